Source: an optimization exercise on an open RTL-to-GDS flow (aim: small area). Production flows keep margins and buffers that such runs may drop. Where RTL was checked, it was by simulation tests only, not by an equivalence proof against the original. The runs stand in the order in which they began. Some may have run side by side, so a run need not build on the results above it, and the first need not be the original design. Not every run is shown, and edits may drop behaviour that the tests do not exercise. Function not checked in runs 7 and 8: the RTL went through the layout flow alone. No activity file was given, so power comes from the tool's default toggle rates. No driver is modelled on the clock port, so clocking that relies on it looks cheaper here than on a real chip.

[config.mk]
export PLATFORM = sky130hd
export DESIGN_NAME = mips_trace_capture
export DESIGN_NICKNAME = mips_trace_capture
export VERILOG_FILES = /design/flow/design.v
export SDC_FILE = /design/flow/constraint.sdc
export NUM_CORES = 4
export LEC_CHECK = 0
export CAP_MARGIN = 20
export CORE_MARGIN = 2
export CORE_UTILIZATION = 40
export SLEW_MARGIN = 20
[constraint.sdc]
create_clock -name core_clock -period 6.0 [get_ports {clk}]
set_input_delay 1.2000 -clock core_clock [delete_from_list [all_inputs] [get_ports {clk}]]
set_output_delay 1.2000 -clock core_clock [all_outputs]
set_load 0.01 [all_outputs]
[design.v]
package mips_trace_pkg;
  localparam int STAMP_WIDTH    = 16;
  localparam int REC_WORD_WIDTH = 32;
  localparam int REC_WIDTH = 1 + 2 * REC_WORD_WIDTH + STAMP_WIDTH;
endpackage
module trace_fifo_dual_push #(
  parameter int DEPTH = 16,
  parameter int RW    = 81
) (
  input  logic             clk_i,
  input  logic [DEPTH-1:0] we_i,
  input  logic [RW-1:0]    bus_e_i,
  input  logic [RW-1:0]    bus_o_i,
  input  logic [DEPTH-1:0] rsel_i,
  output logic [RW-1:0]    head_o
);
  logic [RW-1:0] mem_q [DEPTH];
  for (genvar i = 0; i < DEPTH; i++) begin : g_slot
    always_ff @(posedge clk_i) begin
      if (we_i[i]) mem_q[i] <= (i % 2 == 0) ? bus_e_i : bus_o_i;
    end
  end
  always_comb begin
    head_o = '0;
    for (int i = 0; i < DEPTH; i++) head_o = head_o | (mem_q[i] & {RW{rsel_i[i]}});
  end
endmodule
module mips_trace_capture #(
  parameter int DEPTH      = 16,
  parameter int WORD_WIDTH = 32
) (
  input  logic                    clk,
  input  logic                    reset,
  input  logic                    capture_en,
  input  logic                    MEM_WB_RegWrite,
  input  logic [4:0]              MEM_WB_RegisterRd,
  input  logic [WORD_WIDTH-1:0]   RegWriteData,
  input  logic                    EX_MEM_MemWrite,
  input  logic [WORD_WIDTH-1:0]   EX_MEM_ALU_result,
  input  logic [WORD_WIDTH-1:0]   EX_MEM_MemWriteData,
  output logic                    trace_valid,
  input  logic                    trace_ready,
  output logic [1:0]              trace_kind,
  output logic [WORD_WIDTH-1:0]   trace_addr,
  output logic [WORD_WIDTH-1:0]   trace_data,
  output logic [mips_trace_pkg::STAMP_WIDTH-1:0] trace_stamp,
  output logic [$clog2(DEPTH):0]  fifo_count,
  output logic [15:0]             overflow_cnt
);
  localparam int AW = $clog2(DEPTH);
  localparam int CW = AW + 1;
  localparam int SW = mips_trace_pkg::STAMP_WIDTH;
  localparam int RW = 1 + 2 * WORD_WIDTH + SW;
  logic [SW-1:0]    cycle_q;
  logic [15:0]      ovf_q;
  logic [16:0]      ovf_sum;
  logic [AW-1:0]    rd_q, wr;
  logic [CW-1:0]    count_q;
  logic             reg_ev, mem_ev, ev0, ev1, push0, push1, do_pop, nonempty;
  logic [1:0]       dropped;
  logic             e_mem, o_mem;
  logic [RW-1:0]    bus_e, bus_o, head;
  logic [DEPTH-1:0] wdec, wdec1, we, rsel;
  assign reg_ev = capture_en && MEM_WB_RegWrite && (MEM_WB_RegisterRd != 5'd0);
  assign mem_ev = capture_en && EX_MEM_MemWrite;
  assign ev0      = reg_ev || mem_ev;
  assign ev1      = reg_ev && mem_ev;
  assign push0    = ev0 && !count_q[AW];
  assign push1    = ev1 && !count_q[AW] && (count_q[AW-1:0] != '1);
  assign nonempty = (count_q != '0);
  assign do_pop   = trace_ready && nonempty;
  assign wr       = rd_q + count_q[AW-1:0];
  assign e_mem = wr[0] || !reg_ev;
  assign o_mem = !wr[0] || !reg_ev;
  assign bus_e = {e_mem, e_mem ? EX_MEM_ALU_result : WORD_WIDTH'(MEM_WB_RegisterRd),
                  e_mem ? EX_MEM_MemWriteData : RegWriteData, cycle_q};
  assign bus_o = {o_mem, o_mem ? EX_MEM_ALU_result : WORD_WIDTH'(MEM_WB_RegisterRd),
                  o_mem ? EX_MEM_MemWriteData : RegWriteData, cycle_q};
  always_comb begin
    for (int i = 0; i < DEPTH; i++) begin
      wdec[i] = (wr == AW'(i));
      wdec1[i] = (wr == AW'(i - 1));
      rsel[i] = nonempty && (rd_q == AW'(i));
    end
  end
  assign we = (wdec & {DEPTH{push0}}) | (wdec1 & {DEPTH{push1}});
  trace_fifo_dual_push #(.DEPTH(DEPTH), .RW(RW)) u_fifo (
    .clk_i   (clk),
    .we_i    (we),
    .bus_e_i (bus_e),
    .bus_o_i (bus_o),
    .rsel_i  (rsel),
    .head_o  (head)
  );
  assign dropped = {1'b0, ev0 && !push0} + {1'b0, ev1 && !push1};
  assign ovf_sum = {1'b0, ovf_q} + 17'(dropped);
  always_ff @(posedge clk or posedge reset) begin
    if (reset) begin
      cycle_q <= '0;
      ovf_q   <= '0;
      rd_q    <= '0;
      count_q <= '0;
    end else begin
      cycle_q <= cycle_q + 1'b1;
      ovf_q   <= ovf_sum[16] ? 16'hFFFF : ovf_sum[15:0];
      rd_q    <= rd_q + AW'(do_pop);
      count_q <= count_q + CW'(push0) + CW'(push1) - CW'(do_pop);
    end
  end
  assign trace_valid  = nonempty;
  assign trace_kind   = {1'b0, head[RW-1]};
  assign trace_addr   = head[RW-2 -: WORD_WIDTH];
  assign trace_data   = head[SW +: WORD_WIDTH];
  assign trace_stamp  = head[SW-1:0];
  assign fifo_count   = count_q;
  assign overflow_cnt = ovf_q;
endmodule
[run.sh]
#!/bin/bash
# synth_recipe.tcl (not shown) runs the flow's synth.tcl, then flattens the netlist and writes it again
# the make line also repeats each setting of config.mk as NAME=value (left out here)
make -C /OpenROAD-flow-scripts/flow DESIGN_CONFIG=/design/flow/config.mk WORK_HOME=/design/flow/orfs CLKGATE_MAP_FILE= SYNTH_SCRIPT=/design/flow/synth_recipe.tcl finish
==> out/qor.yml, run 1 <==
critical_path_peak_fanout: 29
synth_top_area_share_pct: 74.7
worstSkewPairLatency_ns: 0.74
worstMarginPinSlew_ns: 1.22
fin_util_pct: 47.5
fp.dieArea_um2: 133000
critPathCaptureType: "output pin"
critPathRequiredTime_ns: 4.80
final.setup_skew_ns: 0.0289
cts-resized-gates: 0
synth_edf_count: 1296
maxCapViolCount: 0
async_flop_share_pct: 3.07
io_pins: 211
synth_top_cells_by_area: "edfxtp_1 (75%), mux2i_1 (3.5%), a22oi_1 (3.2%), dfrtp_1 (2.0%), mux2_2 (1.8%)"
period_share_pct: 95.5
dp_hpwl_um: 90500
cp.arrival_ns: 4.53
cts_tree: "done"
drv_slew: 0
p_per_area_nw_per_um2: 528
vias_per_cell: 5.92
relSlewSlack_pct: 18.5
drtPass1Iterations: 6
synth_cells: 3066
fp-row-count: 132
clock_sinks: 1337
vias: 30852
drive_gt1_share_pct: 13.8
rsz0062_at_grt: "false"
die_w_um: 365
grt_pass1_vias: 30261
tns_ns: 0
nets: 3479
synth_seq_area_share_pct: 76.6
grt_pass1_wl_um: 224000
finalHoldViolations: 0
antenna_found_initial: 6
grt.total_usage_pct: 23.6
synth.net_count: 3190
first_iter_violations: 4120
ys_seq_elements: 1337
ys_warn_count: 3
mostFrequentLayoutCells: "edfxtp_1 (1,296), a22oi_1 (221), clkdlybuf4s50_1 (209)"
max-vdd-ir-drop_mv: 0.380
post-place-ws_ns: 1.05
coreArea_um2: 129000
avgSynthCellArea_um2: 17.0
total_power_mw: 32.4
post_drt_wl_per_cell_um: 30.6
drt.antenna.violating_nets: 0
root_buffer: "clkbuf_16"
hold_depth: 2
cp-start-kind: "flop"
grt_max_degree: 82
reg2regPathDepth: 7
grt_overflow_total: 0
syn-cell-area_um2: 52100
routed_wl_um: 159000
postCtsHoldBufs: 0
setup-violations-final: 0
leakagePower_nw: 19.9
final_common_cell: "edfxtp_1"
fmax_ghz: 0.174
synth_top_area_cell: "edfxtp_1"
h-tree-depth: 4
hold_ws_ns: 0.545
area_delta_synth_final_pct: 17.9
numCtsBuffers: 141
min_path_type: "flop to flop"
place.gp.congestion: 0.808
cts_buffer_depth: 3
yosysUniqueCellTypes: 75
yosys_most_used_dff: "edfxtp_1"
portBuffers: 209
path_clk_slew_ns: 0.06
finalCriticalPeriod_ns: 5.73
crit_type: "flop to output pin"
status: "finished clean"
die_h_um: 365
layout_setup_ws_ns: 0.269
initial_core_util_pct: 40.3
postCtsSetupRepairBufs: 0
drc: 0
worst max-delay path: stages, from the launching register on:
cell	delay (ns)
dfrtp_1	0.44
inv_1	0.09
ha_1	0.18
nor4b_4	0.14
buf_4	0.30
nor2_2	1.03
a22oi_1	0.23
a311oi_1	0.42
a211o_1	0.29
clkdlybuf4s50_1	0.59
cell usage after synthesis, types with 10 or more instances:
cell and count:
ha_1 13, edfxtp_1 1296, nor3_1 47, xnor2_1 19, nor2_1 85, nand3_1 78, a222oi_1 31, o21ai_0 48
a22o_1 73, o22ai_1 52, a221oi_1 39, xor2_1 16, clkbuf_1 90, o2bb2ai_1 22, mux4_2 20, a22oi_1 221
mux2i_1 181, mux2_2 83, inv_1 11, a21oi_1 73, o32ai_1 11, buf_2 69, and2_1 31, o211a_1 12
and4_1 10, nand2_1 180, nand4_1 37, buf_1 11, nor2b_1 35, dfrtp_1 41, and3_1 10
routing by layer:
metal,track usage (%),share of wire [%]
met1,33.3,41
met2,38.1,48
met3,4.26,9.2
met4,5.73,2.0
met5,0,0.0082
final cells by class:
cell class	count	area [µm²]
clock inverters	64	552
well taps	1742	2180
flip-flops and latches	1337	40000
diodes	2	5.00
inverters	13	48.8
multi-input cells	1536	11600
repair buffers	326	3250
fillers	10990	68000
clock buffers	190	3860
power breakdown:
| group | switching [mW] | internal (mW) | total (mW) |
|---|---|---|---|
| Clock | 3.54 | 4.86 | 8.40 |
| Sequential | 0.506 | 12.1 | 12.6 |
| Combinational | 7.45 | 4.00 | 11.4 |
| Total | 11.5 | 20.9 | 32.4 |
per-stage QoR:
| stage | cells | cell area (µm²) |
|---|---|---|
| floorplan | 3066 | 52200 |
| global placement | 4954 | 57000 |
| detailed placement | 4954 | 57000 |
| CTS | 5208 | 61500 |
| global route | 5208 | 61500 |
| finish | 5210 | 61500 |
worst paths after layout:
kind                                           start                             end  slack, ns
worst max-delay path            count_q[3]$_DFF_PP0_                  trace_addr[31]       0.27
worst min-delay path              ovf_q[9]$_DFF_PP0_              ovf_q[9]$_DFF_PP0_       0.54
worst max register to register     rd_q[2]$_DFF_PP0_  u_fifo.mem_q[11][28]$_DFFE_PP_       1.44
worst min register to register    ovf_q[9]$_DFF_PP0_              ovf_q[9]$_DFF_PP0_       0.54
max in group asynchronous                      reset               rd_q[1]$_DFF_PP0_       4.24
min in group asynchronous                      reset            count_q[4]$_DFF_PP0_       1.05
registers in the layout, summed over array words and instances (netlist names):
signal        cells
rd_q              4
u_fifo.mem_q   1296
ovf_q            16
cycle_q          16
count_q           5
logic make-up (layout without fill, tap and decap cells):
kind of cell             after synthesis  in the layout  synth area share [%]
multiplexers                         284            284                  6.13
AND/OR/NAND/NOR                      561            561                  5.36
other                                  1              3               0.00719
flip-flops                          1337           1337                  76.6
AO/OA/AOI/OAI                        638            638                  9.18
buffers and inverters                193            593                  1.63
adder cells (fa/ha/maj)               17             17                 0.466
XOR/XNOR                              35             35                 0.588
==> inputs of run 2 (changes only) <==
--- a/config.mk
+++ b/config.mk
@@ -8,4 +8,5 @@
 export CAP_MARGIN = 20
 export CORE_MARGIN = 2
 export CORE_UTILIZATION = 40
+export CTS_BUF_LIST = sky130_fd_sc_hd__clkbuf_4
 export SLEW_MARGIN = 20
==> run 2 against run 1 <==
  * Largest cell class unchanged
  * Power fell by 1.6%
  * Non-clock buffer count rose by 5
  * Clock-buffer cell count rose by 318
  * Clock power fell by 7.0%
  * Register-to-register slack got worse by 0.04 ns
  * Sequential power barely moved
  * Still clean
  * Highest routed layer unchanged
==> out/qor.yml, run 2 <==
grt_max_degree: 82  # unchanged
cp-startpoint: "rd_q[0]$_DFF_PP0_"  # was count_q[3]$_DFF_PP0_
p_switching_mw: 11.6  # was 11.5 mW
largest_register_ffs: 1296  # unchanged
worstSkewPairLatency_ns: 1.25  # was 0.74 ns
dpl_cell_area_um2: 57000  # unchanged
total_power_mw: 31.9  # was 32.4 mW
synth_top_area_cell: "edfxtp_1"  # unchanged
root_buffer: "clkbuf_4"  # was clkbuf_16
fp.dieArea_um2: 133000  # unchanged
dp_hpwl_um: 90500  # unchanged
drtPass1Iterations: 6  # unchanged
synth_top_area_share_pct: 74.7  # unchanged
p_per_area_nw_per_um2: 519  # was 528 nW/µm²
synth_seq_area_share_pct: 76.6  # unchanged
area_delta_synth_final_pct: 18.0  # was 17.9%
vias_per_cell: 5.83  # was 5.92
fin_area_um2: 61500  # about the same
leakagePower_nw: 20.3  # was 19.9 nW
die_w_um: 365  # unchanged
postCtsHoldBufs: 0  # unchanged
mostFrequentLayoutCells: "edfxtp_1 (1,296), clkbuf_4 (508), a22oi_1 (221)"  # was edfxtp_1 (1,296), a22oi_1 (221), clkdlybuf4s50_1 (209)
p_sw_share_pct: 36.3  # was 35.4%
fin_util_pct: 47.5  # about the same
max-vdd-ir-drop_mv: 0.340  # was 0.380 mV
post_drt_wl_per_cell_um: 29.0  # was 30.6 µm
critical_path_peak_fanout: 28  # was 29
synth.net_count: 3190  # unchanged
fp-row-count: 132  # unchanged
path_clk_slew_ns: 0.06  # about the same
yosysMostFrequentCell: "edfxtp_1"  # unchanged
rsz0062_at_grt: "true"  # was false
yosysUniqueCellTypes: 75  # unchanged
synth_edf_count: 1296  # unchanged
clock_sinks: 1337  # unchanged
r2r-end: "u_fifo.mem_q[11][28]$_DFFE_PP_"  # unchanged
finalHoldViolations: 0  # unchanged
first_iter_violations: 3786  # was 4,120
numCtsBuffers: 355  # was 141
period_share_pct: 98.5  # was 95.5%
synth_top_cells_by_area: "edfxtp_1 (75%), mux2i_1 (3.5%), a22oi_1 (3.2%), dfrtp_1 (2.0%), mux2_2 (1.8%)"  # unchanged
initial_core_util_pct: 40.3  # unchanged
ys_seq_elements: 1337  # unchanged
synthTopCellsByCount: "edfxtp_1 (1,296), a22oi_1 (221), mux2i_1 (181)"  # unchanged
r2r_setup_slack_ns: 1.40  # was 1.44 ns
crit_type: "flop to output pin"  # unchanged
antenna_found_initial: 8  # was 6
ys_warn_count: 3  # unchanged
reg_top3: "u_fifo.mem_q (1296), cycle_q (16), ovf_q (16)"  # unchanged
cts_tree: "done"  # unchanged
finalCriticalPeriod_ns: 5.91  # was 5.73 ns
coreArea_um2: 129000  # unchanged
clkPwrFrac_pct: 24.5  # was 25.9%
worstMarginPinSlew_ns: 1.08  # was 1.22 ns
place.gp.congestion: 0.808  # unchanged
portBuffers: 209  # unchanged
setup-violations-final: 0  # unchanged
syn-cell-area_um2: 52100  # unchanged
relSlewSlack_pct: 27.9  # was 18.5%
tns_ns: 0  # unchanged
critPathCaptureType: "output pin"  # unchanged
top_register: "u_fifo.mem_q"  # unchanged
hold_ws_ns: 0.542  # was 0.545 ns
h-tree-depth: 5  # was 4
cp-start-kind: "flop"  # unchanged
r2r_start: "rd_q[2]$_DFF_PP0_"  # unchanged
grt_pass1_vias: 32444  # was 30,261
final_common_cell: "edfxtp_1"  # unchanged
synth_cells: 3066  # unchanged
cp-endpoint: "trace_stamp[2]"  # was trace_addr[31]
min_path_type: "flop to flop"  # unchanged
drt.antenna.violating_nets: 0  # unchanged
final.setup_skew_ns: 0.108  # was 0.0289 ns
status: "finished clean"  # unchanged
grt_overflow_total: 0  # unchanged
routed_wl_um: 161000  # was 159,000 µm
critPathRequiredTime_ns: 4.80  # about the same
nets: 3698  # was 3,479
drv_slew: 0  # unchanged
fmax_ghz: 0.169  # was 0.174 GHz
seqPwrFrac_pct: 39.4  # was 38.8%
reg2regPathDepth: 7  # unchanged
drc: 0  # unchanged
yosys_most_used_dff: "edfxtp_1"  # unchanged
vias: 32392  # was 30,852
grt_pass1_wl_um: 227000  # was 224,000 µm
io_pins: 211  # unchanged
grt.total_usage_pct: 23.9  # was 23.6%
comb_power_share_pct: 36.1  # was 35.3%
avgSynthCellArea_um2: 17.0  # unchanged
power.internal_mw: 20.3  # was 20.9 mW
drive_gt1_share_pct: 21.8  # was 13.8%
async_flop_share_pct: 3.07  # unchanged
maxCapViolCount: 0  # unchanged
die_h_um: 365  # unchanged
cp.arrival_ns: 4.71  # was 4.53 ns
cts_buffer_depth: 4  # was 3
-- run 2: power groups by stage --
stage | sequential (mW) | clock (mW) | combinational, mW
floorplan | 12.7 | 0 | 5.84
global placement | 12.7 | 0 | 11.4
detailed placement | 12.8 | 0 | 11.5
CTS | 12.6 | 7.92 | 11.5
global route | 12.7 | 8.39 | 12.1
finish | 12.6 | 7.81 | 11.5
-- run 2: through the flow --
step,instances,setup WS (ns)
after floorplan,3066,-1.98
after CTS,5542,0.0205
after global placement,4954,1.10
final,5555,0.0886
after detailed placement,4954,1.05
after global routing,5551,-0.142
-- run 2: cells by family after synthesis --
family | count (synthesis) | synth area share (%)
AO/OA/AOI/OAI | 638 | 9.18
XOR/XNOR | 35 | 0.588
adder cells (fa/ha/maj) | 17 | 0.466
buffers and inverters | 193 | 1.63
flip-flops | 1337 | 76.6
multiplexers | 284 | 6.13
other | 1 | 0.00719
AND/OR/NAND/NOR | 561 | 5.36
-- run 2: final cells by class --
class / instances / area (µm²)
Clock inverter: 75 / 518
Inverter: 13 / 48.8
Multi-Input combinational cell: 1536 / 11600
Clock buffer: 508 / 3810
Antenna cell: 13 / 32.5
Sequential cell: 1337 / 40000
Timing Repair Buffer: 331 / 3310
Tap cell: 1742 / 2180
Fill cell: 11212 / 68000
-- run 2: repair_timing --
action | in CTS | in global routing
endpoints found under the hold margin | 0 | 0
gates cloned | 0 | 0
pin swaps | 2 | 2
setup endpoints to repair | 22 | 17
gates resized for setup | 4 | 6
setup buffers | 5 | 0
-- run 2: how the worst min path moves through the flow --
stage                              startpoint             endpoint  depth (start not counted)
final                      ovf_q[9]$_DFF_PP0_   ovf_q[9]$_DFF_PP0_                          2
after global routing                    reset  ovf_q[12]$_DFF_PP0_                          2
after CTS                               reset  ovf_q[12]$_DFF_PP0_                          2
after detailed placement   ovf_q[9]$_DFF_PP0_   ovf_q[9]$_DFF_PP0_                          2
after global placement     ovf_q[9]$_DFF_PP0_   ovf_q[9]$_DFF_PP0_                          2
after floorplan           ovf_q[12]$_DFF_PP0_  ovf_q[12]$_DFF_PP0_                          1
-- run 2: worst max-delay path, stage by stage (launching register included) --
cell and delay (ns):
dfrtp_4 0.69, nand2b_1 0.57, nor3_4 0.78, buf_4 0.43
a22oi_1 0.14, o211a_1 0.15, nand4_1 0.17, clkdlybuf4s50_1 0.58
-- run 2: metal layers --
metal  part of all wire [%]  GRT usage, %  wire length (µm)
met2                     48          38.4             76700
met3                    9.4          4.93             15100
met4                    2.4          8.00              3810
met1                     41          32.6             65400
met5                 0.0081             0                13
==> inputs of run 3 (changes only) <==
--- a/design.v
+++ b/design.v
@@ -52,11 +52,13 @@
   localparam int SW = mips_trace_pkg::STAMP_WIDTH;
   localparam int RW = 1 + 2 * WORD_WIDTH + SW;
   logic [SW-1:0]    cycle_q;
+  logic             valid_q;
   logic [15:0]      ovf_q;
   logic [16:0]      ovf_sum;
   logic [AW-1:0]    rd_q, wr;
   logic [CW-1:0]    count_q;
   logic             reg_ev, mem_ev, ev0, ev1, push0, push1, do_pop, nonempty;
+  logic [CW-1:0]    count_d;
   logic [1:0]       dropped;
   logic             e_mem, o_mem;
   logic [RW-1:0]    bus_e, bus_o, head;
@@ -67,7 +69,7 @@
   assign ev1      = reg_ev && mem_ev;
   assign push0    = ev0 && !count_q[AW];
   assign push1    = ev1 && !count_q[AW] && (count_q[AW-1:0] != '1);
-  assign nonempty = (count_q != '0);
+  assign nonempty = valid_q;
   assign do_pop   = trace_ready && nonempty;
   assign wr       = rd_q + count_q[AW-1:0];
   assign e_mem = wr[0] || !reg_ev;
@@ -92,6 +94,7 @@
     .rsel_i  (rsel),
     .head_o  (head)
   );
+  assign count_d = count_q + CW'(push0) + CW'(push1) - CW'(do_pop);
   assign dropped = {1'b0, ev0 && !push0} + {1'b0, ev1 && !push1};
   assign ovf_sum = {1'b0, ovf_q} + 17'(dropped);
   always_ff @(posedge clk or posedge reset) begin
@@ -100,11 +103,13 @@
       ovf_q   <= '0;
       rd_q    <= '0;
       count_q <= '0;
+      valid_q <= 1'b0;
     end else begin
       cycle_q <= cycle_q + 1'b1;
       ovf_q   <= ovf_sum[16] ? 16'hFFFF : ovf_sum[15:0];
       rd_q    <= rd_q + AW'(do_pop);
-      count_q <= count_q + CW'(push0) + CW'(push1) - CW'(do_pop);
+      count_q <= count_d;
+      valid_q <= (count_d != '0);
     end
   end
   assign trace_valid  = nonempty;
==> flow/run.sh (new file) <==
#!/bin/bash
# Own layout flow: standard synthesis, an area re-map of its combinational logic (registers
# untouched), then the standard ORFS layout with small port buffers and a lighter clock tree.
set -euo pipefail
cd "$(dirname "$0")/.."
W=$PWD
R=$W/orfs/results/$FLOW_PLATFORM/mips_trace_capture/base
O=$W/orfs/objects/$FLOW_PLATFORM/mips_trace_capture/base
PLAT=$FLOW_HOME/platforms/$FLOW_PLATFORM

bash standard.sh synth > $W/synth.log 2>&1

cp $R/1_2_yosys.v $R/1_2_yosys_std.v
DU=$(sed -n '/DONT_USE_CELLS/,/^$/p' $PLAT/config.mk | grep -o "sky130_fd_sc_hd__[a-z0-9_]*" | sed 's/^/-dont_use /' | tr '\n' ' ')
if LIB=$PLAT/lib/sky130_fd_sc_hd__tt_025C_1v80.lib IN=$R/1_2_yosys_std.v OUT=$R/1_2_yosys_remap.v \
   TOP=$FLOW_TOP CONSTR=$O/abc.constr ABCSCRIPT=$W/flow/area.abc DONTUSE="$DU" \
   yosys -c $W/flow/remap.tcl > $W/remap.log 2>&1; then
  cp $R/1_2_yosys_remap.v $R/1_2_yosys.v
  rm -f $R/1_synth.odb $R/1_synth.sdc
else
  echo "remap failed; keeping the standard netlist" >> $W/remap.log
fi

export BUFFER_PORTS_ARGS="-buffer_cell sky130_fd_sc_hd__buf_1"
bash standard.sh finish > $W/finish.log 2>&1
==> flow/area.abc (new file) <==
strash
dch
amap
topo
stime -c
==> flow/remap.tcl (new file) <==
# Re-map the combinational logic of the standard synthesis netlist for area.
# Registers are black boxes here, so every register keeps its instance name and cell type.
# env: LIB IN OUT TOP CONSTR ABCSCRIPT DONTUSE
yosys -import
set lib $::env(LIB)
read_liberty -ignore_miss_func -ignore_buses $lib
blackbox sky130_fd_sc_hd__*df* sky130_fd_sc_hd__*dl* sky130_fd_sc_hd__conb_1
read_verilog $::env(IN)
hierarchy -top $::env(TOP)
tee -o $::env(OUT).before.stat stat -liberty $lib
flatten
opt_clean -purge
abc -script $::env(ABCSCRIPT) -liberty $lib -constr $::env(CONSTR) {*}$::env(DONTUSE)
opt_clean -purge
setundef -zero
hilomap -singleton -hicell sky130_fd_sc_hd__conb_1 HI -locell sky130_fd_sc_hd__conb_1 LO
splitnets
opt_clean -purge
tee -o $::env(OUT).stat stat -liberty $lib
write_verilog -noattr -noexpr -nohex -nodec $::env(OUT)
==> standard.sh (new file) <==
#!/bin/bash
# synth_recipe.tcl (not shown) runs the flow's synth.tcl, then flattens the netlist and writes it again
# the make line also repeats each setting of config.mk as NAME=value (left out here)
make -C /OpenROAD-flow-scripts/flow DESIGN_CONFIG=/design/flow/config.mk WORK_HOME=/design/flow/orfs CLKGATE_MAP_FILE= SYNTH_SCRIPT=/design/flow/synth_recipe.tcl "${@:-finish}"
--- a/config.mk
+++ b/config.mk
@@ -8,5 +8,4 @@
 export CAP_MARGIN = 20
 export CORE_MARGIN = 2
 export CORE_UTILIZATION = 40
-export CTS_BUF_LIST = sky130_fd_sc_hd__clkbuf_4
 export SLEW_MARGIN = 20
removed: run.sh
==> run 3 against run 2 <==
  * Clock skew shrank 0.085 ns
  * Maximum frequency rose by 5.3%
  * Sequential power rose by 3%
  * Clock-buffer cell count fell by 325
==> out/qor.yml, run 3 <==
status: "finished clean"  # unchanged
path_clk_slew_ns: 0.06  # about the same
clock_sinks: 1338  # was 1,337
numCtsBuffers: 137  # was 355
drc: 0  # unchanged
antenna_found_initial: 7  # was 8
cp_slowest_stage_delay_ns: 0.73  # was 0.78 ns
cp-start-kind: "flop"  # unchanged
period_share_pct: 93.6  # was 98.5%
power.internal_mw: 19.2  # was 20.3 mW
fin_util_pct: 47.2  # was 47.5%
place.gp.congestion: 0.756  # was 0.808
largest_register_ffs: 1296  # unchanged
reg_top3: "u_fifo.mem_q (1296), cycle_q (16), ovf_q (16)"  # unchanged
first_iter_violations: 4082  # was 3,786
postCtsSetupRepairBufs: 0  # was 5
die_h_um: 351  # was 365 µm
total_power_mw: 29.4  # was 31.9 mW
critPathRequiredTime_ns: 4.80  # about the same
vias_per_cell: 6.14  # was 5.83
fp-row-count: 127  # was 132
seqPwrFrac_pct: 44.3  # was 39.4%
crit_type: "flop to output pin"  # unchanged
synth.net_count: 2710  # was 3,190
multi_input_area_um2: 8020  # was 11,600 µm²
h-tree-depth: 4  # was 5
p_switching_mw: 10.2  # was 11.6 mW
grt_pass1_vias: 28558  # was 32,444
postCtsHoldBufs: 0  # unchanged
avgSynthCellArea_um2: 18.5  # was 17.0 µm²
comb_power_share_pct: 28.2  # was 36.1%
worstSkewPairLatency_ns: 0.76  # was 1.25 ns
finalHoldViolations: 0  # unchanged
setup-violations-final: 0  # unchanged
leakagePower_nw: 17.6  # was 20.3 nW
grt_overflow_total: 0  # unchanged
grt_pass1_wl_um: 207000  # was 227,000 µm
min_path_type: "flop to flop"  # unchanged
fp.dieArea_um2: 123000  # was 133,000 µm²
worstMarginPinSlew_ns: 1.08  # about the same
place_inst: 4510  # was 4,954
drt.antenna.violating_nets: 0  # unchanged
initial_core_util_pct: 40.3  # about the same
die_w_um: 351  # was 365 µm
ys_warn_count: 3  # unchanged
top_register: "u_fifo.mem_q"  # unchanged
coreArea_um2: 120000  # was 129,000 µm²
drv_slew: 0  # unchanged
post_drt_wl_per_cell_um: 30.9  # was 29.0 µm
instances_no_fill: 4753  # was 5,555
final-seq-area_um2: 40000  # about the same
root_buffer: "clkbuf_16"  # was clkbuf_4
drtPass1Iterations: 6  # unchanged
synth_cells: 2603  # was 3,066
final.setup_skew_ns: 0.0233  # was 0.108 ns
grt.total_usage_pct: 23.7  # was 23.9%
finalCriticalPeriod_ns: 5.61  # was 5.91 ns
portBuffers: 209  # unchanged
routed_wl_um: 147000  # was 161,000 µm
drive_gt1_share_pct: 9.78  # was 21.8%
cts_tree: "done"  # unchanged
vias: 29182  # was 32,392
grt_max_degree: 82  # unchanged
io_pins: 211  # unchanged
n_fill_cell: 10181  # was 11,212
dp_hpwl_um: 76300  # was 90,500 µm
rsz0062_at_grt: "false"  # was true
cts_buffer_depth: 3  # was 4
max-vdd-ir-drop_mv: 0.360  # was 0.340 mV
p_sw_share_pct: 34.6  # was 36.3%
syn-cell-area_um2: 48200  # was 52,100 µm²
relSlewSlack_pct: 28.1  # was 27.9%
mostFrequentLayoutCells: "edfxtp_1 (1,296), a22oi_1 (233), buf_1 (209)"  # was edfxtp_1 (1,296), clkbuf_4 (508), a22oi_1 (221)
p_per_area_nw_per_um2: 520  # was 519 nW/µm²
critical_path_peak_fanout: 30  # was 28
clkPwrFrac_pct: 27.6  # was 24.5%
critPathCaptureType: "output pin"  # unchanged
fmax_ghz: 0.178  # was 0.169 GHz
cts-resized-gates: 0  # was 4
cp_slowest_cell: "dfrtp_1"  # was nor3_4
final_common_cell: "edfxtp_1"  # unchanged
area_delta_synth_final_pct: 17.3  # was 18.0%
cp.arrival_ns: 4.41  # was 4.71 ns
nets: 3144  # was 3,698
maxCapViolCount: 0  # unchanged
path_cells: "clkinv_1 -> nand2_1 -> nor2_4 -> buf_4 -> a22o_1 -> a221o_1 -> a2111oi_0 -> o2111ai_1 -> a2111o_1 -> buf_1"  # was nand2b_1 -> nor3_4 -> buf_4 -> a22oi_1 -> o211a_1 -> nand4_1 -> clkdlybuf4s50_1
[run 3: worst max-delay path: cells and delay by family (launching register included)]
family | cells | cell delay [ns]
compound gates | 5 | 1.52
buf+inv | 3 | 0.97
flops | 1 | 0.73
simple gates | 2 | 0.46
[run 3: metrics by stage]
| step | setup slack [ns] | hold WS [ns] | setup TNS (ns) | cell area (µm²) |
|---|---|---|---|---|
| floorplan | -0.466 | 0.543 | -78.09 | 48300 |
| global placement | 1.28 | 0.511 | 0 | 52300 |
| detailed placement | 1.13 | 0.507 | 0 | 52300 |
| CTS | 0.330 | 0.524 | 0 | 56600 |
| global route | 0.0319 | 0.544 | 0 | 56600 |
| finish | 0.387 | 0.518 | 0 | 56600 |
[run 3: final cells by class]
cell class                      count  share of cell area [%]
Multi-Input combinational cell   1127                    14.2
Clock buffer                      183                    6.58
Inverter                          138                   0.916
Antenna cell                        1                 0.00442
Clock inverter                     59                   0.891
Sequential cell                  1338                    70.7
Tap cell                         1612                    3.57
Timing Repair Buffer              295                    3.19
[run 3: worst paths after layout]
path / start / cells after the start / end / slack, ns
min in group asynchronous: reset / 3 / cycle_q[7]$_DFF_PP0_ / 0.62
worst max register to register: rd_q[1]$_DFF_PP0_ / 9 / u_fifo.mem_q[4][74]$_DFFE_PP_ / 2.02
worst min register to register: ovf_q[15]$_DFF_PP0_ / 1 / ovf_q[15]$_DFF_PP0_ / 0.52
worst min-delay path: ovf_q[15]$_DFF_PP0_ / 1 / ovf_q[15]$_DFF_PP0_ / 0.52
max in group asynchronous: reset / 3 / cycle_q[13]$_DFF_PP0_ / 4.94
worst max-delay path: rd_q[1]$_DFF_PP0_ / 10 / trace_addr[29] / 0.39
[run 3: routing by layer]
layer	wire length (µm)	GRT usage [%]
met4	3510	6.96
met5	25	0
met3	14500	4.81
met1	59400	32.9
met2	69600	37.8
[run 3: power groups by stage]
stage               Clock, mW  Combinational, mW  Sequential [mW]
floorplan                   0               3.94             13.3
finish                   8.11               8.29             13.0
CTS                      8.19               8.31             13.0
detailed placement          0               8.28             13.2
global route             8.56               8.77             13.2
global placement            0               8.27             13.2
==> inputs of run 4 (changes only) <==
--- a/flow/run.sh
+++ b/flow/run.sh
@@ -22,4 +22,5 @@
 fi
 
 export BUFFER_PORTS_ARGS="-buffer_cell sky130_fd_sc_hd__buf_1"
+export CTS_ARGS="-sink_clustering_enable -repair_clock_nets -dont_use_dummy_load -buf_list sky130_fd_sc_hd__clkbuf_8 -sink_clustering_size 16 -sink_clustering_max_diameter 60"
 bash standard.sh finish > $W/finish.log 2>&1
--- a/config.mk
+++ b/config.mk
@@ -7,5 +7,6 @@
 export LEC_CHECK = 0
 export CAP_MARGIN = 20
 export CORE_MARGIN = 2
-export CORE_UTILIZATION = 40
+export CORE_UTILIZATION = 55
+export PLACE_DENSITY = 0.65
 export SLEW_MARGIN = 20
==> run 4 against run 3 <==
  * Clock skew rose by 0.043 ns
  * Cell area fell by 5.9%
  * Power shrank 14%
  * Routed wire length shrank 3.9%
  * Sequential power hardly changed
  * Setup slack improved by 0.035 ns
  * Highest routed layer unchanged
  * Global-route usage up 7.6 points
  * Via count fell by 0.29%
  * Critical endpoint is now trace_addr[5]
  * Clock power fell by 49%
  * Still clean on timing, DRC and antenna
  * Critical path depth is 1 lower
==> out/qor.yml, run 4 <==
status: "finished clean"  # unchanged
seqPwrFrac_pct: 51.5  # was 44.3%
syn-cell-area_um2: 48200  # unchanged
final.setup_skew_ns: 0.0661  # was 0.0233 ns
critPathRequiredTime_ns: 4.80  # about the same
cts-resized-gates: 0  # unchanged
leakagePower_nw: 16.3  # was 17.6 nW
drt.antenna.violating_nets: 0  # unchanged
mostFrequentLayoutCells: "edfxtp_1 (1,296), a22oi_1 (233), buf_1 (209)"  # unchanged
io_pins: 211  # unchanged
finalCriticalPeriod_ns: 5.58  # was 5.61 ns
r2r_setup_slack_ns: 1.57  # was 2.02 ns
crit_type: "flop to output pin"  # unchanged
drtPass1Iterations: 9  # was 6
initial_core_util_pct: 55.5  # was 40.3%
cp-start-kind: "flop"  # unchanged
cp_slowest_stage_delay_ns: 0.61  # was 0.73 ns
crit_top_cell: "nand2_1"
place.gp.congestion: 0.817  # was 0.756
grt_pass1_wl_um: 201000  # was 207,000 µm
vias: 29098  # was 29,182
fp-row-count: 108  # was 127
vias_per_cell: 6.99  # was 6.14
p_switching_mw: 9.16  # was 10.2 mW
largest_register_ffs: 1296  # unchanged
period_share_pct: 93.0  # was 93.6%
grt_overflow_total: 0  # unchanged
synth.net_count: 2710  # unchanged
fin_area_um2: 53200  # was 56,600 µm²
worstMarginPinSlew_ns: 1.12  # was 1.08 ns
cp_slowest_cell: "clkinv_1"  # was dfrtp_1
fmax_ghz: 0.179  # was 0.178 GHz
critPathCaptureType: "output pin"  # unchanged
clkPwrFrac_pct: 16.5  # was 27.6%
min_path_type: "flop to flop"  # unchanged
cp.arrival_ns: 4.38  # was 4.41 ns
portBuffers: 209  # unchanged
critical_path_peak_fanout: 40  # was 30
avgSynthCellArea_um2: 18.5  # unchanged
antenna_found_initial: 3  # was 7
dp_hpwl_um: 75100  # was 76,300 µm
drive_gt1_share_pct: 7.72  # was 9.78%
drv_slew: 0  # unchanged
path_cells: "clkinv_1 -> nand2_1 -> nor2_4 -> buf_12 -> a222oi_1 -> nand2_1 -> a2111oi_0 -> nand3_1 -> buf_1"  # was clkinv_1 -> nand2_1 -> nor2_4 -> buf_4 -> a22o_1 -> a221o_1 -> a2111oi_0 -> o2111ai_1 -> a2111o_1 -> buf_1
grt_pass1_vias: 29083  # was 28,558
die_w_um: 300  # was 351 µm
worstSkewPairLatency_ns: 0.76  # about the same
max-vdd-ir-drop_mv: 0.701  # was 0.360 mV
postCtsSetupRepairBufs: 0  # unchanged
maxCapViolCount: 0  # unchanged
nets: 3116  # was 3,144
postCtsHoldBufs: 0  # unchanged
numCtsBuffers: 99  # was 137
relSlewSlack_pct: 25.0  # was 28.1%
cts_tree: "done"  # unchanged
h-tree-depth: 3  # was 4
clock_sinks: 1338  # unchanged
reg_top3: "u_fifo.mem_q (1296), cycle_q (16), ovf_q (16)"  # unchanged
routed_wl_um: 141000  # was 147,000 µm
p_sw_share_pct: 36.2  # was 34.6%
setup-violations-final: 0  # unchanged
synth_cells: 2603  # unchanged
grt_max_degree: 82  # unchanged
rsz0062_at_grt: "false"  # unchanged
ys_warn_count: 3  # unchanged
dpl_cell_area_um2: 51900  # was 52,300 µm²
first_iter_violations: 4874  # was 4,082
path_clk_slew_ns: 0.10  # was 0.06 ns
root_buffer: "clkbuf_8"  # was clkbuf_16
instances_no_fill: 4163  # was 4,753
grt.total_usage_pct: 31.2  # was 23.7%
coreArea_um2: 86900  # was 120,000 µm²
finalHoldViolations: 0  # unchanged
post_drt_wl_per_cell_um: 33.9  # was 30.9 µm
cts_buffer_depth: 3  # unchanged
place_inst: 4062  # was 4,510
power.internal_mw: 16.1  # was 19.2 mW
crit_buf_inv: 3  # unchanged
total_power_mw: 25.3  # was 29.4 mW
top_register: "u_fifo.mem_q"  # unchanged
crit_family: "simple AND/OR/NAND/NOR gates"  # was compound AO/OA/AOI/OAI gates
comb_power_share_pct: 32.0  # was 28.2%
final_common_cell: "edfxtp_1"  # unchanged
fp.dieArea_um2: 90100  # was 123,000 µm²
die_h_um: 300  # was 351 µm
area_delta_synth_final_pct: 10.4  # was 17.3%
p_per_area_nw_per_um2: 475  # was 520 nW/µm²
drc: 0  # unchanged
-- run 4: cell types whose count changed in the layout (fill, tap and decap cells not counted), sizes merged --
cell and change:
clkinvlp -2, buf +10, clkbuf -84, clkinv -44, inv -9, bufinv -4
-- run 4: path summary, 6_finish.rpt --
path / start / to / depth (start not counted)
worst min-delay path: ovf_q[15]$_DFF_PP0_ / ovf_q[15]$_DFF_PP0_ / 1
worst max-delay path: rd_q[0]$_DFF_PP0_ / trace_addr[5] / 9
worst min register to register: ovf_q[15]$_DFF_PP0_ / ovf_q[15]$_DFF_PP0_ / 1
min in group asynchronous: reset / cycle_q[1]$_DFF_PP0_ / 2
max in group asynchronous: reset / cycle_q[14]$_DFF_PP0_ / 2
worst max register to register: rd_q[1]$_DFF_PP0_ / u_fifo.mem_q[2][6]$_DFFE_PP_ / 9
-- run 4: layout make-up --
| type | count | area (µm²) |
|---|---|---|
| inverter | 138 | 518 |
| tap | 1155 | 1450 |
| fill | 6211 | 33600 |
| clock buffer | 99 | 1360 |
| antenna | 1 | 2.50 |
| sequential | 1338 | 40000 |
| multi-input combinational | 1127 | 8020 |
| timing repair buffer | 305 | 1930 |
-- run 4: per-stage QoR --
step | worst slack (ns) | setup TNS [ns] | hold slack [ns] | util [%]
finish | 0.422 | 0 | 0.551 | 61.3
global route | 0.164 | 0 | 0.579 | 61.3
CTS | 0.453 | 0 | 0.540 | 61.3
detailed placement | 1.20 | 0 | 0.518 | 59.7
global placement | 1.26 | 0 | 0.504 | 59.6
floorplan | -0.466 | -78.09 | 0.543 | -
-- run 4: power groups by stage --
stage                     clock [mW]  combinational (mW)  sequential, mW
after CTS                       4.19                8.01            13.0
final                           4.17                8.10            13.0
after floorplan                    0                3.94            13.3
after global routing            4.50                8.47            13.2
after detailed placement           0                8.00            13.2
after global placement             0                7.91            13.2
-- run 4: routing by layer --
| metal | track usage (%) | vias up | wire length, µm | share of wire [%] |
|---|---|---|---|---|
| li1 | - | 11895 | - | - |
| met4 | 9.20 | 2 | 4120 | 2.9 |
| met2 | 48.8 | 2174 | 65700 | 46 |
| met5 | 0 | - | 14 | 0.0099 |
| met1 | 45.0 | 14772 | 52300 | 37 |
| met3 | 6.59 | 255 | 19100 | 14 |
==> inputs of run 5 (changes only) <==
--- a/config.mk
+++ b/config.mk
@@ -7,6 +7,5 @@
 export LEC_CHECK = 0
 export CAP_MARGIN = 20
 export CORE_MARGIN = 2
-export CORE_UTILIZATION = 55
-export PLACE_DENSITY = 0.65
+export CORE_UTILIZATION = 40
 export SLEW_MARGIN = 20
==> run 5 against run 4 <==
  * Still clean
  * Sequential power hardly changed
  * Combinational power is 2% higher
  * Register-to-register slack better by 0.33 ns
  * Clock skew is 0.026 ns higher
  * Sequential cell count stayed put
  * Largest cell class unchanged
==> out/qor.yml, run 5 <==
status: "finished clean"  # unchanged
syn-cell-area_um2: 48200  # unchanged
worstMarginPinSlew_ns: 1.07  # was 1.12 ns
dpl_cell_area_um2: 52300  # was 51,900 µm²
fp-row-count: 127  # was 108
portBuffers: 209  # unchanged
clock_sinks: 1338  # unchanged
grt_pass1_wl_um: 204000  # was 201,000 µm
critical_path_peak_fanout: 30  # was 40
leakagePower_nw: 16.3  # about the same
grt_pass1_vias: 28049  # was 29,083
grt.total_usage_pct: 23.4  # was 31.2%
antenna_found_initial: 7  # was 3
critPathCaptureType: "output pin"  # unchanged
final_common_cell: "edfxtp_1"  # unchanged
vias: 28684  # was 29,098
fp.dieArea_um2: 123000  # was 90,100 µm²
worstSkewPairLatency_ns: 0.80  # was 0.76 ns
n_fill_cell: 10407  # was 6,211
rsz0062_at_grt: "false"  # unchanged
finalCriticalPeriod_ns: 5.63  # was 5.58 ns
drt.antenna.violating_nets: 0  # unchanged
grt_overflow_total: 0  # unchanged
cp.arrival_ns: 4.43  # was 4.38 ns
final-seq-area_um2: 40000  # unchanged
maxCapViolCount: 0  # unchanged
critPathRequiredTime_ns: 4.80  # about the same
min_path_type: "flop to flop"  # unchanged
synth.net_count: 2710  # unchanged
multi_input_area_um2: 8020  # unchanged
root_buffer: "clkbuf_8"  # unchanged
final.setup_skew_ns: 0.0918  # was 0.0661 ns
setup-violations-final: 0  # unchanged
crit_type: "flop to output pin"  # unchanged
drtPass1Iterations: 9  # unchanged
vias_per_cell: 6.21  # was 6.99
die_h_um: 351  # was 300 µm
io_pins: 211  # unchanged
p_per_area_nw_per_um2: 476  # was 475 nW/µm²
total_power_mw: 25.6  # was 25.3 mW
synth_cells: 2603  # unchanged
avgSynthCellArea_um2: 18.5  # unchanged
cp-start-kind: "flop"  # unchanged
reg_top3: "u_fifo.mem_q (1296), cycle_q (16), ovf_q (16)"  # unchanged
path_clk_slew_ns: 0.10  # about the same
routed_wl_um: 146000  # was 141,000 µm
relSlewSlack_pct: 28.6  # was 25.0%
cts_buffer_depth: 3  # unchanged
numCtsBuffers: 104  # was 99
cts_tree: "done"  # unchanged
top_register: "u_fifo.mem_q"  # unchanged
hold_ws_ns: 0.519  # was 0.551 ns
largest_register_ffs: 1296  # unchanged
initial_core_util_pct: 40.3  # was 55.5%
dp_hpwl_um: 76300  # was 75,100 µm
max-vdd-ir-drop_mv: 0.333  # was 0.701 mV
ys_warn_count: 3  # unchanged
first_iter_violations: 4696  # was 4,874
tns_ns: 0  # unchanged
area_delta_synth_final_pct: 11.5  # was 10.4%
nets: 3111  # was 3,116
post_drt_wl_per_cell_um: 31.6  # was 33.9 µm
place.gp.congestion: 0.756  # was 0.817
die_w_um: 351  # was 300 µm
coreArea_um2: 120000  # was 86,900 µm²
drv_slew: 0  # unchanged
postCtsSetupRepairBufs: 0  # unchanged
period_share_pct: 93.8  # was 93.0%
h-tree-depth: 3  # unchanged
finalHoldViolations: 0  # unchanged
postCtsHoldBufs: 0  # unchanged
fin_area_um2: 53800  # was 53,200 µm²
grt_max_degree: 82  # unchanged
fmax_ghz: 0.178  # was 0.179 GHz
drc: 0  # unchanged
mostFrequentLayoutCells: "edfxtp_1 (1,296), a22oi_1 (233), buf_1 (209)"  # unchanged
drive_gt1_share_pct: 7.59  # was 7.72%
==> run 5: changes by cell type in the layout (fill, tap and decap cells not counted), sizes merged <==
cell and delta:
buf -10, diode +4, clkinv -1, clkbuf +5
clkinvlp +1
==> run 5: power breakdown <==
group	total, mW	leakage (nW)	internal (mW)	switching, mW
Combinational	8.28	3.17	2.08	6.20
Sequential	13.0	12.4	12.6	0.435
Clock	4.32	0.748	1.54	2.77
Total	25.6	16.3	16.2	9.41
==> run 5: worst paths after layout <==
path | from | end | slack [ns] | cells after the start
setup / recovery | rd_q[1]$_DFF_PP0_ | trace_addr[29] | 0.37 | 10
max in group asynchronous | reset | count_q[2]$_DFF_PP0_ | 4.96 | 3
min in group asynchronous | reset | count_q[0]$_DFF_PP0_ | 0.56 | 3
setup reg to reg | rd_q[1]$_DFF_PP0_ | u_fifo.mem_q[4][54]$_DFFE_PP_ | 1.90 | 9
hold reg to reg | ovf_q[15]$_DFF_PP0_ | ovf_q[15]$_DFF_PP0_ | 0.52 | 1
hold / removal | ovf_q[15]$_DFF_PP0_ | ovf_q[15]$_DFF_PP0_ | 0.52 | 1
==> run 5: what timing repair did <==
action	CTS	global route
setup endpoints to repair	0	1
gates resized for setup	0	1
endpoints found under the hold margin	0	0
==> run 5: layout make-up <==
| type | count | share of cell area [%] |
|---|---|---|
| clock buffer | 104 | 2.66 |
| inverter | 138 | 0.970 |
| timing repair buffer | 295 | 3.36 |
| tap | 1612 | 3.75 |
| multi-input combinational | 1127 | 14.9 |
| antenna | 5 | 0.0233 |
| sequential | 1338 | 74.3 |
==> run 5: critical path, cell delays in order (launching register included) <==
cell        delay [ns]
dfrtp_1           0.80
clkinvlp_4        0.46
nand2_1           0.36
nor2_4            0.05
buf_4             0.31
a22o_1            0.26
a221o_1           0.25
a2111oi_0         0.41
o2111ai_1         0.20
a2111o_1          0.38
buf_1             0.15
==> run 5: layer usage <==
metal | part of all wire [%] | track usage, % | vias up
met4 | 2.8 | 6.82 | 4
met3 | 11 | 4.84 | 246
li1 | - | - | 11869
met5 | 0.015 | 0 | -
met2 | 47 | 37.0 | 1696
met1 | 39 | 32.7 | 14869
==> run 5: stage by stage <==
stage          utilization [%]  worst slack, ns  cells
2_1_floorplan                -           -0.466   2603
3_3_place_gp              43.7             1.28   4510
3_5_place_dp              43.7             1.13   4510
4_1_cts                   44.9            0.249   4614
5_1_grt                   44.9           0.0409   4617
6_report                  44.9            0.369   4619
==> inputs of run 6 (changes only) <==
--- a/config.mk
+++ b/config.mk
@@ -5,7 +5,7 @@
 export SDC_FILE = /design/flow/constraint.sdc
 export NUM_CORES = 4
 export LEC_CHECK = 0
-export CAP_MARGIN = 20
+export CAP_MARGIN = 0
 export CORE_MARGIN = 2
 export CORE_UTILIZATION = 40
-export SLEW_MARGIN = 20
+export SLEW_MARGIN = 0
==> run 6 against run 5 <==
  * Still clean on timing, DRC and antenna
  * Non-clock buffer count is the same
  * Cell count unchanged
  * Setup slack stayed put
  * Critical path type unchanged
  * Highest routed layer unchanged
==> out/qor.yml, run 6 <==
status: "finished clean"  # unchanged
synth.net_count: 2710  # unchanged
dpl_cell_area_um2: 52300  # unchanged
fin_util_pct: 44.9  # unchanged
post_drt_wl_per_cell_um: 31.6  # unchanged
die_h_um: 351  # unchanged
cts_tree: "done"  # unchanged
post-place-ws_ns: 1.13  # unchanged
critPathCaptureType: "output pin"  # unchanged
min_path_type: "flop to flop"  # unchanged
crit_type: "flop to output pin"  # unchanged
seqPwrFrac_pct: 50.8  # about the same
period_share_pct: 93.8  # unchanged
fmax_ghz: 0.178  # unchanged
finalCriticalPeriod_ns: 5.63  # unchanged
drtPass1Iterations: 9  # unchanged
grt_pass1_wl_um: 204000  # unchanged
die_w_um: 351  # unchanged
fp-row-count: 127  # unchanged
rsz0062_at_grt: "false"  # unchanged
top_register: "u_fifo.mem_q"  # unchanged
p_sw_share_pct: 36.8  # unchanged
clkPwrFrac_pct: 16.9  # about the same
p_switching_mw: 9.41  # unchanged
first_iter_violations: 4696  # unchanged
drive_gt1_share_pct: 7.59  # unchanged
max-vdd-ir-drop_mv: 0.333  # unchanged
setup-violations-final: 0  # unchanged
final-seq-area_um2: 40000  # unchanged
drv_slew: 0  # unchanged
grt.total_usage_pct: 23.4  # unchanged
clock_sinks: 1338  # unchanged
synth_cells: 2603  # unchanged
vias_per_cell: 6.21  # unchanged
final_common_cell: "edfxtp_1"  # unchanged
routed_wl_um: 146000  # unchanged
comb_power_share_pct: 32.4  # about the same
critical_path_peak_fanout: 30  # unchanged
relSlewSlack_pct: 28.6  # unchanged
n_fill_cell: 10407  # unchanged
place.gp.congestion: 0.756  # unchanged
avgSynthCellArea_um2: 18.5  # unchanged
vias: 28684  # unchanged
crit_buf_inv: 3  # unchanged
critPathRequiredTime_ns: 4.80  # about the same
mostFrequentLayoutCells: "edfxtp_1 (1,296), a22oi_1 (233), buf_1 (209)"  # unchanged
grt_max_degree: 82  # unchanged
path_clk_slew_ns: 0.10  # about the same
instances_no_fill: 4619  # unchanged
grt_overflow_total: 0  # unchanged
coreArea_um2: 120000  # unchanged
initial_core_util_pct: 40.3  # unchanged
maxCapViolCount: 0  # unchanged
layout_setup_ws_ns: 0.369  # unchanged
cp_slowest_cell: "dfrtp_1"  # unchanged
area_delta_synth_final_pct: 11.5  # unchanged
antenna_found_initial: 7  # unchanged
final.setup_skew_ns: 0.0918  # unchanged
io_pins: 211  # unchanged
dp_hpwl_um: 76300  # unchanged
hold_ws_ns: 0.519  # unchanged
finalHoldViolations: 0  # unchanged
fp.dieArea_um2: 123000  # unchanged
reg_top3: "u_fifo.mem_q (1296), cycle_q (16), ovf_q (16)"  # unchanged
syn-cell-area_um2: 48200  # unchanged
drt.antenna.violating_nets: 0  # unchanged
p_per_area_nw_per_um2: 476  # unchanged
power.internal_mw: 16.2  # unchanged
cp_slowest_stage_delay_ns: 0.80  # about the same
cp-start-kind: "flop"  # unchanged
crit_family: "compound AO/OA/AOI/OAI gates"  # unchanged
multi_input_area_um2: 8020  # unchanged
cts_buffer_depth: 3  # unchanged
root_buffer: "clkbuf_8"  # unchanged
worstSkewPairLatency_ns: 0.80  # about the same
grt_pass1_vias: 28049  # unchanged
worstMarginPinSlew_ns: 1.07  # unchanged
ys_warn_count: 3  # unchanged
drc: 0  # unchanged
total_power_mw: 25.6  # unchanged
portBuffers: 209  # unchanged
place_inst: 4510  # unchanged
path_cells: "clkinvlp_4 -> nand2_1 -> nor2_4 -> buf_4 -> a22o_1 -> a221o_1 -> a2111oi_0 -> o2111ai_1 -> a2111o_1 -> buf_1"  # unchanged
leakagePower_nw: 16.3  # unchanged
nets: 3111  # unchanged
numCtsBuffers: 104  # unchanged
h-tree-depth: 3  # unchanged
fin_area_um2: 53800  # unchanged
tns_ns: 0  # unchanged
cp.arrival_ns: 4.43  # about the same
largest_register_ffs: 1296  # unchanged
==> run 6: layer usage <==
metal	up-vias	wire, µm	track usage [%]
met5	-	22	0
met4	4	4080	6.82
met3	246	16100	4.84
met2	1696	68100	37.0
met1	14869	57400	32.7
li1	11869	-	-
==> run 6: final cells by class <==
class / count / area share, %
Inverter: 138 / 0.970
Antenna cell: 5 / 0.0233
Multi-Input combinational cell: 1127 / 14.9
Sequential cell: 1338 / 74.3
Tap cell: 1612 / 3.75
Clock buffer: 104 / 2.66
Timing Repair Buffer: 295 / 3.36
==> run 6: repair_timing <==
action / in CTS / in global routing
resized for setup: 0 / 1
setup endpoints to repair: 0 / 1
setup buffers: 0 / 0
hold buffers: 0 / 0
==> run 6: worst paths after layout <==
kind / cells past startpoint / endpoint / startpoint / slack [ns]
worst max-delay path: 10 / trace_addr[29] / rd_q[1]$_DFF_PP0_ / 0.37
worst min-delay path: 1 / ovf_q[15]$_DFF_PP0_ / ovf_q[15]$_DFF_PP0_ / 0.52
worst max register to register: 9 / u_fifo.mem_q[4][54]$_DFFE_PP_ / rd_q[1]$_DFF_PP0_ / 1.90
worst min register to register: 1 / ovf_q[15]$_DFF_PP0_ / ovf_q[15]$_DFF_PP0_ / 0.52
max in group asynchronous: 3 / count_q[2]$_DFF_PP0_ / reset / 4.96
min in group asynchronous: 3 / count_q[0]$_DFF_PP0_ / reset / 0.56
==> run 6: power by group through the flow <==
stage	clock (mW)	combinational, mW	sequential (mW)
2_1_floorplan	0	3.94	13.3
3_3_place_gp	0	8.27	13.2
6_report	4.32	8.28	13.0
4_1_cts	4.35	8.31	13.0
5_1_grt	4.69	8.79	13.1
3_5_place_dp	0	8.28	13.2
==> run 6: worst reg2reg max path, stage by stage, from the launching register on <==
cell	delay, ns
dfrtp_1	0.80
o21ai_0	0.21
nor2_1	0.17
a21oi_1	0.09
o21ai_0	0.26
nor2_1	0.08
a21oi_1	0.51
clkinv_1	0.39
nor2_4	0.80
buf_4	0.44
==> inputs of run 7 (changes only) <==
--- a/design.v
+++ b/design.v
@@ -74,9 +74,11 @@
   assign wr       = rd_q + count_q[AW-1:0];
   assign e_mem = wr[0] || !reg_ev;
   assign o_mem = !wr[0] || !reg_ev;
-  assign bus_e = {e_mem, e_mem ? EX_MEM_ALU_result : WORD_WIDTH'(MEM_WB_RegisterRd),
+  assign bus_e = {e_mem, EX_MEM_ALU_result[WORD_WIDTH-1:5],
+                  e_mem ? EX_MEM_ALU_result[4:0] : MEM_WB_RegisterRd,
                   e_mem ? EX_MEM_MemWriteData : RegWriteData, cycle_q};
-  assign bus_o = {o_mem, o_mem ? EX_MEM_ALU_result : WORD_WIDTH'(MEM_WB_RegisterRd),
+  assign bus_o = {o_mem, EX_MEM_ALU_result[WORD_WIDTH-1:5],
+                  o_mem ? EX_MEM_ALU_result[4:0] : MEM_WB_RegisterRd,
                   o_mem ? EX_MEM_MemWriteData : RegWriteData, cycle_q};
   always_comb begin
     for (int i = 0; i < DEPTH; i++) begin
@@ -114,7 +116,8 @@
   end
   assign trace_valid  = nonempty;
   assign trace_kind   = {1'b0, head[RW-1]};
-  assign trace_addr   = head[RW-2 -: WORD_WIDTH];
+  assign trace_addr   = {head[RW-2 -: WORD_WIDTH-5] & {(WORD_WIDTH-5){head[RW-1]}},
+                         head[SW+WORD_WIDTH +: 5]};
   assign trace_data   = head[SW +: WORD_WIDTH];
   assign trace_stamp  = head[SW-1:0];
   assign fifo_count   = count_q;
--- a/config.mk
+++ b/config.mk
@@ -5,7 +5,7 @@
 export SDC_FILE = /design/flow/constraint.sdc
 export NUM_CORES = 4
 export LEC_CHECK = 0
-export CAP_MARGIN = 0
+export CAP_MARGIN = 20
 export CORE_MARGIN = 2
 export CORE_UTILIZATION = 40
-export SLEW_MARGIN = 0
+export SLEW_MARGIN = 20
==> run 7 against run 6 <==
  * Sequential power about the same
  * Register-to-register slack improved by 0.10 ns
  * Combinational power increased by 9.3%
  * Sequential share of layout area decreased by 0.25 points
  * Sequential cell count unchanged
  * First-iteration DRC count decreased by 18%
  * Area after synthesis decreased by 0.26%
==> out/qor.yml, run 7 <==
status: "finished clean"  # unchanged
avgSynthCellArea_um2: 18.6  # was 18.5 µm²
drt.antenna.violating_nets: 0  # unchanged
worstSkewPairLatency_ns: 0.82  # was 0.80 ns
grt_max_degree: 82  # unchanged
rsz0062_at_grt: "false"  # unchanged
largest_register_ffs: 1296  # unchanged
r2r_start: "count_q[2]$_DFF_PP0_"  # was rd_q[1]$_DFF_PP0_
root_buffer: "clkbuf_8"  # unchanged
drv_slew: 0  # unchanged
min_path_type: "flop to flop"  # unchanged
maxCapViolCount: 0  # unchanged
critPathRequiredTime_ns: 4.80  # about the same
initial_core_util_pct: 40.2  # was 40.3%
cp_slowest_stage_delay_ns: 0.64  # was 0.80 ns
syn-cell-area_um2: 48100  # was 48,200 µm²
first_iter_violations: 3863  # was 4,696
highest_layer: "met5"  # unchanged
grt.total_usage_pct: 23.4  # about the same
h-tree-depth: 3  # unchanged
drtPass1Iterations: 9  # unchanged
nets: 3110  # was 3,111
portBuffers: 209  # unchanged
tns_ns: 0  # unchanged
final_common_cell: "edfxtp_1"  # unchanged
postCtsSetupRepairBufs: 0  # unchanged
relSlewSlack_pct: 31.3  # was 28.6%
grt_overflow_total: 0  # unchanged
final.setup_skew_ns: 0.126  # was 0.0918 ns
period_share_pct: 94.0  # was 93.8%
p_per_area_nw_per_um2: 485  # was 476 nW/µm²
crit_top_cell: "nand2_1"
finalHoldViolations: 0  # unchanged
wl_met2_um: 70900  # was 68,100 µm
reg_top3: "u_fifo.mem_q (1296), cycle_q (16), ovf_q (16)"  # unchanged
fp-row-count: 127  # unchanged
vias: 28784  # was 28,684
grt_pass1_vias: 28066  # was 28,049
max-vdd-ir-drop_mv: 0.449  # was 0.333 mV
crit_type: "flop to output pin"  # unchanged
fmax_ghz: 0.177  # was 0.178 GHz
grt_pass1_wl_um: 207000  # was 204,000 µm
finalCriticalPeriod_ns: 5.64  # was 5.63 ns
dp_hpwl_um: 78800  # was 76,300 µm
hold_path.startpoint: "ovf_q[12]$_DFF_PP0_"  # was ovf_q[15]$_DFF_PP0_
instances_no_fill: 4614  # was 4,619
post_drt_wl_per_cell_um: 31.7  # was 31.6 µm
hold_depth: 2  # was 1
die_h_um: 351  # about the same
drive_gt1_share_pct: 8.40  # was 7.59%
ys_warn_count: 3  # unchanged
cp.arrival_ns: 4.44  # was 4.43 ns
cts-resized-gates: 0  # unchanged
path_clk_slew_ns: 0.10  # about the same
path_cells: "clkinv_1 -> nor2_1 -> nand2_1 -> nor2_4 -> buf_4 -> a222oi_1 -> nand2_1 -> a221oi_1 -> nand4_1 -> buf_1"  # was clkinvlp_4 -> nand2_1 -> nor2_4 -> buf_4 -> a22o_1 -> a221o_1 -> a2111oi_0 -> o2111ai_1 -> a2111o_1 -> buf_1
cp_slowest_cell: "buf_4"  # was dfrtp_1
wl_met3_um: 13400  # was 16,100 µm
cp-start-kind: "flop"  # unchanged
top_register: "u_fifo.mem_q"  # unchanged
holdPathEnd: "ovf_q[12]$_DFF_PP0_"  # was ovf_q[15]$_DFF_PP0_
drc: 0  # unchanged
synth.net_count: 2690  # was 2,710
crit_buf_inv: 3  # unchanged
critical_path_peak_fanout: 33  # was 30
r2r_setup_slack_ns: 2.00  # was 1.90 ns
cts_buffer_depth: 3  # unchanged
area_delta_synth_final_pct: 12.2  # was 11.5%
synth_cells: 2583  # was 2,603
vias_per_cell: 6.24  # was 6.21
place_inst: 4508  # was 4,510
reg2regPathDepth: 18  # was 9
numCtsBuffers: 105  # was 104
critPathCaptureType: "output pin"  # unchanged
n_fill_cell: 10372  # was 10,407
io_pins: 211  # unchanged
leakagePower_nw: 16.4  # was 16.3 nW
crit_family: "simple AND/OR/NAND/NOR gates"  # was compound AO/OA/AOI/OAI gates
die_w_um: 351  # about the same
fp.dieArea_um2: 123000  # about the same
worstMarginPinSlew_ns: 1.03  # was 1.07 ns
wl_met1_um: 58000  # was 57,400 µm
place.gp.congestion: 0.840  # was 0.756
coreArea_um2: 120000  # about the same
mostFrequentLayoutCells: "edfxtp_1 (1,296), buf_1 (209), a222oi_1 (204)"  # was edfxtp_1 (1,296), a22oi_1 (233), buf_1 (209)
clock_sinks: 1338  # unchanged
setup-violations-final: 0  # unchanged
routed_wl_um: 146000  # about the same
cts_tree: "done"  # unchanged
postCtsHoldBufs: 0  # unchanged
r2r-end: "ovf_q[0]$_DFF_PP0_"  # was u_fifo.mem_q[4][54]$_DFFE_PP_
antenna_found_initial: 3  # was 7
-- run 7: per-layer routing --
layer / vias up / GRT usage [%]
met1: 15041 / 32.5
met3: 247 / 3.21
met4: 2 / 6.04
met2: 1636 / 39.1
li1: 11858 / -
met5: - / 0
-- run 7: metrics by stage --
step	power [mW]	worst slack (ns)	utilization, %	instance area, µm²	hold slack, ns
floorplan	17.3	-1.03	-	48200	0.550
global placement	22.0	0.645	43.9	52500	0.534
detailed placement	22.1	0.591	43.9	52500	0.543
CTS	26.3	0.282	45.1	54000	0.539
global route	27.2	0.134	45.1	54000	0.561
finish	26.2	0.358	45.1	54000	0.554
-- run 7: area by class of cell --
cell class	instances	area [µm²]	area share (%)
sequential	1338	40000	74.1
tap	1612	2020	3.74
clock buffer	105	1450	2.68
antenna	1	2.50	0.00464
inverter	119	459	0.851
timing repair buffer	313	2090	3.87
multi-input combinational	1126	7980	14.8
-- run 7: worst max path at each step --
stage	from	to	slack [ns]	depth (start not counted)
4_1_cts	rd_q[2]$_DFF_PP0_	trace_addr[21]	0.28	9
2_1_floorplan	rd_q[0]$_DFF_PP0_	trace_kind[0]	-1.03	9
6_report	rd_q[2]$_DFF_PP0_	trace_stamp[5]	0.36	10
3_5_place_dp	MEM_WB_RegisterRd[4]	ovf_q[2]$_DFF_PP0_	0.59	20
5_1_grt	rd_q[2]$_DFF_PP0_	trace_addr[21]	0.13	9
3_3_place_gp	MEM_WB_RegisterRd[4]	ovf_q[5]$_DFF_PP0_	0.65	20
-- run 7: worst register-to-register path, delay by kind of cell, from the launching register on --
family / cells / cell delay (ns)
DFF: 1 / 0.49
AOI/OAI and AO/OA: 2 / 0.36
and+or+nand+nor: 14 / 2.79
buffers and inverters: 2 / 0.22
-- run 7: report_power, final --
group	internal, mW	switching (mW)	total (mW)
clock network	1.56	2.79	4.35
logic	2.38	6.67	9.05
registers	12.4	0.417	12.8
==> inputs of run 8 (changes only) <==
--- a/flow/run.sh
+++ b/flow/run.sh
@@ -22,5 +22,5 @@
 fi
 
 export BUFFER_PORTS_ARGS="-buffer_cell sky130_fd_sc_hd__buf_1"
-export CTS_ARGS="-sink_clustering_enable -repair_clock_nets -dont_use_dummy_load -buf_list sky130_fd_sc_hd__clkbuf_8 -sink_clustering_size 16 -sink_clustering_max_diameter 60"
+export CTS_ARGS="-sink_clustering_enable -repair_clock_nets -dont_use_dummy_load -buf_list sky130_fd_sc_hd__clkbuf_4 -sink_clustering_size 8 -sink_clustering_max_diameter 40"
 bash standard.sh finish > $W/finish.log 2>&1
==> run 8 against run 7 <==
  * Die area unchanged
  * Sequential cell count stayed put
  * Clock skew decreased by 0.030 ns
  * Non-clock buffer count did not move
  * Via count rose by 1.8%
  * Cell count is 2.0% higher
  * Largest cell class unchanged
==> out/qor.yml, run 8 <==
seqPwrFrac_pct: 48.8  # about the same
critPathRequiredTime_ns: 4.80  # about the same
h-tree-depth: 4  # was 3
cts_buffer_depth: 3  # unchanged
drtPass1Iterations: 9  # unchanged
cp-start-kind: "flop"  # unchanged
relSlewSlack_pct: 31.4  # was 31.3%
area_delta_synth_final_pct: 12.2  # about the same
p_sw_share_pct: 38.0  # was 37.7%
cts_tree: "done"  # unchanged
postCtsHoldBufs: 0  # unchanged
p_switching_mw: 9.96  # was 9.88 mW
grt_overflow_total: 0  # unchanged
cts-resized-gates: 1  # was 0
finalCriticalPeriod_ns: 5.81  # was 5.64 ns
fp-row-count: 127  # unchanged
portBuffers: 209  # unchanged
grt_pass1_wl_um: 209000  # was 207,000 µm
post_drt_wl_per_cell_um: 31.3  # was 31.7 µm
clock_sinks: 1338  # unchanged
r2r-end: "ovf_q[2]$_DFF_PP0_"  # was ovf_q[0]$_DFF_PP0_
reg_top3: "u_fifo.mem_q (1296), cycle_q (16), ovf_q (16)"  # unchanged
max-vdd-ir-drop_mv: 0.444  # was 0.449 mV
grt.total_usage_pct: 23.8  # was 23.4%
coreArea_um2: 120000  # unchanged
top_register: "u_fifo.mem_q"  # unchanged
leakagePower_nw: 16.5  # was 16.4 nW
path_clk_slew_ns: 0.09  # was 0.10 ns
avgSynthCellArea_um2: 18.6  # unchanged
r2r_setup_slack_ns: 1.94  # was 2.00 ns
maxCapViolCount: 0  # unchanged
r2r_start: "count_q[1]$_DFF_PP0_"  # was count_q[2]$_DFF_PP0_
multi_input_area_um2: 7980  # unchanged
clkPwrFrac_pct: 16.6  # about the same
fin_util_pct: 45.1  # about the same
drt.antenna.violating_nets: 0  # unchanged
rsz0062_at_grt: "false"  # unchanged
largest_register_ffs: 1296  # unchanged
grt_pass1_vias: 28822  # was 28,066
dp_hpwl_um: 78800  # unchanged
setup-violations-final: 0  # unchanged
critical_path_peak_fanout: 14  # was 33
fin_area_um2: 54000  # about the same
period_share_pct: 96.8  # was 94.0%
io_pins: 211  # unchanged
root_buffer: "clkbuf_4"  # was clkbuf_8
die_h_um: 351  # unchanged
synth_cells: 2583  # unchanged
dpl_cell_area_um2: 52500  # unchanged
hold_ws_ns: 0.280  # was 0.554 ns
first_iter_violations: 3840  # was 3,863
critPathCaptureType: "output pin"  # unchanged
mostFrequentLayoutCells: "edfxtp_1 (1,296), buf_1 (209), a222oi_1 (204)"  # unchanged
routed_wl_um: 147000  # was 146,000 µm
die_w_um: 351  # unchanged
layout_setup_ws_ns: 0.193  # was 0.358 ns
reg2regPathDepth: 18  # unchanged
vias_per_cell: 6.22  # was 6.24
synth.net_count: 2690  # unchanged
postCtsSetupRepairBufs: 0  # unchanged
grt_max_degree: 82  # unchanged
status: "finished clean"  # unchanged
final-seq-area_um2: 40000  # unchanged
antenna_found_initial: 3  # unchanged
crit_type: "flop to output pin"  # unchanged
fp.dieArea_um2: 123000  # unchanged
cp.arrival_ns: 4.61  # was 4.44 ns
place.gp.congestion: 0.840  # unchanged
syn-cell-area_um2: 48100  # unchanged
comb_power_share_pct: 34.6  # about the same
finalHoldViolations: 0  # unchanged
drive_gt1_share_pct: 11.1  # was 8.40%
initial_core_util_pct: 40.2  # unchanged
drc: 0  # unchanged
n_fill_cell: 10409  # was 10,372
min_path_type: "input pin to async pin"  # was flop to flop
worstMarginPinSlew_ns: 1.03  # about the same
final.setup_skew_ns: 0.0958  # was 0.126 ns
power.internal_mw: 16.2  # was 16.3 mW
post-place-ws_ns: 0.591  # unchanged
numCtsBuffers: 195  # was 105
nets: 3200  # was 3,110
fmax_ghz: 0.172  # was 0.177 GHz
final_common_cell: "edfxtp_1"  # unchanged
worstSkewPairLatency_ns: 1.17  # was 0.82 ns
p_per_area_nw_per_um2: 485  # about the same
ys_warn_count: 3  # unchanged
drv_slew: 0  # unchanged
vias: 29290  # was 28,784
tns_ns: 0  # unchanged
-- run 8: worst max-delay path: stages, from the launching register on --
cell and delay, ns:
dfrtp_2 0.52, clkinv_4 0.16, nor2_4 0.51, clkinv_1 0.47, nor2_4 0.64, a222oi_1 0.17
nand3_1 0.15, a2111oi_2 0.08, buf_4 0.23, a31oi_1 0.37, buf_1 0.21
-- run 8: power by group through the flow --
stage                     clock network, mW  registers, mW  logic (mW)
after floorplan                           0           13.0        4.24
after global placement                    0           12.9        9.06
after detailed placement                  0           13.0        9.08
after CTS                              4.44           12.8        9.11
after global routing                   4.79           12.9        9.57
final                                  4.35           12.8        9.05
-- run 8: layout make-up --
cell class | instances | share of cell area, %
Sequential cell | 1338 | 74.0
Timing Repair Buffer | 313 | 3.88
Antenna cell | 3 | 0.0139
Multi-Input combinational cell | 1126 | 14.8
Clock buffer | 195 | 2.71
Tap cell | 1612 | 3.74
Inverter | 119 | 0.853
-- run 8: worst max path at each step --
stage                          from            endpoint  slack [ns]  cells past startpoint
5_1_grt           rd_q[2]$_DFF_PP0_      trace_addr[19]        0.03                     10
4_1_cts           rd_q[2]$_DFF_PP0_     trace_stamp[13]        0.05                      9
3_3_place_gp   MEM_WB_RegisterRd[4]  ovf_q[5]$_DFF_PP0_        0.65                     20
6_report          rd_q[0]$_DFF_PP0_      trace_addr[19]        0.19                     10
2_1_floorplan     rd_q[0]$_DFF_PP0_       trace_kind[0]       -1.03                      9
3_5_place_dp   MEM_WB_RegisterRd[4]  ovf_q[2]$_DFF_PP0_        0.59                     20
-- run 8: metrics by stage --
stage / total power, mW / cells
finish: 26.2 / 4706
floorplan: 17.3 / 2583
detailed placement: 22.1 / 4508
CTS: 26.3 / 4703
global route: 27.3 / 4706
global placement: 22.0 / 4508
-- run 8: per-layer routing --
metal / GRT usage, % / share of wire [%]
met5: 0 / 0
met4: 6.66 / 2.5
met3: 4.00 / 9.3
met1: 32.4 / 39
met2: 39.5 / 49
==> inputs of run 9 (changes only) <==
--- a/design.v
+++ b/design.v
@@ -74,11 +74,9 @@
   assign wr       = rd_q + count_q[AW-1:0];
   assign e_mem = wr[0] || !reg_ev;
   assign o_mem = !wr[0] || !reg_ev;
-  assign bus_e = {e_mem, EX_MEM_ALU_result[WORD_WIDTH-1:5],
-                  e_mem ? EX_MEM_ALU_result[4:0] : MEM_WB_RegisterRd,
+  assign bus_e = {e_mem, e_mem ? EX_MEM_ALU_result : WORD_WIDTH'(MEM_WB_RegisterRd),
                   e_mem ? EX_MEM_MemWriteData : RegWriteData, cycle_q};
-  assign bus_o = {o_mem, EX_MEM_ALU_result[WORD_WIDTH-1:5],
-                  o_mem ? EX_MEM_ALU_result[4:0] : MEM_WB_RegisterRd,
+  assign bus_o = {o_mem, o_mem ? EX_MEM_ALU_result : WORD_WIDTH'(MEM_WB_RegisterRd),
                   o_mem ? EX_MEM_MemWriteData : RegWriteData, cycle_q};
   always_comb begin
     for (int i = 0; i < DEPTH; i++) begin
@@ -116,8 +114,7 @@
   end
   assign trace_valid  = nonempty;
   assign trace_kind   = {1'b0, head[RW-1]};
-  assign trace_addr   = {head[RW-2 -: WORD_WIDTH-5] & {(WORD_WIDTH-5){head[RW-1]}},
-                         head[SW+WORD_WIDTH +: 5]};
+  assign trace_addr   = head[RW-2 -: WORD_WIDTH];
   assign trace_data   = head[SW +: WORD_WIDTH];
   assign trace_stamp  = head[SW-1:0];
   assign fifo_count   = count_q;
--- a/flow/run.sh
+++ b/flow/run.sh
@@ -22,5 +22,5 @@
 fi
 
 export BUFFER_PORTS_ARGS="-buffer_cell sky130_fd_sc_hd__buf_1"
-export CTS_ARGS="-sink_clustering_enable -repair_clock_nets -dont_use_dummy_load -buf_list sky130_fd_sc_hd__clkbuf_4 -sink_clustering_size 8 -sink_clustering_max_diameter 40"
+export CTS_ARGS="-sink_clustering_enable -repair_clock_nets -dont_use_dummy_load -buf_list sky130_fd_sc_hd__clkbuf_8 -sink_clustering_size 16 -sink_clustering_max_diameter 60"
 bash standard.sh finish > $W/finish.log 2>&1
--- a/config.mk
+++ b/config.mk
@@ -8,4 +8,5 @@
 export CAP_MARGIN = 20
 export CORE_MARGIN = 2
 export CORE_UTILIZATION = 40
+export GPL_TIMING_DRIVEN = 0
 export SLEW_MARGIN = 20
==> run 9 against run 8 <==
  * Still clean
  * Register-to-register slack lost 0.05 ns
  * Sequential power is essentially flat
  * Hold slack gained 0.048 ns
  * Global-route usage shrank 0.32 points
  * Non-clock buffer count grew 86
  * Largest cell class unchanged
  * Utilization grew 2.7 points
  * Sequential share of layout area shrank 4.3 points
  * Maximum frequency shrank 0.77%
  * Power grew 3.4%
  * Die area grew 0.26%
==> out/qor.yml, run 9 <==
status: "finished clean"  # unchanged
root_buffer: "clkbuf_8"  # was clkbuf_4
period_share_pct: 97.5  # was 96.8%
crit_type: "flop to output pin"  # unchanged
cts_tree: "done"  # unchanged
drt.antenna.violating_nets: 0  # unchanged
first_iter_violations: 4108  # was 3,840
r2r-end: "u_fifo.mem_q[8][57]$_DFFE_PP_"  # was ovf_q[2]$_DFF_PP0_
worstSkewPairLatency_ns: 0.82  # was 1.17 ns
top_register: "u_fifo.mem_q"  # unchanged
numCtsBuffers: 105  # was 195
ys_warn_count: 3  # unchanged
p_per_area_nw_per_um2: 472  # was 485 nW/µm²
place.gp.congestion: 0.732  # was 0.840
final.setup_skew_ns: 0.124  # was 0.0958 ns
fmax_ghz: 0.171  # was 0.172 GHz
die_w_um: 351  # about the same
nets: 3216  # was 3,200
setup-violations-final: 0  # unchanged
drive_gt1_share_pct: 10.8  # was 11.1%
grt_pass1_wl_um: 207000  # was 209,000 µm
grt_pass1_vias: 28492  # was 28,822
worstMarginPinSlew_ns: 0.882  # was 1.03 ns
leakagePower_nw: 17.7  # was 16.5 nW
routed_wl_um: 146000  # was 147,000 µm
cp_num_cells: 12  # was 10
cp-endpoint: "trace_addr[29]"  # was trace_addr[19]
r2r_setup_slack_ns: 1.89  # was 1.94 ns
finalHoldViolations: 0  # unchanged
reg_top3: "u_fifo.mem_q (1296), cycle_q (16), ovf_q (16)"  # unchanged
maxCapViolCount: 0  # unchanged
cp-start-kind: "flop"  # unchanged
avgSynthCellArea_um2: 18.5  # was 18.6 µm²
hold_ws_ns: 0.329  # was 0.280 ns
total_power_mw: 27.1  # was 26.2 mW
min_path_type: "input pin to async pin"  # unchanged
cp_slowest_cell: "dfrtp_2"  # was nor2_4
fp-row-count: 127  # unchanged
coreArea_um2: 120000  # about the same
grt_overflow_total: 0  # unchanged
cts_buffer_depth: 3  # unchanged
critPathCaptureType: "output pin"  # unchanged
drv_slew: 0  # unchanged
cp-startpoint: "rd_q[1]$_DFF_PP0_"  # was rd_q[0]$_DFF_PP0_
vias: 29122  # was 29,290
n_fill_cell: 9930  # was 10,409
vias_per_cell: 6.17  # was 6.22
fp.dieArea_um2: 123000  # about the same
finalCriticalPeriod_ns: 5.85  # was 5.81 ns
critPathRequiredTime_ns: 4.80  # about the same
mostFrequentLayoutCells: "edfxtp_1 (1,296), a22oi_1 (233), buf_1 (209)"  # was edfxtp_1 (1,296), buf_1 (209), a222oi_1 (204)
r2r_start: "rd_q[1]$_DFF_PP0_"  # was count_q[1]$_DFF_PP0_
reg2regPathDepth: 12  # was 18
crit_buf_inv: 5  # was 4
critical_path_peak_fanout: 19  # was 14
portBuffers: 209  # unchanged
synth.net_count: 2710  # was 2,690
area_delta_synth_final_pct: 18.8  # was 12.2%
path_clk_slew_ns: 0.10  # was 0.09 ns
post_drt_wl_per_cell_um: 30.9  # was 31.3 µm
largest_register_ffs: 1296  # unchanged
cp_slowest_stage_delay_ns: 0.65  # was 0.64 ns
crit_family: "compound AO/OA/AOI/OAI gates"  # was simple AND/OR/NAND/NOR gates
relSlewSlack_pct: 41.0  # was 31.4%
crit_top_cell: "buf_12"  # was nor2_4
h-tree-depth: 3  # was 4
final_common_cell: "edfxtp_1"  # unchanged
synth_cells: 2603  # was 2,583
dp_hpwl_um: 97000  # was 78,800 µm
io_pins: 211  # unchanged
grt.total_usage_pct: 23.4  # was 23.8%
cp.arrival_ns: 4.65  # was 4.61 ns
syn-cell-area_um2: 48200  # was 48,100 µm²
die_h_um: 351  # about the same
grt_max_degree: 46  # was 82
clock_sinks: 1338  # unchanged
antenna_found_initial: 6  # was 3
max-vdd-ir-drop_mv: 0.361  # was 0.444 mV
rsz0062_at_grt: "false"  # unchanged
drc: 0  # unchanged
drtPass1Iterations: 7  # was 9
initial_core_util_pct: 40.3  # was 40.2%
path_cells: "clkinv_2 -> nand2_2 -> nor2_4 -> buf_12 -> buf_12 -> buf_12 -> a22o_1 -> a221o_1 -> a2111oi_0 -> o2111ai_1 -> a2111o_1 -> buf_1"  # was clkinv_4 -> nor2_4 -> clkinv_1 -> nor2_4 -> a222oi_1 -> nand3_1 -> a2111oi_2 -> buf_4 -> a31oi_1 -> buf_1
==> run 9: changes by cell type in the layout (fill, tap and decap cells not counted), moves of 46 or more <==
cell / change
clkbuf_4: -195
buf_16: +109
clkbuf_8: +105
buf_4: -61
nand2_1: -48
nor2_1: +46
==> run 9: timing repair <==
| item | 4_1_cts | 5_1_grt |
|---|---|---|
| setup endpoints to repair | 16 | 1 |
| resized for setup | 3 | 1 |
| pin swaps | 0 | 0 |
| setup buffers | 0 | 0 |
| hold endpoints to repair | 0 | 0 |
| hold buffers | 0 | 0 |
==> run 9: worst register-to-register path: cells and delay by family (launching register included) <==
family                 cells  cell delay, ns
buffers and inverters      5            1.18
AND/OR/NAND/NOR            2            0.24
AO/OA/AOI/OAI              5            1.68
flip-flops                 1            0.65
==> run 9: through the flow <==
stage                     cell area [µm²]  cells  utilization [%]  worst slack [ns]  TNS, ns
after floorplan                     48300   2603                -            -0.466   -78.09
final                               57300   4720             47.8             0.148        0
after global placement              51100   4424             42.6             -7.32        -
after global routing                57300   4720             47.8            0.0890        0
after detailed placement            55800   4614             46.6             0.124        0
after CTS                           57300   4719             47.8            0.0211        0
==> run 9: worst min-delay path by stage <==
stage / cells after the start / start / slack (ns) / to
after floorplan: 1 / ovf_q[15]$_DFF_PP0_ / 0.54 / ovf_q[15]$_DFF_PP0_
after global placement: 1 / ovf_q[15]$_DFF_PP0_ / 0.51 / ovf_q[15]$_DFF_PP0_
after detailed placement: 1 / ovf_q[15]$_DFF_PP0_ / 0.52 / ovf_q[15]$_DFF_PP0_
after CTS: 2 / reset / 0.29 / cycle_q[10]$_DFF_PP0_
after global routing: 2 / reset / 0.32 / cycle_q[10]$_DFF_PP0_
final: 2 / reset / 0.33 / cycle_q[10]$_DFF_PP0_
==> run 9: area by class of cell <==
type | count | area [µm²] | area share [%]
timing repair buffer | 399 | 5300 | 9.25
tap | 1612 | 2020 | 3.52
antenna | 1 | 2.50 | 0.00437
sequential | 1338 | 40000 | 69.8
inverter | 138 | 532 | 0.928
multi-input combinational | 1127 | 8030 | 14.0
clock buffer | 105 | 1450 | 2.52
==> run 9: power by group <==
| group | internal [mW] | switching, mW | total [mW] |
|---|---|---|---|
| Clock | 1.56 | 2.73 | 4.29 |
| Sequential | 12.5 | 0.441 | 13.0 |
| Combinational | 3.32 | 6.47 | 9.79 |
==> run 9: layer usage <==
metal / vias to the layer above / track usage (%) / share of wire, %
met5: - / 0 / 0.0089
li1: 12101 / - / -
met1: 15185 / 33.2 / 41
met4: 2 / 5.61 / 2.1
met3: 203 / 3.96 / 9.6
met2: 1631 / 38.0 / 48
==> inputs of run 10 (changes only) <==
--- a/flow/run.sh
+++ b/flow/run.sh
@@ -22,5 +22,5 @@
 fi
 
 export BUFFER_PORTS_ARGS="-buffer_cell sky130_fd_sc_hd__buf_1"
-export CTS_ARGS="-sink_clustering_enable -repair_clock_nets -dont_use_dummy_load -buf_list sky130_fd_sc_hd__clkbuf_8 -sink_clustering_size 16 -sink_clustering_max_diameter 60"
+export CTS_ARGS="-sink_clustering_enable -repair_clock_nets -dont_use_dummy_load -buf_list sky130_fd_sc_hd__clkbuf_8 -sink_clustering_size 16 -sink_clustering_max_diameter 80"
 bash standard.sh finish > $W/finish.log 2>&1
==> flow/area.abc (replaced) <==
strash
dch
amap
strash
dch
amap
topo
stime -c
--- a/config.mk
+++ b/config.mk
@@ -8,5 +8,4 @@
 export CAP_MARGIN = 20
 export CORE_MARGIN = 2
 export CORE_UTILIZATION = 40
-export GPL_TIMING_DRIVEN = 0
 export SLEW_MARGIN = 20
==> run 10 against run 9 <==
  * Still clean on timing, DRC and antenna
  * Routed wire length hardly changed
  * Combinational power shrank 11%
  * Synthesized cell count fell by 0.92%
  * Setup slack better by 0.38 ns
  * First-iteration DRC count rose by 11%
  * Clock-buffer cell count down 10
  * Register-to-register slack lost 0.60 ns
  * Critical path depth shrank 2
  * Critical path type unchanged
==> out/qor.yml, run 10 <==
numCtsBuffers: 95  # was 105
relSlewSlack_pct: 21.6  # was 41.0%
crit_type: "flop to output pin"  # unchanged
clkPwrFrac_pct: 16.0  # was 15.9%
coreArea_um2: 120000  # about the same
critPathRequiredTime_ns: 4.80  # about the same
synth.net_count: 2686  # was 2,710
p_switching_mw: 9.69  # was 9.65 mW
r2r_setup_slack_ns: 1.29  # was 1.89 ns
final.setup_skew_ns: 0.0660  # was 0.124 ns
ys_warn_count: 3  # unchanged
max-vdd-ir-drop_mv: 0.636  # was 0.361 mV
path_clk_slew_ns: 0.11  # was 0.10 ns
die_w_um: 351  # about the same
fin_util_pct: 44.9  # was 47.8%
min_path_type: "flop to flop"  # was input pin to async pin
antenna_found_initial: 4  # was 6
seqPwrFrac_pct: 50.4  # was 48.0%
nets: 3095  # was 3,216
critical_path_peak_fanout: 24  # was 19
avgSynthCellArea_um2: 18.7  # was 18.5 µm²
largest_register_ffs: 1296  # unchanged
period_share_pct: 91.2  # was 97.5%
cts_tree: "done"  # unchanged
post_drt_wl_per_cell_um: 31.7  # was 30.9 µm
power.internal_mw: 16.3  # was 17.4 mW
vias: 28603  # was 29,122
portBuffers: 209  # unchanged
top_register: "u_fifo.mem_q"  # unchanged
vias_per_cell: 6.22  # was 6.17
postCtsHoldBufs: 0  # unchanged
setup-violations-final: 0  # unchanged
rsz0062_at_grt: "false"  # unchanged
comb_power_share_pct: 33.6  # was 36.2%
critPathCaptureType: "output pin"  # unchanged
reg_top3: "u_fifo.mem_q (1296), cycle_q (16), ovf_q (16)"  # unchanged
syn-cell-area_um2: 48100  # was 48,200 µm²
finalCriticalPeriod_ns: 5.47  # was 5.85 ns
routed_wl_um: 146000  # about the same
cts-resized-gates: 0  # was 3
p_per_area_nw_per_um2: 484  # was 472 nW/µm²
initial_core_util_pct: 40.2  # was 40.3%
drc: 0  # unchanged
synth_cells: 2579  # was 2,603
first_iter_violations: 4579  # was 4,108
h-tree-depth: 3  # unchanged
fin_area_um2: 53700  # was 57,300 µm²
grt_pass1_vias: 28415  # was 28,492
root_buffer: "clkbuf_8"  # unchanged
drv_slew: 0  # unchanged
worstMarginPinSlew_ns: 1.17  # was 0.882 ns
cts_buffer_depth: 3  # unchanged
drive_gt1_share_pct: 7.87  # was 10.8%
drt.antenna.violating_nets: 0  # unchanged
p_sw_share_pct: 37.3  # was 35.6%
worstSkewPairLatency_ns: 0.76  # was 0.82 ns
final_common_cell: "edfxtp_1"  # unchanged
area_delta_synth_final_pct: 11.6  # was 18.8%
fmax_ghz: 0.183  # was 0.171 GHz
grt_pass1_wl_um: 205000  # was 207,000 µm
maxCapViolCount: 0  # unchanged
io_pins: 211  # unchanged
fp.dieArea_um2: 123000  # about the same
fp-row-count: 127  # unchanged
place.gp.congestion: 0.763  # was 0.732
status: "finished clean"  # unchanged
mostFrequentLayoutCells: "edfxtp_1 (1,296), a222oi_1 (228), buf_1 (209)"  # was edfxtp_1 (1,296), a22oi_1 (233), buf_1 (209)
cp-start-kind: "flop"  # unchanged
grt.total_usage_pct: 23.4  # about the same
drtPass1Iterations: 6  # was 7
dp_hpwl_um: 77500  # was 97,000 µm
postCtsSetupRepairBufs: 0  # unchanged
grt_overflow_total: 0  # unchanged
dpl_cell_area_um2: 52400  # was 55,800 µm²
die_h_um: 351  # about the same
finalHoldViolations: 0  # unchanged
grt_max_degree: 82  # was 46
cp.arrival_ns: 4.27  # was 4.65 ns
leakagePower_nw: 16.3  # was 17.7 nW
clock_sinks: 1338  # unchanged
-- run 10: path summary, 6_finish.rpt --
path                                           from                        endpoint  cells past startpoint
worst max-delay path              rd_q[0]$_DFF_PP0_                   trace_addr[2]                     10
min in group asynchronous                     reset             ovf_q[14]$_DFF_PP0_                      2
worst max register to register    rd_q[1]$_DFF_PP0_  u_fifo.mem_q[10][73]$_DFFE_PP_                     11
worst min-delay path            ovf_q[12]$_DFF_PP0_             ovf_q[12]$_DFF_PP0_                      1
max in group asynchronous                     reset              ovf_q[2]$_DFF_PP0_                      2
worst min register to register  ovf_q[12]$_DFF_PP0_             ovf_q[12]$_DFF_PP0_                      1
-- run 10: area by class of cell --
class / count / area [µm²]
Inverter: 145 / 546
Clock buffer: 95 / 1310
Tap cell: 1612 / 2020
Sequential cell: 1338 / 40000
Fill cell: 10321 / 65900
Multi-Input combinational cell: 1096 / 7910
Timing Repair Buffer: 312 / 1950
Antenna cell: 2 / 5.00
-- run 10: metrics by stage --
stage / instances / worst slack [ns] / TNS [ns] / total power [mW] / hold WS, ns
CTS: 4596 / 0.478 / 0 / 26.1 / 0.556
detailed placement: 4501 / 0.954 / 0 / 22.1 / 0.538
floorplan: 2579 / -0.722 / -129.63 / 17.5 / 0.568
global route: 4600 / 0.325 / 0 / 27.0 / 0.580
global placement: 4501 / 1.03 / 0 / 22.0 / 0.535
finish: 4600 / 0.525 / 0 / 26.0 / 0.552
-- run 10: critical path, stage by stage (launching register included) --
cell and delay (ns):
dfrtp_1 0.54, clkinv_1 0.17, buf_4 0.29, nand2_1 0.28, nor2_4 0.88, buf_4 0.54
a222oi_1 0.17, nand3_1 0.14, a211oi_1 0.05, nand3_1 0.10, buf_1 0.34
-- run 10: layer usage --
| metal | vias to the layer above | global-route usage (%) | share of wire, % |
|---|---|---|---|
| met5 | - | 0 | 0.014 |
| met4 | 4 | 6.41 | 2.3 |
| met3 | 207 | 5.36 | 11 |
| met2 | 1624 | 36.7 | 46 |
| met1 | 14948 | 32.8 | 40 |
| li1 | 11820 | - | - |
-- run 10: power by group through the flow --
stage               Combinational (mW)  Sequential (mW)  Clock, mW
floorplan                         4.16             13.4          0
global placement                  8.71             13.3          0
detailed placement                8.73             13.3          0
CTS                               8.75             13.1       4.20
global route                      9.26             13.2       4.51
finish                            8.74             13.1       4.15
==> inputs of run 11 (changes only) <==
==> flow/area.abc (replaced) <==
strash
dch
amap
topo
stime -c
==> run 11 against run 10 <==
  * Still clean
  * Clock skew increased by 0.065 ns
  * Cell area decreased by 0.10%
  * Non-clock buffer count decreased by 17
  * Critical endpoint is now trace_addr[29]
  * Setup slack got worse by 0.17 ns
  * Sequential cell count unchanged
  * Via count about the same
  * Highest routed layer unchanged
  * Combinational power decreased by 5.3%
  * Power decreased by 2.2%
==> out/qor.yml, run 11 <==
status: "finished clean"  # unchanged
antenna_found_initial: 7  # was 4
critical_path_peak_fanout: 30  # was 24
hold_ws_ns: 0.530  # was 0.552 ns
fp-row-count: 127  # unchanged
coreArea_um2: 120000  # about the same
dp_hpwl_um: 76300  # was 77,500 µm
p_per_area_nw_per_um2: 474  # was 484 nW/µm²
path_cells: "clkinvlp_4 -> nand2_1 -> nor2_4 -> buf_4 -> a22o_1 -> a221o_1 -> a2111oi_0 -> o2111ai_1 -> a2111o_1 -> buf_1"  # was clkinv_1 -> buf_4 -> nand2_1 -> nor2_4 -> buf_4 -> a222oi_1 -> nand3_1 -> a211oi_1 -> nand3_1 -> buf_1
leakagePower_nw: 16.2  # was 16.3 nW
drtPass1Iterations: 8  # was 6
place_inst: 4510  # was 4,501
grt_pass1_wl_um: 204000  # was 205,000 µm
synth_cells: 2603  # was 2,579
final_common_cell: "edfxtp_1"  # unchanged
fmax_ghz: 0.177  # was 0.183 GHz
period_share_pct: 94.1  # was 91.2%
finalHoldViolations: 0  # unchanged
drive_gt1_share_pct: 7.32  # was 7.87%
cp_slowest_cell: "dfrtp_1"  # was nor2_4
grt_max_degree: 82  # unchanged
critPathRequiredTime_ns: 4.80  # about the same
instances_no_fill: 4608  # was 4,600
setup-violations-final: 0  # unchanged
cts-resized-gates: 0  # unchanged
nets: 3102  # was 3,095
vias_per_cell: 6.20  # was 6.22
drc: 0  # unchanged
drv_slew: 0  # unchanged
crit_family: "compound AO/OA/AOI/OAI gates"  # was simple AND/OR/NAND/NOR gates
worstSkewPairLatency_ns: 0.80  # was 0.76 ns
r2r_setup_slack_ns: 1.92  # was 1.29 ns
reg2regPathDepth: 9  # was 11
fin_util_pct: 44.8  # was 44.9%
relSlewSlack_pct: 29.8  # was 21.6%
portBuffers: 209  # unchanged
cts_tree: "done"  # unchanged
syn-cell-area_um2: 48200  # was 48,100 µm²
io_pins: 211  # unchanged
place.gp.congestion: 0.756  # was 0.763
root_buffer: "clkbuf_8"  # unchanged
drt.antenna.violating_nets: 0  # unchanged
h-tree-depth: 3  # unchanged
crit_buf_inv: 3  # was 4
avgSynthCellArea_um2: 18.5  # was 18.7 µm²
vias: 28578  # was 28,603
maxCapViolCount: 0  # unchanged
clock_sinks: 1338  # unchanged
crit_type: "flop to output pin"  # unchanged
hold_depth: 1  # unchanged
final.setup_skew_ns: 0.131  # was 0.0660 ns
min_path_type: "flop to flop"  # unchanged
cts_buffer_depth: 3  # unchanged
reg_top3: "u_fifo.mem_q (1296), cycle_q (16), ovf_q (16)"  # unchanged
die_w_um: 351  # about the same
finalCriticalPeriod_ns: 5.65  # was 5.47 ns
grt_pass1_vias: 27905  # was 28,415
r2r-end: "u_fifo.mem_q[4][32]$_DFFE_PP_"  # was u_fifo.mem_q[10][73]$_DFFE_PP_
postCtsSetupRepairBufs: 0  # unchanged
die_h_um: 351  # about the same
critPathCaptureType: "output pin"  # unchanged
rsz0062_at_grt: "false"  # unchanged
numCtsBuffers: 95  # unchanged
grt_overflow_total: 0  # unchanged
post_drt_wl_per_cell_um: 31.6  # was 31.7 µm
max-vdd-ir-drop_mv: 0.372  # was 0.636 mV
cp_slowest_stage_delay_ns: 0.79  # was 0.88 ns
path_clk_slew_ns: 0.10  # was 0.11 ns
initial_core_util_pct: 40.3  # was 40.2%
ys_warn_count: 3  # unchanged
cp.arrival_ns: 4.45  # was 4.27 ns
first_iter_violations: 4818  # was 4,579
r2r_start: "rd_q[1]$_DFF_PP0_"  # unchanged
area_delta_synth_final_pct: 11.2  # was 11.6%
cp-start-kind: "flop"  # unchanged
total_power_mw: 25.4  # was 26.0 mW
worstMarginPinSlew_ns: 1.05  # was 1.17 ns
tns_ns: 0  # unchanged
mostFrequentLayoutCells: "edfxtp_1 (1,296), a22oi_1 (233), buf_1 (209)"  # was edfxtp_1 (1,296), a222oi_1 (228), buf_1 (209)
hold_path.startpoint: "ovf_q[15]$_DFF_PP0_"  # was ovf_q[12]$_DFF_PP0_
routed_wl_um: 145000  # was 146,000 µm
largest_register_ffs: 1296  # unchanged
holdPathEnd: "ovf_q[15]$_DFF_PP0_"  # was ovf_q[12]$_DFF_PP0_
postCtsHoldBufs: 0  # unchanged
top_register: "u_fifo.mem_q"  # unchanged
fp.dieArea_um2: 123000  # about the same
grt.total_usage_pct: 23.3  # was 23.4%
synth.net_count: 2710  # was 2,686
[run 11: layout make-up]
type / count / area (µm²)
Sequential cell: 1338 / 40000
Multi-Input combinational cell: 1127 / 8020
Clock buffer: 95 / 1310
Timing Repair Buffer: 295 / 1810
Inverter: 138 / 522
Antenna cell: 3 / 7.51
Fill cell: 10435 / 66200
Tap cell: 1612 / 2020
[run 11: through the flow]
step | area (µm²) | setup WS (ns)
floorplan | 48300 | -0.466
global placement | 52300 | 1.28
detailed placement | 52300 | 1.13
CTS | 53600 | 0.232
global route | 53700 | 0.0200
finish | 53700 | 0.354
[run 11: report_power, final]
part | total [mW] | internal [mW] | switching, mW | leakage, nW
combinational | 8.28 | 2.08 | 6.20 | 3.17
sequential | 13.0 | 12.6 | 0.433 | 12.4
clock | 4.17 | 1.42 | 2.75 | 0.683
total | 25.4 | 16.1 | 9.38 | 16.2
[run 11: routing by layer]
metal / GRT usage, % / up-vias / share of wire, %
met5: 0 / - / 0.015
met4: 6.34 / 4 / 2.5
met3: 4.29 / 223 / 11
met2: 37.1 / 1627 / 47
met1: 33.1 / 14883 / 40
li1: - / 11841 / -
[run 11: worst max-delay path by stage]
| stage | from | to | slack, ns | depth (start not counted) |
|---|---|---|---|---|
| 2_1_floorplan | MEM_WB_RegisterRd[3] | u_fifo.mem_q[0][0]$_DFFE_PP_ | -0.47 | 7 |
| 3_3_place_gp | rd_q[1]$_DFF_PP0_ | trace_stamp[13] | 1.28 | 10 |
| 3_5_place_dp | rd_q[1]$_DFF_PP0_ | trace_addr[29] | 1.13 | 10 |
| 4_1_cts | rd_q[1]$_DFF_PP0_ | trace_addr[29] | 0.23 | 10 |
| 5_1_grt | rd_q[1]$_DFF_PP0_ | trace_addr[29] | 0.02 | 10 |
| 6_report | rd_q[1]$_DFF_PP0_ | trace_addr[29] | 0.35 | 10 |
==> inputs of run 12 (changes only) <==
--- a/flow/run.sh
+++ b/flow/run.sh
@@ -22,5 +22,5 @@
 fi
 
 export BUFFER_PORTS_ARGS="-buffer_cell sky130_fd_sc_hd__buf_1"
-export CTS_ARGS="-sink_clustering_enable -repair_clock_nets -dont_use_dummy_load -buf_list sky130_fd_sc_hd__clkbuf_8 -sink_clustering_size 16 -sink_clustering_max_diameter 80"
+export CTS_ARGS="-sink_clustering_enable -repair_clock_nets -dont_use_dummy_load -buf_list sky130_fd_sc_hd__clkbuf_16 -sink_clustering_size 30 -sink_clustering_max_diameter 100"
 bash standard.sh finish > $W/finish.log 2>&1
==> run 12 against run 11 <==
  * Synthesized cell count is the same
  * Combinational power is essentially flat
  * Cell area is essentially flat
  * Clock-buffer cell count shrank 44
  * Setup slack gained 0.028 ns
  * Routed wire length shrank 0.85%
  * Power is essentially flat
  * Sequential power is essentially flat
  * Sequential cell count is the same
  * Cell count shrank 1.0%
  * Critical endpoint unchanged
  * Largest cell class unchanged
  * Highest routed layer unchanged
==> out/qor.yml, run 12 <==
drc: 0  # unchanged
hold_depth: 1  # unchanged
p_per_area_nw_per_um2: 474  # about the same
dp_hpwl_um: 76300  # unchanged
r2r_setup_slack_ns: 2.00  # was 1.92 ns
fp.dieArea_um2: 123000  # unchanged
antenna_found_initial: 5  # was 7
n_antenna_cell: 0  # was 3
grt_pass1_vias: 27489  # was 27,905
fp-row-count: 127  # unchanged
die_h_um: 351  # unchanged
clock_sinks: 1338  # unchanged
fin_util_pct: 44.7  # was 44.8%
drive_gt1_share_pct: 5.90  # was 7.32%
routed_wl_um: 144000  # was 145,000 µm
reg2regPathDepth: 9  # unchanged
final.setup_skew_ns: 0.0989  # was 0.131 ns
drv_slew: 0  # unchanged
worstSkewPairLatency_ns: 0.69  # was 0.80 ns
ys_warn_count: 3  # unchanged
cts-resized-gates: 0  # unchanged
hold_path.startpoint: "ovf_q[15]$_DFF_PP0_"  # unchanged
drt.antenna.violating_nets: 0  # unchanged
period_share_pct: 93.6  # was 94.1%
drtPass1Iterations: 9  # was 8
portBuffers: 209  # unchanged
layout_setup_ws_ns: 0.382  # was 0.354 ns
status: "finished clean"  # unchanged
postCtsHoldBufs: 0  # unchanged
cp-start-kind: "flop"  # unchanged
cts_buffer_depth: 3  # unchanged
r2r_start: "rd_q[1]$_DFF_PP0_"  # unchanged
r2r-end: "u_fifo.mem_q[6][34]$_DFFE_PP_"  # was u_fifo.mem_q[4][32]$_DFFE_PP_
place_inst: 4510  # unchanged
grt_max_degree: 82  # unchanged
finalHoldViolations: 0  # unchanged
instances_no_fill: 4561  # was 4,608
largest_register_ffs: 1296  # unchanged
final_common_cell: "edfxtp_1"  # unchanged
grt_overflow_total: 0  # unchanged
cp-startpoint: "rd_q[1]$_DFF_PP0_"  # unchanged
post_drt_wl_per_cell_um: 31.6  # about the same
place.gp.congestion: 0.756  # unchanged
holdPathEnd: "ovf_q[15]$_DFF_PP0_"  # unchanged
vias_per_cell: 6.22  # was 6.20
leakagePower_nw: 16.2  # about the same
worstMarginPinSlew_ns: 1.06  # was 1.05 ns
min_path_type: "flop to flop"  # unchanged
initial_core_util_pct: 40.3  # unchanged
path_clk_slew_ns: 0.12  # was 0.10 ns
maxCapViolCount: 0  # unchanged
coreArea_um2: 120000  # unchanged
critPathCaptureType: "output pin"  # unchanged
cts_tree: "done"  # unchanged
fmax_ghz: 0.178  # was 0.177 GHz
avgSynthCellArea_um2: 18.5  # unchanged
area_delta_synth_final_pct: 11.1  # was 11.2%
synth.net_count: 2710  # unchanged
die_w_um: 351  # unchanged
first_iter_violations: 4694  # was 4,818
top_register: "u_fifo.mem_q"  # unchanged
max-vdd-ir-drop_mv: 0.335  # was 0.372 mV
reg_top3: "u_fifo.mem_q (1296), cycle_q (16), ovf_q (16)"  # unchanged
grt_pass1_wl_um: 202000  # was 204,000 µm
vias: 28361  # was 28,578
grt.total_usage_pct: 23.1  # was 23.3%
finalCriticalPeriod_ns: 5.62  # was 5.65 ns
io_pins: 211  # unchanged
root_buffer: "clkbuf_16"  # was clkbuf_8
cp.arrival_ns: 4.42  # was 4.45 ns
numCtsBuffers: 51  # was 95
critical_path_peak_fanout: 30  # unchanged
post-place-ws_ns: 1.13  # unchanged
h-tree-depth: 2  # was 3
mostFrequentLayoutCells: "edfxtp_1 (1,296), a22oi_1 (233), buf_1 (209)"  # unchanged
nets: 3058  # was 3,102
synth_cells: 2603  # unchanged
rsz0062_at_grt: "false"  # unchanged
critPathRequiredTime_ns: 4.80  # about the same
setup-violations-final: 0  # unchanged
crit_type: "flop to output pin"  # unchanged
postCtsSetupRepairBufs: 0  # unchanged
relSlewSlack_pct: 29.3  # was 29.8%
syn-cell-area_um2: 48200  # unchanged
## run 12: how the worst max path moves through the flow
stage	end	slack (ns)
after global routing	trace_addr[29]	0.07
after detailed placement	trace_addr[29]	1.13
after floorplan	u_fifo.mem_q[0][0]$_DFFE_PP_	-0.47
after global placement	trace_stamp[13]	1.28
after CTS	trace_addr[29]	0.38
final	trace_addr[29]	0.38
## run 12: power breakdown
| part | leakage (nW) | switching, mW | total, mW | internal (mW) |
|---|---|---|---|---|
| clock network | 0.628 | 2.65 | 4.19 | 1.53 |
| registers | 12.4 | 0.431 | 13.0 | 12.6 |
| logic | 3.17 | 6.18 | 8.26 | 2.08 |
| total | 16.2 | 9.26 | 25.4 | 16.2 |
## run 12: layout make-up
| cell class | count | area (µm²) |
|---|---|---|
| Clock buffer | 51 | 1280 |
| Timing Repair Buffer | 295 | 1810 |
| Sequential cell | 1338 | 40000 |
| Inverter | 138 | 518 |
| Multi-Input combinational cell | 1127 | 8020 |
| Tap cell | 1612 | 2020 |
| Fill cell | 10414 | 66200 |
## run 12: routing by layer
metal / part of all wire, % / global-route usage (%) / up-vias
li1: - / - / 11773
met1: 40 / 32.7 / 14831
met2: 47 / 37.1 / 1557
met3: 10 / 4.31 / 196
met4: 2.5 / 5.58 / 4
met5: 0.015 / 0 / -
## run 12: worst max-delay path: stages (launching register included)
cell,delay [ns]
dfrtp_1,0.77
clkinv_1,0.52
nand2_1,0.42
nor2_4,0.05
buf_4,0.30
a22o_1,0.27
a221o_1,0.25
a2111oi_0,0.43
o2111ai_1,0.20
a2111o_1,0.37
buf_1,0.15
## run 12: per-stage QoR
stage                     total power [mW]  setup TNS, ns  cell area [µm²]  hold WS, ns
after CTS                             25.5              0            53600        0.536
after detailed placement              21.5              0            52300        0.507
after floorplan                       17.3         -78.09            48300        0.543
after global routing                  26.4              0            53600        0.557
after global placement                21.4              0            52300        0.511
final                                 25.4              0            53600        0.532
==> inputs of run 13 (changes only) <==
--- a/flow/run.sh
+++ b/flow/run.sh
@@ -22,5 +22,6 @@
 fi
 
 export BUFFER_PORTS_ARGS="-buffer_cell sky130_fd_sc_hd__buf_1"
-export CTS_ARGS="-sink_clustering_enable -repair_clock_nets -dont_use_dummy_load -buf_list sky130_fd_sc_hd__clkbuf_16 -sink_clustering_size 30 -sink_clustering_max_diameter 100"
+export CTS_ARGS="-sink_clustering_enable -repair_clock_nets -dont_use_dummy_load -buf_list sky130_fd_sc_hd__clkbuf_8 -sink_clustering_size 16 -sink_clustering_max_diameter 80"
+export RECOVER_POWER=100
 bash standard.sh finish > $W/finish.log 2>&1
==> run 13 against run 12 <==
  * Now fails the layout checks on max-capacitance violations, max-slew violations
  * Utilization is 0.31 points lower
  * Sequential power about the same
  * Maximum frequency fell by 3.0%
  * Hold slack got worse by 0.0021 ns
  * Critical endpoint is now u_fifo.mem_q[11][33]$_DFFE_PP_
  * Die area unchanged
  * Area after synthesis unchanged
  * Synthesized cell count is the same
==> out/qor.yml, run 13 <==
fmax_ghz: 0.173  # was 0.178 GHz
cp-start-kind: "input pin"  # was flop
status: "complete, but fails checks"  # was finished clean
vias_per_cell: 6.19  # was 6.22
dp_hpwl_um: 76300  # unchanged
reg_top3: "u_fifo.mem_q (1296), cycle_q (16), ovf_q (16)"  # unchanged
area_delta_synth_final_pct: 10.4  # was 11.1%
clkPwrFrac_pct: 16.5  # about the same
p_sw_share_pct: 36.7  # was 36.4%
path_clk_slew_ns: 0.10  # was 0.12 ns
first_iter_violations: 4496  # was 4,694
relSlewSlack_pct: -124  # was 29.3%
reg2regPathDepth: 9  # unchanged
p_switching_mw: 9.28  # was 9.26 mW
grt_pass1_wl_um: 204000  # was 202,000 µm
leakagePower_nw: 16.1  # was 16.2 nW
critical_path_peak_fanout: 37  # was 30
postCtsHoldBufs: 0  # unchanged
power.internal_mw: 16.0  # was 16.2 mW
io_pins: 211  # unchanged
nets: 3102  # was 3,058
syn-cell-area_um2: 48200  # unchanged
grt.total_usage_pct: 23.3  # was 23.1%
largest_register_ffs: 1296  # unchanged
vias: 28526  # was 28,361
hold_ws_ns: 0.530  # was 0.532 ns
place.gp.congestion: 0.756  # unchanged
h-tree-depth: 3  # was 2
fp.dieArea_um2: 123000  # unchanged
grt_pass1_vias: 27905  # was 27,489
seqPwrFrac_pct: 51.8  # was 51.1%
finalCriticalPeriod_ns: 5.79  # was 5.62 ns
synth_cells: 2603  # unchanged
numCtsBuffers: 95  # was 51
layout_setup_ws_ns: 0.211  # was 0.382 ns
min_path_type: "flop to flop"  # unchanged
drc: 0  # unchanged
critPathCaptureType: "flop"  # was output pin
clock_sinks: 1338  # unchanged
drt.antenna.violating_nets: 0  # unchanged
routed_wl_um: 145000  # was 144,000 µm
worstSkewPairLatency_ns: 0.81  # was 0.69 ns
fin_util_pct: 44.4  # was 44.7%
instances_no_fill: 4608  # was 4,561
top_register: "u_fifo.mem_q"  # unchanged
tns_ns: 0  # unchanged
drive_gt1_share_pct: 6.15  # was 5.90%
maxCapViolCount: 29  # was 0
setup-violations-final: 0  # unchanged
finalHoldViolations: 0  # unchanged
so.violations: "max-capacitance violations, max-slew violations"
place_inst: 4510  # unchanged
cp.arrival_ns: 6.09  # was 4.42 ns
comb_power_share_pct: 31.7  # was 32.5%
initial_core_util_pct: 40.3  # unchanged
avgSynthCellArea_um2: 18.5  # unchanged
cts_tree: "done"  # unchanged
max-vdd-ir-drop_mv: 0.371  # was 0.335 mV
ys_warn_count: 3  # unchanged
p_per_area_nw_per_um2: 476  # was 474 nW/µm²
final_common_cell: "edfxtp_1"  # unchanged
grt_overflow_total: 0  # unchanged
drtPass1Iterations: 8  # was 9
postCtsSetupRepairBufs: 0  # unchanged
grt_max_degree: 82  # unchanged
antenna_found_initial: 7  # was 5
post-place-ws_ns: 1.13  # unchanged
critPathRequiredTime_ns: 6.31  # was 4.80 ns
final.setup_skew_ns: 0.136  # was 0.0989 ns
cts_buffer_depth: 3  # unchanged
coreArea_um2: 120000  # unchanged
hold_depth: 1  # unchanged
rsz0062_at_grt: "false"  # unchanged
post_drt_wl_per_cell_um: 31.6  # about the same
synth.net_count: 2710  # unchanged
worstMarginPinSlew_ns: 3.37  # was 1.06 ns
period_share_pct: 96.5  # was 93.6%
portBuffers: 209  # unchanged
fp-row-count: 127  # unchanged
mostFrequentLayoutCells: "edfxtp_1 (1,296), a22oi_1 (233), buf_1 (201)"  # was edfxtp_1 (1,296), a22oi_1 (233), buf_1 (209)
root_buffer: "clkbuf_8"  # was clkbuf_16
drv_slew: 1123  # was 0
die_h_um: 351  # unchanged
crit_type: "input pin to flop"  # was flop to output pin
die_w_um: 351  # unchanged
n_fill_cell: 10491  # was 10,414
-- run 13: timing repair --
item	4_1_cts	5_1_grt
hold endpoints to repair	0	0
gates resized for setup	0	1
setup endpoints to repair	0	1
-- run 13: worst paths after layout --
path / endpoint / from / slack, ns
min in group asynchronous: ovf_q[14]$_DFF_PP0_ / reset / 1.41
max in group asynchronous: cycle_q[10]$_DFF_PP0_ / reset / 2.95
max reg2reg: u_fifo.mem_q[4][4]$_DFFE_PP_ / rd_q[1]$_DFF_PP0_ / 0.33
min: ovf_q[15]$_DFF_PP0_ / ovf_q[15]$_DFF_PP0_ / 0.53
max: u_fifo.mem_q[11][33]$_DFFE_PP_ / MEM_WB_RegisterRd[0] / 0.21
min reg2reg: ovf_q[15]$_DFF_PP0_ / ovf_q[15]$_DFF_PP0_ / 0.53
-- run 13: final cells by class --
type / instances / area [µm²] / share of cell area [%]
clock buffer: 95 / 1310 / 2.46
inverter: 138 / 522 / 0.980
tap: 1612 / 2020 / 3.79
antenna: 3 / 7.51 / 0.0141
timing repair buffer: 295 / 1480 / 2.77
sequential: 1338 / 40000 / 75.1
multi-input combinational: 1127 / 7940 / 14.9
-- run 13: power groups by stage --
stage / sequential [mW] / clock [mW] / combinational (mW)
after detailed placement: 13.2 / 0 / 8.28
after global routing: 13.3 / 4.54 / 8.55
final: 13.1 / 4.17 / 8.03
after CTS: 13.0 / 4.22 / 8.30
after global placement: 13.2 / 0 / 8.27
after floorplan: 13.3 / 0 / 3.94
-- run 13: stage by stage --
stage                     cell area [µm²]  power [mW]
after floorplan                     48300        17.3
after global placement              52300        21.4
after detailed placement            52300        21.5
after CTS                           53600        25.5
after global routing                53200        26.3
final                               53200        25.3
-- run 13: worst max-delay path, cell delays in order --
cell      delay [ns]
clkbuf_1        0.40
nor3_1          0.11
nand3_1         0.28
nand3_1         0.23
nor2_4          0.13
clkbuf_1        1.75
clkbuf_2        1.32
o22ai_1         0.53
-- run 13: metal layers --
layer	routed length, µm	share of wire, %	vias to the layer above	GRT usage [%]
li1	-	-	11834	-
met1	58800	40	14909	33.1
met2	68100	47	1550	37.1
met3	14800	10	229	4.29
met4	3850	2.6	4	6.34
met5	22	0.015	-	0
==> inputs of run 14 (changes only) <==
--- a/flow/run.sh
+++ b/flow/run.sh
@@ -23,5 +23,4 @@
 
 export BUFFER_PORTS_ARGS="-buffer_cell sky130_fd_sc_hd__buf_1"
 export CTS_ARGS="-sink_clustering_enable -repair_clock_nets -dont_use_dummy_load -buf_list sky130_fd_sc_hd__clkbuf_8 -sink_clustering_size 16 -sink_clustering_max_diameter 80"
-export RECOVER_POWER=100
 bash standard.sh finish > $W/finish.log 2>&1
--- a/config.mk
+++ b/config.mk
@@ -8,4 +8,5 @@
 export CAP_MARGIN = 20
 export CORE_MARGIN = 2
 export CORE_UTILIZATION = 40
+export PLACE_DENSITY = 0.85
 export SLEW_MARGIN = 20
==> run 14 against run 13 <==
  * Now clean on timing, DRC and antenna
  * Maximum frequency up 2.3%
  * Cell count about the same
  * Cell area is 0.60% higher
  * Die area unchanged
  * Sequential share of layout area fell by 0.45 points
  * Hold slack got worse by 0.036 ns
  * Setup slack better by 0.13 ns
  * Highest routed layer unchanged
==> out/qor.yml, run 14 <==
p_per_area_nw_per_um2: 473  # was 476 nW/µm²
rsz0062_at_grt: "false"  # unchanged
p_sw_share_pct: 36.8  # was 36.7%
power.internal_mw: 16.0  # about the same
crit_type: "flop to output pin"  # was input pin to flop
path_cells: "clkinv_1 -> nand2_1 -> nor2_4 -> buf_4 -> buf_4 -> a22oi_1 -> nand4_1 -> nand4b_1 -> buf_1"  # was clkbuf_1 -> nor3_1 -> nand3_1 -> nand3_1 -> nor2_4 -> clkbuf_1 -> clkbuf_2 -> o22ai_1
synth_cells: 2603  # unchanged
status: "finished clean"  # was complete, but fails checks
grt_overflow_total: 0  # unchanged
finalHoldViolations: 0  # unchanged
final-seq-area_um2: 40000  # unchanged
numCtsBuffers: 95  # unchanged
die_h_um: 351  # unchanged
nets: 3105  # was 3,102
ys_warn_count: 3  # unchanged
leakagePower_nw: 16.2  # was 16.1 nW
drt.antenna.violating_nets: 0  # unchanged
relSlewSlack_pct: 21.3  # was -124%
final_common_cell: "edfxtp_1"  # unchanged
postCtsHoldBufs: 0  # unchanged
multi_input_area_um2: 8020  # was 7940 µm²
synth.net_count: 2710  # unchanged
maxCapViolCount: 0  # was 29
grt_max_degree: 82  # unchanged
instances_no_fill: 4611  # was 4,608
drtPass1Iterations: 7  # was 8
cts-resized-gates: 0  # unchanged
place_inst: 4513  # was 4,510
vias_per_cell: 6.38  # was 6.19
io_pins: 211  # unchanged
cts_tree: "done"  # unchanged
finalCriticalPeriod_ns: 5.66  # was 5.79 ns
total_power_mw: 25.3  # about the same
worstSkewPairLatency_ns: 0.81  # about the same
worstMarginPinSlew_ns: 1.18  # was 3.37 ns
place.gp.congestion: 0.790  # was 0.756
drv_slew: 0  # was 1,123
drive_gt1_share_pct: 7.38  # was 6.15%
top_register: "u_fifo.mem_q"  # unchanged
clock_sinks: 1338  # unchanged
reg_top3: "u_fifo.mem_q (1296), cycle_q (16), ovf_q (16)"  # unchanged
seqPwrFrac_pct: 51.6  # was 51.8%
largest_register_ffs: 1296  # unchanged
path_clk_slew_ns: 0.10  # about the same
area_delta_synth_final_pct: 11.0  # was 10.4%
critical_path_peak_fanout: 50  # was 37
root_buffer: "clkbuf_8"  # unchanged
clkPwrFrac_pct: 16.0  # was 16.5%
fp.dieArea_um2: 123000  # unchanged
post_drt_wl_per_cell_um: 30.4  # was 31.6 µm
cp-start-kind: "flop"  # was input pin
vias: 29424  # was 28,526
period_share_pct: 94.3  # was 96.5%
grt_pass1_wl_um: 197000  # was 204,000 µm
critPathCaptureType: "output pin"  # was flop
critPathRequiredTime_ns: 4.80  # was 6.31 ns
first_iter_violations: 5130  # was 4,496
grt.total_usage_pct: 22.1  # was 23.3%
postCtsSetupRepairBufs: 0  # unchanged
tns_ns: 0  # unchanged
comb_power_share_pct: 32.5  # was 31.7%
drc: 0  # unchanged
initial_core_util_pct: 40.3  # unchanged
crit_top_cell: "buf_4"
portBuffers: 209  # unchanged
die_w_um: 351  # unchanged
grt_pass1_vias: 29401  # was 27,905
cts_buffer_depth: 3  # unchanged
cp_slowest_cell: "buf_4"  # was clkbuf_1
syn-cell-area_um2: 48200  # unchanged
min_path_type: "input pin to async pin"  # was flop to flop
avgSynthCellArea_um2: 18.5  # unchanged
routed_wl_um: 140000  # was 145,000 µm
fp-row-count: 127  # unchanged
max-vdd-ir-drop_mv: 0.498  # was 0.371 mV
dp_hpwl_um: 76600  # was 76,300 µm
cp_slowest_stage_delay_ns: 0.88  # was 1.75 ns
coreArea_um2: 120000  # unchanged
n_fill_cell: 9916  # was 10,491
setup-violations-final: 0  # unchanged
cp.arrival_ns: 4.46  # was 6.09 ns
mostFrequentLayoutCells: "edfxtp_1 (1,296), a22oi_1 (233), buf_1 (209)"  # was edfxtp_1 (1,296), a22oi_1 (233), buf_1 (201)
h-tree-depth: 3  # unchanged
p_switching_mw: 9.31  # was 9.28 mW
antenna_found_initial: 12  # was 7
fmax_ghz: 0.177  # was 0.173 GHz
final.setup_skew_ns: 0.136  # about the same
run 14: power groups by stage:
stage	Combinational [mW]	Sequential, mW	Clock, mW
floorplan	3.94	13.3	0
global placement	7.92	13.1	0
detailed placement	8.07	13.3	0
CTS	8.10	13.1	4.04
global route	8.57	13.2	4.34
finish	8.22	13.1	4.04
run 14: worst max-delay path, delay by kind of cell (launching register included):
kind                   cells  cell delay, ns
flip-flops                 1            0.62
buffers and inverters      4            1.84
AO/OA/AOI/OAI              1            0.16
AND/OR/NAND/NOR            4            1.12
run 14: layer usage:
| metal | wire (µm) | share of wire [%] | track usage, % | vias up |
|---|---|---|---|---|
| met5 | 100 | 0.071 | 0 | - |
| met4 | 6580 | 4.7 | 9.32 | 16 |
| met3 | 23300 | 17 | 7.49 | 421 |
| met2 | 65100 | 46 | 35.5 | 2674 |
| met1 | 45000 | 32 | 27.4 | 14463 |
| li1 | - | - | - | 11850 |
run 14: through the flow:
stage | util (%) | hold WS (ns) | worst slack (ns) | cell area [µm²]
6_report | 44.7 | 0.493 | 0.340 | 53600
5_1_grt | 44.7 | 0.506 | 0.240 | 53600
4_1_cts | 44.7 | 0.469 | 0.428 | 53600
3_5_place_dp | 43.6 | 0.526 | 0.857 | 52200
3_3_place_gp | 43.6 | 0.513 | 0.911 | 52200
2_1_floorplan | - | 0.543 | -0.466 | 48300
run 14: final cells by class:
cell class	count	share of cell area [%]
repair buffers	298	3.20
flip-flops and latches	1338	74.6
inverters	138	0.972
clock buffers	95	2.44
multi-input cells	1127	15.0
diodes	3	0.0140
well taps	1612	3.77
run 14: worst paths after layout:
| kind | slack, ns | cells past startpoint | from | endpoint |
|---|---|---|---|---|
| min in group core_clock | 0.55 | 1 | ovf_q[15]$_DFF_PP0_ | ovf_q[15]$_DFF_PP0_ |
| max in group asynchronous | 4.91 | 2 | reset | ovf_q[11]$_DFF_PP0_ |
| min | 0.49 | 2 | reset | cycle_q[12]$_DFF_PP0_ |
| min reg2reg | 0.55 | 1 | ovf_q[15]$_DFF_PP0_ | ovf_q[15]$_DFF_PP0_ |
| max reg2reg | 2.08 | 9 | rd_q[1]$_DFF_PP0_ | u_fifo.mem_q[1][20]$_DFFE_PP_ |
| max | 0.34 | 9 | rd_q[1]$_DFF_PP0_ | trace_data[28] |

re-timing with driven ports:
No port has a modelled driver above. Below, the same layouts with a new extraction and two added sets of constraints. Step 1 (the two cells are an assumption about what drives the block):
set clk [get_ports {clk}]
set_driving_cell -lib_cell sky130_fd_sc_hd__clkbuf_16 $clk
set_driving_cell -lib_cell sky130_fd_sc_hd__buf_2 [delete_from_list [all_inputs] $clk]
Step 2 also shifts input and output timing later by t, the mid clock arrival at the registers, as if the neighbouring blocks saw the same clock. Slacks: ideal / step 1 / step 2; pairs: ideal / step 1.
run | shift t [ns] | setup slack, ns | worst setup path at the end | slew at the worst register clock pin (ns)
run 1 | 0.798 | 0.269 / 0.194 / 0.992 | register to output | 0.06 / 0.06
run 2 | 1.256 | 0.089 / 0.017 / 0.985 | input to register | 0.08 / 0.08
run 3 | 0.816 | 0.387 / 0.313 / 1.129 | register to output | 0.07 / 0.07
run 4 | 0.783 | 0.422 / 0.350 / 1.133 | register to output | 0.11 / 0.11
run 5 | 0.818 | 0.369 / 0.304 / 1.122 | register to output | 0.11 / 0.11
run 6 | 0.818 | 0.369 / 0.304 / 1.122 | register to output | 0.11 / 0.11
run 7 | 0.823 | 0.358 / 0.288 / 0.544 | input to register | 0.11 / 0.11
run 8 | 1.151 | 0.193 / 0.126 / 0.499 | input to register | 0.10 / 0.10
run 9 | 0.826 | 0.148 / 0.081 / 0.907 | register to output | 0.10 / 0.10
run 10 | 0.805 | 0.525 / 0.458 / 0.898 | input to register | 0.11 / 0.11
run 11 | 0.804 | 0.354 / 0.289 / 1.093 | register to output | 0.11 / 0.11
run 12 | 0.720 | 0.382 / 0.310 / 1.030 | register to output | 0.12 / 0.12
run 13 | 0.805 | 0.211 / 0.151 / -0.561 | input to register | 0.11 / 0.11
run 14 | 0.785 | 0.340 / 0.276 / 0.731 | input to register | 0.11 / 0.11
For run 13, which loses most, drivers alone change the setup slack by -0.060 ns; drivers and shift together by -0.772 ns.
